This is an optimization exercise on Yosys and OpenROAD, whose aim is small area, not a production implementation. Only simulation tests tie the RTL to the original design; equivalence was not proved. Order is by start time. A run may have started before the one above it ended, and the first run may already hold edits. The series may have gaps, and a smaller design here may also do less where the tests do not look. Power and IR drop assume default switching activity.

## design/flow/config.mk

```make
export PLATFORM = sky130hd
export DESIGN_NAME = branch_predictor
export DESIGN_NICKNAME = branch_predictor
export VERILOG_FILES = /design/flow/design.v
export SDC_FILE = /design/flow/constraint.sdc
export NUM_CORES = 4
export LEC_CHECK = 0
export CAP_MARGIN = 20
export CORE_MARGIN = 2
export CORE_UTILIZATION = 40
export SLEW_MARGIN = 20
```

## design/flow/constraint.sdc

```tcl
create_clock -name core_clock -period 14.0 [get_ports {CLK}]
set_input_delay 2.8000 -clock core_clock [delete_from_list [all_inputs] [get_ports {CLK}]]
set_output_delay 2.8000 -clock core_clock [all_outputs]
set_load 0.01 [all_outputs]
```

## design/flow/design.v

```verilog
`default_nettype none
package bp_pkg;
	localparam int PC_W = 11;
	localparam int SET_W = 4;
	localparam int TAG_W = 6;
	localparam int WAYS = 4;
	localparam int SETS = 16;
	localparam int WAY_W = 2;
	localparam int CTR_W = 2;
	localparam logic [CTR_W-1:0] CTR_BRANCH_INIT = 2'd1;
	localparam logic [CTR_W-1:0] CTR_JUMP_INIT = 2'd3;
	localparam int BT_BEQ = 5;
	localparam int BT_BNE = 4;
	localparam int BT_BLT = 3;
	localparam int BT_BGE = 2;
	localparam int BT_BLTU = 1;
	localparam int BT_BGEU = 0;
	localparam int CBT_BEQZ = 1;
	localparam int CBT_BNEZ = 0;
	typedef struct packed {
		logic valid;
		logic [TAG_W-1:0] tag;
		logic [PC_W-1:0] target;
		logic [CTR_W-1:0] ctr;
	} bht_entry_t;
	localparam int ENTRY_W = 1 + TAG_W + PC_W + CTR_W;
	localparam int E_VALID = ENTRY_W - 1;
	localparam int E_TAG_LO = PC_W + CTR_W;
	localparam int E_TARGET_LO = CTR_W;
	localparam int E_CTR_LO = 0;
	typedef logic [WAYS*ENTRY_W-1:0] bht_set_t;
	typedef struct packed {
		logic prediction;
		logic [PC_W-1:0] pbt;
	} bp_fetch_t;
	typedef struct packed {
		logic [PC_W-1:0] pc;
		logic [PC_W-1:0] target;
		logic is_jump;
		logic is_btype;
	} bp_decode_t;
	typedef struct packed {
		logic [PC_W-1:0] pc;
		logic z;
		logic less;
		logic [5:0] btype;
		logic [1:0] c_btype;
	} bp_exe_t;
	typedef struct packed {
		logic we;
		logic [SET_W-1:0] set;
		bht_entry_t entry;
	} bht_alloc_t;
	typedef struct packed {
		logic we;
		logic [SET_W-1:0] set;
		logic [WAY_W-1:0] way;
		logic [CTR_W-1:0] ctr;
	} bht_update_t;
	typedef enum logic [1:0] {
		NONE = 2'd0,
		CNI = 2'd2,
		PBT = 2'd3
	} bp_correction_e;
	function automatic logic [SET_W-1:0] pc_set(input logic [PC_W-1:0] pc);
		pc_set = pc[SET_W-1:0];
	endfunction
	function automatic logic [TAG_W-1:0] pc_tag(input logic [PC_W-1:0] pc);
		pc_tag = pc[SET_W+TAG_W-1:SET_W];
	endfunction
endpackage
`default_nettype wire
`timescale 1ns/1ns
`default_nettype none
module bht_way_match (
	input bp_pkg::bht_set_t set_entries,
	input logic [bp_pkg::TAG_W-1:0] tag,
	output logic hit,
	output logic [bp_pkg::WAY_W-1:0] way,
	output bp_pkg::bht_entry_t entry
);
	logic [bp_pkg::WAYS-1:0] match;
	always_comb begin
		for (int i = 0; i < bp_pkg::WAYS; i++) begin
			match[i] = set_entries[i*bp_pkg::ENTRY_W + bp_pkg::E_VALID] &&
				(set_entries[i*bp_pkg::ENTRY_W + bp_pkg::E_TAG_LO +: bp_pkg::TAG_W] == tag);
		end
	end
	always_comb begin
		hit = $onehot(match);
		way = '0;
		entry = '0;
		for (int i = 0; i < bp_pkg::WAYS; i++) begin
			if (hit && match[i]) begin
				way = i[bp_pkg::WAY_W-1:0];
				entry = set_entries[i*bp_pkg::ENTRY_W +: bp_pkg::ENTRY_W];
			end
		end
	end
endmodule
`default_nettype wire
`timescale 1ns/1ns
`default_nettype none
module bht_table (
	input logic CLK,
	input logic nrst,
	input logic en,
	input logic [bp_pkg::SET_W-1:0] if_set,
	input logic [bp_pkg::SET_W-1:0] id_set,
	input logic [bp_pkg::SET_W-1:0] exe_set,
	output bp_pkg::bht_set_t if_ways,
	output bp_pkg::bht_set_t id_ways,
	output bp_pkg::bht_set_t exe_ways,
	input bp_pkg::bht_alloc_t alloc,
	input bp_pkg::bht_update_t upd
);
	bp_pkg::bht_set_t mem [bp_pkg::SETS];
	logic [bp_pkg::WAY_W-1:0] fifo_ptr [bp_pkg::SETS];
	logic alloc_wr;
	logic upd_wr;
	logic [bp_pkg::WAY_W-1:0] alloc_way;
	assign if_ways = mem[if_set];
	assign id_ways = mem[id_set];
	assign exe_ways = mem[exe_set];
	assign alloc_wr = en && alloc.we;
	assign upd_wr = en && upd.we && !alloc.we;
	assign alloc_way = fifo_ptr[alloc.set];
	always_ff @(posedge CLK) begin
		if (!nrst) begin
			for (int s = 0; s < bp_pkg::SETS; s++) begin
				mem[s] <= '0;
				fifo_ptr[s] <= '0;
			end
		end else begin
			if (alloc_wr) begin
				mem[alloc.set][alloc_way*bp_pkg::ENTRY_W +: bp_pkg::ENTRY_W] <= alloc.entry;
				fifo_ptr[alloc.set] <= alloc_way + 1'b1;
			end else if (upd_wr) begin
				mem[upd.set][upd.way*bp_pkg::ENTRY_W + bp_pkg::E_CTR_LO +: bp_pkg::CTR_W] <= upd.ctr;
			end
		end
	end
endmodule
`default_nettype wire
`timescale 1ns/1ns
`default_nettype none
module bp_decode_stage (
	input bp_pkg::bp_decode_t id_in,
	input bp_pkg::bht_set_t id_ways,
	output logic [bp_pkg::SET_W-1:0] id_set,
	output bp_pkg::bht_alloc_t alloc,
	output logic jump_alloc,
	output logic id_jump_in_bht
);
	logic [bp_pkg::TAG_W-1:0] id_tag;
	logic id_hit;
	logic is_ctrl;
	assign id_set = bp_pkg::pc_set(id_in.pc);
	assign id_tag = bp_pkg::pc_tag(id_in.pc);
	bht_way_match u_id_match (
		.set_entries(id_ways),
		.tag(id_tag),
		.hit(id_hit),
		.way(),
		.entry()
	);
	assign is_ctrl = id_in.is_jump || id_in.is_btype;
	always_comb begin
		alloc.we = is_ctrl && !id_hit;
		alloc.set = id_set;
		alloc.entry.valid = 1'b1;
		alloc.entry.tag = id_tag;
		alloc.entry.target = id_in.target;
		alloc.entry.ctr = id_in.is_jump ? bp_pkg::CTR_JUMP_INIT : bp_pkg::CTR_BRANCH_INIT;
	end
	assign jump_alloc = id_in.is_jump && !id_hit;
	assign id_jump_in_bht = id_in.is_jump && id_hit;
endmodule
`default_nettype wire
`timescale 1ns/1ns
`default_nettype none
module bp_resolve_stage (
	input bp_pkg::bp_exe_t exe_in,
	input bp_pkg::bht_set_t exe_ways,
	output logic [bp_pkg::SET_W-1:0] exe_set,
	output bp_pkg::bht_update_t upd,
	output logic mispredict,
	output bp_pkg::bp_correction_e exe_correction,
	output logic [bp_pkg::PC_W-1:0] exe_pbt,
	output logic [bp_pkg::PC_W-1:0] exe_cni
);
	logic [bp_pkg::TAG_W-1:0] exe_tag;
	logic exe_hit;
	logic [bp_pkg::WAY_W-1:0] exe_way;
	bp_pkg::bht_entry_t exe_entry;
	logic taken;
	logic is_branch;
	logic pred;
	logic [bp_pkg::CTR_W-1:0] next_ctr;
	assign exe_set = bp_pkg::pc_set(exe_in.pc);
	assign exe_tag = bp_pkg::pc_tag(exe_in.pc);
	bht_way_match u_exe_match (
		.set_entries(exe_ways),
		.tag(exe_tag),
		.hit(exe_hit),
		.way(exe_way),
		.entry(exe_entry)
	);
	assign taken =
		(exe_in.btype[bp_pkg::BT_BEQ] && exe_in.z) ||
		(exe_in.btype[bp_pkg::BT_BNE] && !exe_in.z) ||
		(exe_in.btype[bp_pkg::BT_BLT] && exe_in.less) ||
		(exe_in.btype[bp_pkg::BT_BGE] && !exe_in.less) ||
		(exe_in.btype[bp_pkg::BT_BLTU] && exe_in.less) ||
		(exe_in.btype[bp_pkg::BT_BGEU] && !exe_in.less) ||
		(exe_in.c_btype[bp_pkg::CBT_BEQZ] && exe_in.z) ||
		(exe_in.c_btype[bp_pkg::CBT_BNEZ] && !exe_in.z);
	assign is_branch = (|exe_in.btype) || (|exe_in.c_btype);
	assign pred = exe_hit && exe_entry.ctr[bp_pkg::CTR_W-1];
	always_comb begin
		next_ctr = exe_entry.ctr;
		if (taken && (exe_entry.ctr != {bp_pkg::CTR_W{1'b1}}))
			next_ctr = exe_entry.ctr + 1'b1;
		else if (!taken && (exe_entry.ctr != '0))
			next_ctr = exe_entry.ctr - 1'b1;
	end
	always_comb begin
		upd.we = is_branch && exe_hit;
		upd.set = exe_set;
		upd.way = exe_way;
		upd.ctr = next_ctr;
	end
	assign mispredict = is_branch && (pred != taken);
	always_comb begin
		exe_correction = bp_pkg::NONE;
		if (mispredict)
			exe_correction = taken ? bp_pkg::PBT : bp_pkg::CNI;
	end
	assign exe_pbt = exe_entry.target;
	assign exe_cni = exe_in.pc + 1'b1;
endmodule
`default_nettype wire
`timescale 1ns/1ns
`default_nettype none
module bp_flush_ctrl (
	input logic CLK,
	input logic nrst,
	input logic en,
	input logic mispredict,
	input logic jump_alloc,
	output logic flush
);
	logic flush_pend;
	always_ff @(posedge CLK) begin
		if (!nrst) begin
			flush_pend <= 1'b0;
		end else if (en) begin
			if (flush_pend)
				flush_pend <= 1'b0;
			else
				flush_pend <= mispredict || jump_alloc;
		end
	end
	assign flush = flush_pend || mispredict;
endmodule
`default_nettype wire
`timescale 1ns/1ns
`default_nettype none
module branch_predictor (
	input logic CLK,
	input logic nrst,
	input logic en,
	input logic [bp_pkg::PC_W-1:0] if_pc,
	input logic [2*bp_pkg::PC_W+1:0] id_in,
	input logic [bp_pkg::PC_W+9:0] exe_in,
	output logic [bp_pkg::PC_W:0] if_out,
	output logic [1:0] exe_correction,
	output logic [bp_pkg::PC_W-1:0] exe_pbt,
	output logic [bp_pkg::PC_W-1:0] exe_cni,
	output logic flush,
	output logic id_jump_in_bht
);
	bp_pkg::bp_decode_t id_d;
	bp_pkg::bp_exe_t exe_d;
	bp_pkg::bp_fetch_t if_f;
	bp_pkg::bp_correction_e exe_corr;
	assign id_d = id_in;
	assign exe_d = exe_in;
	assign if_out = if_f;
	assign exe_correction = exe_corr;
	logic [bp_pkg::SET_W-1:0] if_set;
	logic [bp_pkg::SET_W-1:0] id_set;
	logic [bp_pkg::SET_W-1:0] exe_set;
	bp_pkg::bht_set_t if_ways;
	bp_pkg::bht_set_t id_ways;
	bp_pkg::bht_set_t exe_ways;
	bp_pkg::bht_entry_t if_entry;
	bp_pkg::bht_alloc_t alloc;
	bp_pkg::bht_update_t upd;
	logic mispredict;
	logic jump_alloc;
	bht_table u_bht_table (
		.CLK(CLK),
		.nrst(nrst),
		.en(en),
		.if_set(if_set),
		.id_set(id_set),
		.exe_set(exe_set),
		.if_ways(if_ways),
		.id_ways(id_ways),
		.exe_ways(exe_ways),
		.alloc(alloc),
		.upd(upd)
	);
	assign if_set = bp_pkg::pc_set(if_pc);
	bht_way_match u_if_match (
		.set_entries(if_ways),
		.tag(bp_pkg::pc_tag(if_pc)),
		.hit(),
		.way(),
		.entry(if_entry)
	);
	assign if_f.prediction = if_entry.ctr[bp_pkg::CTR_W-1];
	assign if_f.pbt = if_entry.target;
	bp_decode_stage u_decode (
		.id_in(id_d),
		.id_ways(id_ways),
		.id_set(id_set),
		.alloc(alloc),
		.jump_alloc(jump_alloc),
		.id_jump_in_bht(id_jump_in_bht)
	);
	bp_resolve_stage u_resolve (
		.exe_in(exe_d),
		.exe_ways(exe_ways),
		.exe_set(exe_set),
		.upd(upd),
		.mispredict(mispredict),
		.exe_correction(exe_corr),
		.exe_pbt(exe_pbt),
		.exe_cni(exe_cni)
	);
	bp_flush_ctrl u_flush (
		.CLK(CLK),
		.nrst(nrst),
		.en(en),
		.mispredict(mispredict),
		.jump_alloc(jump_alloc),
		.flush(flush)
	);
endmodule
`default_nettype wire
```

## design/flow/run.sh

```bash
#!/bin/bash
# synth_recipe.tcl (not shown) runs the flow's synth.tcl, then flattens the netlist and writes it again
# the make line also repeats each setting of config.mk as NAME=value (left out here)
make -C /OpenROAD-flow-scripts/flow DESIGN_CONFIG=/design/flow/config.mk WORK_HOME=/design/flow/orfs CLKGATE_MAP_FILE= SYNTH_SCRIPT=/design/flow/synth_recipe.tcl finish
```

==> results of run 1 <==
[worst paths after layout]
path / slack, ps / depth (start not counted) / end / startpoint
max reg2reg: 5510 / 18 / u_bht_table.mem[8][8] / u_bht_table.mem[12][34]
max: 790 / 18 / exe_pbt[7] / exe_in[10]
min: 490 / 2 / u_flush.flush_pend / u_flush.flush_pend
min reg2reg: 490 / 2 / u_flush.flush_pend / u_flush.flush_pend
[layout make-up]
class	count	area, um2	area share (%)
Antenna cell	11	27.5	0.0332
Clock buffer	177	3850	4.65
Clock inverter	84	837	1.01
Inverter	85	324	0.391
Multi-Input combinational cell	3362	32700	39.4
Sequential cell	1313	39400	47.6
Tap cell	2480	3100	3.74
Timing Repair Buffer	306	2640	3.19
[layer usage]
layer	part of all wire, %	global-route usage (%)
met2	45	42.4
met3	13	7.56
met4	6.7	16.1
met5	0.017	0
met1	36	37.2
[worst min-delay path: cells and delay by family (launching register included)]
family          cells  cell delay [ps]
simple gates        1               70
compound gates      1               60
flops               1              310
[power by group]
part / switching, W / total [W] / internal (W)
Combinational: 0.000794 / 0.00128 / 0.000491
Clock: 0.00170 / 0.00388 / 0.00218
Sequential: 0.0000799 / 0.00454 / 0.00446
[synth_stat cells (4+ instances only)]
master	number
buf_4	18
mux2_2	9
and2_1	407
ha_1	17
a22o_1	4
edfxtp_1	1312
nor2_2	12
nor3_1	76
nand3b_1	4
a211oi_1	8
buf_8	6
o22ai_1	13
nand3_1	26
nor2b_1	18
nand2b_1	5
or3_1	20
a21o_1	10
mux4_1	9
nand4_1	13
clkbuf_1	329
a31oi_1	6
o21ai_0	142
mux4_2	848
buf_6	12
inv_1	81
a21oi_1	27
nand2_1	493
mux2i_1	138
o21a_1	6
nor3b_1	5
a221oi_1	16
nor2_1	845
nor4_1	9
buf_1	49
and3_1	4
a22oi_1	30
buf_2	99
xor2_1	30
xnor2_1	51
[logic make-up (layout without fill, tap and decap cells)]
kind of cell             count (synthesis)  after routing  synth area share (%)
AND/OR/NAND/NOR                       1954           1954                  11.8
flip-flops                            1313           1313                  52.8
AO/OA/AOI/OAI                          301            301                  2.66
other                                    0             11                     0
multiplexers                          1005           1005                  27.9
XOR/XNOR                                82             82                 0.971
adder cells (fa/ha/maj)                 20             20                 0.365
buffers and inverters                  601            652                  3.54
[registers in the layout (all words and copies together), names as in the netlist]
| signal | count |
|---|---|
| u_flush.flush_pend | 1 |
| u_bht_table.mem | 1280 |
| u_bht_table.fifo_ptr | 32 |
[cells in the final DEF, fill, tap and decap left out, drive strengths merged, types with 5 or more instances in the layout]
cell and count:
a31oi 10, mux4 858, a32oi 5, a21oi 28
nand2 494, nand4 13, ha 17, buf 228
mux2 9, or3 20, a211oi 8, nand3 26
xor2 31, clkinv 70, xnor2 51, nand2b 5
nor3b 5, nor2 858, diode 11, o21ai 144
nor2b 18, and3 5, nor4 10, a21o 11
nor3 77, clkdlybuf4s50 75, o21a 6, a22oi 32
and2 409, o22ai 13, edfxtp 1312, bufinv 11
inv 88, mux2i 138, clkbuf 180, a221oi 17
[metrics by stage]
step / util [%] / instance area (um2)
after floorplan: - / 74700
after global placement: 42.1 / 78200
after detailed placement: 42.1 / 78200
after CTS: 44.7 / 82800
after global routing: 44.7 / 82900
final: 44.7 / 82900
==> flow_metrics.tcl, run 1 <==
set metrics [dict create \
    status "timing/DRC/antenna clean" \
    cts_tree "built" \
    fillCellCount 16500 \
    syn_inst 5276 \
    dp.cells 7545 \
    whs_ps 491 \
    yosys.area.top_type "edfxtp_1" \
    cts_buffers 148 \
    dp_hpwl_um 176000 \
    path_delay_family "compound AO/OA/AOI/OAI gates" \
    vias_per_cell 6.54 \
    worstHoldPathType "flip-flop to flip-flop" \
    async_flop_share_pct 0 \
    grt_pass1_vias 50100 \
    synth_seq_area_share_pct 52.8 \
    crit_path_max_fanout 61 \
    syn_avg_cell_area_um2 14.2 \
    first_iter_violations 8427 \
    critPathMaxStageDelay_ps 730 \
    dr.pass1.iters 7 \
    gr-usage-all-layers_pct 28.3 \
    yosys_warnings 6 \
    syn_area_um2 74700 \
    nets 5295 \
    clockRootBuffer "clkbuf_16" \
    fp-row-count 158 \
    synth_fp_nets 5355 \
    max_cap_violations 0 \
    post_cts_resized 0 \
    tightest_slew_ps 1240 \
    irDropWorstVdd_uv 93.2 \
    synth_edf_count 1312 \
    rsz0062_at_grt "no" \
    chipWidth_um 436 \
    worstPathRequired_ps 11200 \
    cts.path.max_buffers 3 \
    fin_crit_sh_pct 94.4 \
    fin_tns_setup_ps 0 \
    clock.fmax_ghz 0.0757 \
    slew_headroom_pct 17.3 \
    grt_pass1_wl_um 379000 \
    core_area_um2 185000 \
    antenna_found_initial 16 \
    start_kind "input port" \
    num_vias 51200 \
    routed_wl_um 272000 \
    setup_viol 0 \
    synth-seq-cells 1313 \
    port_buffers 94 \
    min_period_ps 13210 \
    crit_top_cell "mux2i_1" \
    finalPower_w 0.00970 \
    drt.antenna.violating_nets 0 \
    grt-ovfl-total 0 \
    clock-sinks 1313 \
    cts_setup_buffers 0 \
    htree_levels 4 \
    drc 0 \
    fin_ws_ps 788 \
    synth_area_leaders "edfxtp_1 (53%), mux4_2 (26%), nor2_1 (4.2%)" \
    crit_type "input port to output port" \
    clk_latency_ps 840 \
    clk_pin_slew_ps 60 \
    die_y_um 436 \
    cts_hold_buffers 0 \
    die_area_um2 190000 \
    synth_top_area_share_pct 52.7 \
    p_per_area_nw_per_um2 117 \
    initial_core_util_pct 40.3 \
    fin_worst_skew_ps 51.3 \
    critPathBufInv 3 \
    slowest_stage "o22ai_1" \
    hold_viol 0 \
    pin_count 97 \
    final_cells 7818 \
    drive_above_1_share_pct 25.1 \
    areaGrowthSynthToFinish_pct 11.0 \
    place_ws_ps 1190 \
    end_kind "output port" \
    slew_viol_final 0 \
    synth-main-ff-cell "edfxtp_1" \
    leakage_nw 28.9 \
    arrival_ps 10410 \
    gp_congestion 0.963 \
    wl_per_cell_um 34.8 \
    synth_cell_types 86 \
    crit_chain "buf_8, buf_4, mux2i_1, a22o_1, a221oi_1, mux2i_1, a2111oi_4, and3_2, fa_1, ha_1, ha_1, nor2_1, and2_1, nand4_1, o22ai_1, mux2i_1, o21ai_0, clkdlybuf4s50_1" \
    grt_start_max_net_pins 85 \
]
==> inputs of run 2 (changes only) <==
==> design/flow/design.v (replaced) <==
`default_nettype none
package bp_pkg;
	localparam int PC_W = 11;
	localparam int SET_W = 4;
	localparam int TAG_W = 6;
	localparam int WAYS = 4;
	localparam int SETS = 16;
	localparam int WAY_W = 2;
	localparam int CTR_W = 2;
	localparam logic [CTR_W-1:0] CTR_BRANCH_INIT = 2'd1;
	localparam logic [CTR_W-1:0] CTR_JUMP_INIT = 2'd3;
	localparam int BT_BEQ = 5;
	localparam int BT_BNE = 4;
	localparam int BT_BLT = 3;
	localparam int BT_BGE = 2;
	localparam int BT_BLTU = 1;
	localparam int BT_BGEU = 0;
	localparam int CBT_BEQZ = 1;
	localparam int CBT_BNEZ = 0;
	typedef struct packed {
		logic valid;
		logic [TAG_W-1:0] tag;
		logic [PC_W-1:0] target;
		logic [CTR_W-1:0] ctr;
	} bht_entry_t;
	localparam int ENTRY_W = 1 + TAG_W + PC_W + CTR_W;
	localparam int E_VALID = ENTRY_W - 1;
	localparam int E_TAG_LO = PC_W + CTR_W;
	localparam int E_TARGET_LO = CTR_W;
	localparam int E_CTR_LO = 0;
	typedef logic [WAYS*ENTRY_W-1:0] bht_set_t;
	typedef struct packed {
		logic prediction;
		logic [PC_W-1:0] pbt;
	} bp_fetch_t;
	typedef struct packed {
		logic [PC_W-1:0] pc;
		logic [PC_W-1:0] target;
		logic is_jump;
		logic is_btype;
	} bp_decode_t;
	typedef struct packed {
		logic [PC_W-1:0] pc;
		logic z;
		logic less;
		logic [5:0] btype;
		logic [1:0] c_btype;
	} bp_exe_t;
	typedef struct packed {
		logic we;
		logic [SET_W-1:0] set;
		bht_entry_t entry;
	} bht_alloc_t;
	typedef struct packed {
		logic we;
		logic [SET_W-1:0] set;
		logic [WAY_W-1:0] way;
		logic [CTR_W-1:0] ctr;
	} bht_update_t;
	typedef enum logic [1:0] {
		NONE = 2'd0,
		CNI = 2'd2,
		PBT = 2'd3
	} bp_correction_e;
	function automatic logic [SET_W-1:0] pc_set(input logic [PC_W-1:0] pc);
		pc_set = pc[SET_W-1:0];
	endfunction
	function automatic logic [TAG_W-1:0] pc_tag(input logic [PC_W-1:0] pc);
		pc_tag = pc[SET_W+TAG_W-1:SET_W];
	endfunction
endpackage
`default_nettype wire
`timescale 1ns/1ns
`default_nettype none
module bht_aoi222 (
	input logic a0, b0, a1, b1, a2, b2,
	output logic y
);
	assign y = !((a0 && b0) || (a1 && b1) || (a2 && b2));
endmodule
module bht_nand2 (
	input logic a, b,
	output logic y
);
	assign y = !(a && b);
endmodule
module bht_nand3 (
	input logic a, b, c,
	output logic y
);
	assign y = !(a && b && c);
endmodule
module bht_nor2 (
	input logic a, b,
	output logic y
);
	assign y = !(a || b);
endmodule
module bht_mux16n (
	input logic [15:0] sel,
	input logic [15:0] d,
	output logic yn
);
	logic [5:0] t;
	logic [1:0] u;
	genvar i;
	for (i = 0; i < 5; i++) begin : g_aoi
		bht_aoi222 u_aoi (
			.a0(sel[3*i]), .b0(d[3*i]),
			.a1(sel[3*i+1]), .b1(d[3*i+1]),
			.a2(sel[3*i+2]), .b2(d[3*i+2]),
			.y(t[i])
		);
	end
	bht_nand2 u_last (.a(sel[15]), .b(d[15]), .y(t[5]));
	bht_nand3 u_or0 (.a(t[0]), .b(t[1]), .c(t[2]), .y(u[0]));
	bht_nand3 u_or1 (.a(t[3]), .b(t[4]), .c(t[5]), .y(u[1]));
	bht_nor2 u_out (.a(u[0]), .b(u[1]), .y(yn));
endmodule
`default_nettype wire
`timescale 1ns/1ns
`default_nettype none
module bht_table #(
	parameter int W = 1
) (
	input logic [15:0] sel,
	input logic [15:0][W-1:0] rows,
	output logic [W-1:0] rdn
);
	genvar b, s;
	for (b = 0; b < W; b++) begin : g_bit
		logic [15:0] col;
		for (s = 0; s < 16; s++) begin : g_set
			assign col[s] = rows[s][b];
		end
		bht_mux16n u_mux (.sel(sel), .d(col), .yn(rdn[b]));
	end
endmodule
`default_nettype wire
`timescale 1ns/1ns
`default_nettype none
module bp_resolve_stage #(
	parameter int D = 0
) (
	input logic [27+4*D-1:0] rdn,
	input logic [5:0] tag,
	output logic hit,
	output logic [3:0] wsel,
	output logic [(D > 0 ? D : 1)-1:0] data
);
	logic f;
	logic [1:0] p;
	logic [3:0] v, match;
	assign f = !rdn[26];
	assign p = ~rdn[25:24];
	always_comb begin
		for (int w = 0; w < 4; w++) begin
			v[w] = f || (w[1:0] < p);
			match[w] = v[w] && (~rdn[w*6 +: 6] == tag);
		end
		hit = $onehot(match);
		wsel = hit ? match : 4'b0;
	end
	if (D > 0) begin : g_data
		always_comb begin
			data = '0;
			for (int w = 0; w < 4; w++)
				data = data | ({D{wsel[w]}} & ~rdn[27 + w*D +: D]);
		end
	end else begin : g_nodata
		assign data = 1'b0;
	end
endmodule
`default_nettype wire
`timescale 1ns/1ns
`default_nettype none
module branch_predictor (
	input logic CLK,
	input logic nrst,
	input logic en,
	input logic [10:0] if_pc,
	input logic [23:0] id_in,
	input logic [20:0] exe_in,
	output logic [11:0] if_out,
	output logic [1:0] exe_correction,
	output logic [10:0] exe_pbt,
	output logic [10:0] exe_cni,
	output logic flush,
	output logic id_jump_in_bht
);
	logic [15:0][3:0][5:0] tag_q;
	logic [15:0][3:0][10:0] tgt_q;
	logic [15:0][3:0][1:0] ctr_q;
	logic [15:0][1:0] ptr_q;
	logic [15:0] full_q;
	logic flush_pend;
	logic [15:0] if_sel, id_sel, exe_sel;
	logic [15:0][26:0] look_rows;
	logic [15:0][27+4*12-1:0] if_rows;
	logic [15:0][27+4*13-1:0] exe_rows;
	assign if_sel = 16'd1 << if_pc[3:0];
	assign id_sel = 16'd1 << id_in[16:13];
	assign exe_sel = 16'd1 << exe_in[13:10];
	always_comb begin
		for (int s = 0; s < 16; s++) begin
			look_rows[s] = {full_q[s], ptr_q[s], tag_q[s]};
			if_rows[s][26:0] = look_rows[s];
			exe_rows[s][26:0] = look_rows[s];
			for (int w = 0; w < 4; w++) begin
				if_rows[s][27 + w*12 +: 12] = {ctr_q[s][w][1], tgt_q[s][w]};
				exe_rows[s][27 + w*13 +: 13] = {ctr_q[s][w], tgt_q[s][w]};
			end
		end
	end
	logic [27+4*12-1:0] if_rdn;
	logic [26:0] id_rdn;
	logic [27+4*13-1:0] exe_rdn;
	bht_table #(.W(27+4*12)) u_if_rd (.sel(if_sel), .rows(if_rows), .rdn(if_rdn));
	bht_table #(.W(27)) u_id_rd (.sel(id_sel), .rows(look_rows), .rdn(id_rdn));
	bht_table #(.W(27+4*13)) u_exe_rd (.sel(exe_sel), .rows(exe_rows), .rdn(exe_rdn));
	logic if_hit;
	logic [3:0] if_wsel;
	logic [11:0] if_data;
	bp_resolve_stage #(.D(12)) u_if_look (
		.rdn(if_rdn), .tag(if_pc[9:4]), .hit(if_hit), .wsel(if_wsel), .data(if_data)
	);
	assign if_out = if_data;
	logic id_hit;
	logic [3:0] id_wsel;
	logic id_data;
	logic is_jump, is_btype;
	logic alloc;
	logic [1:0] alloc_way;
	bp_resolve_stage #(.D(0)) u_id_look (
		.rdn(id_rdn), .tag(id_in[22:17]), .hit(id_hit), .wsel(id_wsel), .data(id_data)
	);
	assign is_jump = id_in[1];
	assign is_btype = id_in[0];
	assign alloc = (is_jump || is_btype) && !id_hit;
	assign id_jump_in_bht = is_jump && id_hit;
	assign alloc_way = ~id_rdn[25:24];
	logic exe_hit;
	logic [3:0] exe_wsel;
	logic [12:0] exe_data;
	logic [1:0] exe_ctr;
	logic z, less;
	logic [5:0] btype;
	logic [1:0] c_btype;
	logic taken, is_branch, mispredict;
	logic [1:0] next_ctr;
	bp_resolve_stage #(.D(13)) u_exe_look (
		.rdn(exe_rdn), .tag(exe_in[19:14]), .hit(exe_hit), .wsel(exe_wsel), .data(exe_data)
	);
	assign exe_ctr = exe_data[12:11];
	assign z = exe_in[9];
	assign less = exe_in[8];
	assign btype = exe_in[7:2];
	assign c_btype = exe_in[1:0];
	assign taken =
		((btype[5] || c_btype[1]) && z) ||
		((btype[4] || c_btype[0]) && !z) ||
		((btype[3] || btype[1]) && less) ||
		((btype[2] || btype[0]) && !less);
	assign is_branch = (|btype) || (|c_btype);
	assign mispredict = is_branch && (exe_ctr[1] != taken);
	always_comb begin
		next_ctr = exe_ctr;
		if (taken && exe_ctr != 2'd3)
			next_ctr = exe_ctr + 2'd1;
		else if (!taken && exe_ctr != 2'd0)
			next_ctr = exe_ctr - 2'd1;
	end
	assign exe_correction = mispredict ? {1'b1, taken} : 2'b00;
	assign exe_pbt = exe_data[10:0];
	assign exe_cni = exe_in[20:10] + 11'd1;
	logic alloc_wr, upd_wr;
	logic [3:0] alloc_wsel;
	logic [1:0] wr_ctr;
	assign alloc_wr = en && alloc;
	assign upd_wr = en && is_branch && exe_hit && !alloc;
	assign alloc_wsel = 4'd1 << alloc_way;
	assign wr_ctr = alloc ? (is_jump ? 2'd3 : 2'd1) : next_ctr;
	always_ff @(posedge CLK) begin
		for (int s = 0; s < 16; s++) begin
			for (int w = 0; w < 4; w++) begin
				if (alloc_wr && id_sel[s] && alloc_wsel[w]) begin
					tag_q[s][w] <= id_in[22:17];
					tgt_q[s][w] <= id_in[12:2];
				end
				if ((alloc_wr && id_sel[s] && alloc_wsel[w]) || (upd_wr && exe_sel[s] && exe_wsel[w]))
					ctr_q[s][w] <= wr_ctr;
			end
		end
	end
	logic [1:0] ptr_d;
	logic full_d;
	assign ptr_d = nrst ? alloc_way + 2'd1 : 2'd0;
	assign full_d = nrst && (!id_rdn[26] || alloc_way == 2'd3);
	always_ff @(posedge CLK) begin
		for (int s = 0; s < 16; s++) begin
			if (!nrst || (alloc_wr && id_sel[s])) begin
				ptr_q[s] <= ptr_d;
				full_q[s] <= full_d;
			end
		end
	end
	always_ff @(posedge CLK) begin
		if (!nrst)
			flush_pend <= 1'b0;
		else if (en)
			flush_pend <= flush_pend ? 1'b0 : (mispredict || (is_jump && !id_hit));
	end
	assign flush = flush_pend || mispredict;
endmodule
`default_nettype wire
--- a/design/flow/config.mk
+++ b/design/flow/config.mk
@@ -9,3 +9,4 @@
 export CORE_MARGIN = 2
 export CORE_UTILIZATION = 40
 export SLEW_MARGIN = 20
+export SYNTH_HIERARCHICAL = 1
==> run 2 against run 1 <==
Net effect: register-to-register slack better by 1500 ps; die area is 26% lower; setup slack worse by 490 ps; count of clock-buffer cells in the layout is 24 lower; via count is 13% lower; clock power is 8.8% lower; core utilization is 2.2 points higher.
==> flow_metrics.tcl, run 2 <==
set metrics [dict create \
    clockRootBuffer "clkbuf_16" \
    antenna_found_initial 10 \
    wl_per_cell_um 39.4 \
    layout_commonest_cell "edfxtp_1" \
    first_iter_violations 11700 \
    min_path_cells 2 \
    largest_register "tgt_q" \
    crit_path_max_fanout 31 \
    fin_worst_skew_ps 30.2 \
    post_cts_resized 0 \
    hold_viol 0 \
    gr-usage-all-layers_pct 31.6 \
    syn_inst 3600 \
    fillCellCount 11900 \
    syn_area_um2 54900 \
    rsz0062_at_grt "no" \
    end_kind "output port" \
    cts_buffers 136 \
    pin_count 97 \
    areaGrowthSynthToFinish_pct 16.0 \
    r2r_cells 19 \
    clk_pin_slew_ps 70 \
    initial_core_util_pct 40.4 \
    grt_pass1_wl_um 314000 \
    htree_levels 4 \
    r2r_setup_slack_ps 7050 \
    status "timing/DRC/antenna clean" \
    worstHoldPathType "flip-flop to flip-flop" \
    final_cells 5843 \
    tightest_slew_ps 1280 \
    min_period_ps 13700 \
    layout_common_cells "edfxtp_1 (1,264), a222oi_1 (906), nand3_1 (416)" \
    place_ws_ps 903 \
    largest_reg_flops 704 \
    leakage_nw 20.2 \
    crit_type "input port to output port" \
    fin_ws_ps 298 \
    fp-row-count 135 \
    core_area_um2 136000 \
    grt-ovfl-total 0 \
    cts.path.max_buffers 3 \
    arrival_ps 10900 \
    dp.cells 5600 \
    chipWidth_um 375 \
    routed_wl_um 230000 \
    syn_avg_cell_area_um2 15.3 \
    drive_above_1_share_pct 11.9 \
    slowest_stage "o221ai_1" \
    vias_per_cell 7.65 \
    fin_tns_setup_ps 0 \
    grt_pass1_vias 41800 \
    slew_headroom_pct 14.7 \
    max_cap_violations 0 \
    p_per_area_nw_per_um2 133 \
    port_buffers 94 \
    critPathMaxStageDelay_ps 920 \
    die_area_um2 140000 \
    setup_viol 0 \
    cts_hold_buffers 0 \
    drt.antenna.violating_nets 0 \
    clock-sinks 1265 \
    die_y_um 375 \
    dp_hpwl_um 137000 \
    top_regs "tgt_q x704, tag_q x384, ctr_q x128" \
    dr.pass1.iters 13 \
    nets 4037 \
    synth_fp_nets 3680 \
    clk_latency_ps 800 \
    gp_congestion 1.00 \
    grt_start_max_net_pins 81 \
    clock.fmax_ghz 0.0730 \
    worstPathRequired_ps 11200 \
    start_kind "input port" \
    cts_tree "built" \
    fin_crit_sh_pct 97.9 \
    slew_viol_final 0 \
    drc 0 \
    cts_setup_buffers 0 \
    irDropWorstVdd_uv 91.4 \
    num_vias 44700 \
    yosys_warnings 10 \
]
run 2: metal layers:
| layer | vias up | share of wire (%) | track usage [%] |
|---|---|---|---|
| met2 | 4646 | 42 | 45.7 |
| met5 | - | 0.0048 | 0 |
| met4 | 2 | 7.1 | 20.3 |
| met1 | 21800 | 34 | 40.6 |
| met3 | 912 | 17 | 10.5 |
| li1 | 17300 | - | - |
run 2: final cells by class:
type | count | area [um2] | area share, %
diodes | 2 | 5.00 | 0.00785
clock inverters | 88 | 828 | 1.30
well taps | 1781 | 2230 | 3.50
inverters | 21 | 78.8 | 0.124
flip-flops and latches | 1265 | 38000 | 59.6
multi-input cells | 2256 | 16800 | 26.4
clock buffers | 153 | 3490 | 5.47
repair buffers | 277 | 2300 | 3.61
run 2: worst paths after layout:
check,startpoint,endpoint
setup / recovery,exe_in[12],flush
hold reg to reg,flush_pend,flush_pend
setup reg to reg,tag_q[236],ctr_q[23]
hold / removal,flush_pend,flush_pend
run 2: through the flow:
step | power [W] | utilization [%] | cell area, um2 | hold WS [ps]
2_1_floorplan | 0.00465 | - | 54900 | 579
3_3_place_gp | 0.00499 | 43.7 | 59400 | 589
3_5_place_dp | 0.00500 | 43.7 | 59400 | 624
4_1_cts | 0.00848 | 46.9 | 63700 | 639
5_1_grt | 0.00869 | 46.9 | 63700 | 666
6_report | 0.00851 | 46.9 | 63700 | 636
run 2: worst max-delay path: cells and delay by family:
family / cells / cell delay (ps)
xor+xnor: 1 / 140
fa+ha+maj: 3 / 1030
simple gates: 9 / 2500
buf+inv: 8 / 2850
mux: 1 / 200
compound gates: 3 / 1350
run 2: power by group:
part	switching (W)	leakage, nW	internal (W)	total, W
registers	0.0000230	11.5	0.00422	0.00424
logic	0.000529	6.59	0.000192	0.000721
clock network	0.00154	2.10	0.00201	0.00354
total	0.00209	20.2	0.00642	0.00851
==> inputs of run 3 (changes only) <==
--- a/design/flow/design.v
+++ b/design/flow/design.v
@@ -158,8 +158,9 @@
 			v[w] = f || (w[1:0] < p);
 			match[w] = v[w] && (~rdn[w*6 +: 6] == tag);
 		end
-		hit = $onehot(match);
-		wsel = hit ? match : 4'b0;
+		for (int w = 0; w < 4; w++)
+			wsel[w] = match[w] && ((match & ~(4'd1 << w)) == 4'd0);
+		hit = |wsel;
 	end
 	if (D > 0) begin : g_data
 		always_comb begin
--- a/design/flow/config.mk
+++ b/design/flow/config.mk
@@ -7,6 +7,8 @@
 export LEC_CHECK = 0
 export CAP_MARGIN = 20
 export CORE_MARGIN = 2
-export CORE_UTILIZATION = 40
+export CORE_UTILIZATION = 55
+export CTS_BUF_LIST = sky130_fd_sc_hd__clkbuf_4
+export CTS_CLUSTER_SIZE = 12
 export SLEW_MARGIN = 20
 export SYNTH_HIERARCHICAL = 1
==> run 3 against run 2 <==
Net effect: clock power shrank 14%; critical path depth shrank 7; sequential share of layout area grew 1.6 points; non-clock buffer count shrank 13; first-iteration DRC count grew 13%; synthesized cell count shrank 4.0%; clock skew grew 57 ps; critical path type unchanged; highest routed layer unchanged.
==> flow_metrics.tcl, run 3 <==
set metrics [dict create \
    arrival_ps 9860 \
    die_y_um 318 \
    port_buffers 94 \
    largest_reg_flops 704 \
    chipWidth_um 318 \
    cts_hold_buffers 0 \
    cts_buffers 333 \
    synth_fp_nets 3526 \
    syn_area_um2 54300 \
    max_cap_violations 0 \
    first_iter_violations 13200 \
    pwr-share-clk_pct 38.5 \
    routed_wl_um 232000 \
    areaGrowthSynthToFinish_pct 14.5 \
    fin_area_um2 62100 \
    htree_levels 5 \
    yosys_warnings 10 \
    leakage_nw 20.1 \
    grt_pass1_vias 44100 \
    critPathBufInv 4 \
    fin_worst_skew_ps 87.6 \
    top_regs "tgt_q x704, tag_q x384, ctr_q x128" \
    wl_per_cell_um 41.9 \
    layout_commonest_cell "edfxtp_1" \
    vias_per_cell 8.22 \
    layout_common_cells "edfxtp_1 (1,264), a222oi_1 (905), clkbuf_4 (459)" \
    drt.antenna.violating_nets 0 \
    clockRootBuffer "clkbuf_4" \
    grt_start_max_net_pins 76 \
    min_period_ps 12660 \
    place_area_um2 58100 \
    p_per_area_nw_per_um2 128 \
    pin_count 97 \
    setup_viol 0 \
    grt-ovfl-total 0 \
    status "timing/DRC/antenna clean" \
    post_cts_resized 0 \
    grt_pass1_wl_um 314000 \
    dp_hpwl_um 132000 \
    gr-usage-all-layers_pct 44.4 \
    syn_inst 3455 \
    initial_core_util_pct 55.3 \
    crit_chain "clkdlybuf4s50_1, inv_1, ha_1, nand2_1, clkinv_2, a222oi_1, nand3_1, nor2_1, xnor2_1, nor4_2, nand4_1, or4_4, or2_2, o221ai_1, o21ai_0, mux2i_1, or2_2, clkdlybuf4s50_1" \
    fp-row-count 115 \
    antenna_found_initial 11 \
    drc 0 \
    crit_type "input port to output port" \
    dr.pass1.iters 15 \
    fin_crit_sh_pct 90.5 \
    p_int_w 0.00598 \
    critPathMaxStageDelay_ps 830 \
    final_core_util_pct 63.3 \
    r2r_setup_slack_ps 7520 \
    clk_latency_ps 1230 \
    gp_congestion 0.961 \
    slew_headroom_pct 13.7 \
    dp.cells 4973 \
    slew_viol_final 0 \
    drive_above_1_share_pct 18.6 \
    core_area_um2 98100 \
    slowest_stage "clkdlybuf4s50_1" \
    fillCellCount 7371 \
    sw_frac_of_total_pct 25.0 \
    end_kind "output port" \
    p_comb_share_pct 8.3 \
    die_area_um2 101000 \
    seqPwrFrac_pct 53.2 \
    power.switching_w 0.00199 \
    fin_tns_setup_ps 0 \
    worstPathRequired_ps 11200 \
    clk_pin_slew_ps 60 \
    path_delay_family "simple AND/OR/NAND/NOR gates" \
    worstHoldPathType "flip-flop to flip-flop" \
    num_vias 45400 \
    rsz0062_at_grt "no" \
    clock.fmax_ghz 0.0790 \
    irDropWorstVdd_uv 110 \
    nets 4093 \
    largest_register "tgt_q" \
    crit_path_max_fanout 31 \
    cts_setup_buffers 0 \
    start_kind "input port" \
    syn_avg_cell_area_um2 15.7 \
    clock-sinks 1265 \
    hold_viol 0 \
    final_cells 5525 \
    cts_tree "built" \
    tightest_slew_ps 1290 \
    cts.path.max_buffers 4 \
]
-- run 3: area by class of cell --
type | instances | area (um2) | area share, %
Sequential cell | 1265 | 38000 | 61.2
Multi-Input combinational cell | 2142 | 16200 | 26.1
Clock buffer | 459 | 3450 | 5.55
Timing Repair Buffer | 264 | 2300 | 3.70
Tap cell | 1287 | 1610 | 2.59
Clock inverter | 86 | 448 | 0.721
Inverter | 16 | 65.1 | 0.105
Antenna cell | 6 | 15.0 | 0.0242
-- run 3: routing by layer --
layer / global-route usage, % / share of wire, % / vias up
li1: - / - / 17500
met1: 56.3 / 32 / 21800
met2: 65.0 / 43 / 5188
met3: 16.9 / 19 / 1039
met4: 26.9 / 6.8 / 2
met5: 0 / 0.0056 / -
-- run 3: power by group through the flow --
stage,sequential (W),combinational [W],clock (W)
after CTS,0.00424,0.000619,0.00308
after global routing,0.00424,0.000667,0.00328
after global placement,0.00432,0.000606,0
final,0.00424,0.000661,0.00306
after floorplan,0.00431,0.000302,0
after detailed placement,0.00432,0.000617,0
-- run 3: final timing paths --
check	start	endpoint	depth (start not counted)
setup / recovery	exe_in[12]	flush	18
hold / removal	flush_pend	flush_pend	2
setup reg to reg	full_q[0]	ctr_q[123]	14
hold reg to reg	flush_pend	flush_pend	2
-- run 3: through the flow --
stage          setup slack [ps]  hold WS (ps)  total power [W]
6_report                   1340           661          0.00797
5_1_grt                    1370           689          0.00819
4_1_cts                    1730           674          0.00793
3_5_place_dp               1780           659          0.00494
3_3_place_gp               1870           601          0.00492
2_1_floorplan               864           579          0.00462
-- run 3: worst register-to-register path: cells and delay by family (launching register included) --
| family | cells | cell delay (ps) |
|---|---|---|
| AND/OR/NAND/NOR | 8 | 3890 |
| flip-flops | 1 | 420 |
| buffers and inverters | 2 | 680 |
| AO/OA/AOI/OAI | 4 | 1220 |
==> inputs of run 4 (changes only) <==
--- a/design/flow/design.v
+++ b/design/flow/design.v
@@ -78,6 +78,12 @@
 );
 	assign y = !((a0 && b0) || (a1 && b1) || (a2 && b2));
 endmodule
+module bht_aoi22 (
+	input logic a0, b0, a1, b1,
+	output logic y
+);
+	assign y = !((a0 && b0) || (a1 && b1));
+endmodule
 module bht_nand2 (
 	input logic a, b,
 	output logic y
@@ -96,15 +102,35 @@
 );
 	assign y = !(a || b);
 endmodule
+module bht_oai22 (
+	input logic a0, b0, a1, b1,
+	output logic y
+);
+	assign y = !((a0 || b0) && (a1 || b1));
+endmodule
+module bht_nand4 (
+	input logic a, b, c, d,
+	output logic y
+);
+	assign y = !(a && b && c && d);
+endmodule
+module bht_or3 (
+	input logic a, b, c,
+	output logic y
+);
+	assign y = a || b || c;
+endmodule
 module bht_mux16n (
-	input logic [15:0] sel,
+	input logic [11:0] sel,
+	input logic [15:12] seln,
 	input logic [15:0] d,
-	output logic yn
+	output logic y
 );
-	logic [5:0] t;
-	logic [1:0] u;
+	logic [3:0] t;
+	logic [1:0] p;
+	logic q;
 	genvar i;
-	for (i = 0; i < 5; i++) begin : g_aoi
+	for (i = 0; i < 4; i++) begin : g_aoi
 		bht_aoi222 u_aoi (
 			.a0(sel[3*i]), .b0(d[3*i]),
 			.a1(sel[3*i+1]), .b1(d[3*i+1]),
@@ -112,10 +138,15 @@
 			.y(t[i])
 		);
 	end
-	bht_nand2 u_last (.a(sel[15]), .b(d[15]), .y(t[5]));
-	bht_nand3 u_or0 (.a(t[0]), .b(t[1]), .c(t[2]), .y(u[0]));
-	bht_nand3 u_or1 (.a(t[3]), .b(t[4]), .c(t[5]), .y(u[1]));
-	bht_nor2 u_out (.a(u[0]), .b(u[1]), .y(yn));
+	for (i = 0; i < 2; i++) begin : g_oai
+		bht_oai22 u_oai (
+			.a0(seln[12+2*i]), .b0(d[12+2*i]),
+			.a1(seln[13+2*i]), .b1(d[13+2*i]),
+			.y(p[i])
+		);
+	end
+	bht_nand4 u_or0 (.a(t[0]), .b(t[1]), .c(t[2]), .d(t[3]), .y(q));
+	bht_or3 u_out (.a(q), .b(p[0]), .c(p[1]), .y(y));
 endmodule
 `default_nettype wire
 `timescale 1ns/1ns
@@ -124,8 +155,9 @@
 	parameter int W = 1
 ) (
 	input logic [15:0] sel,
+	input logic [15:12] seln,
 	input logic [15:0][W-1:0] rows,
-	output logic [W-1:0] rdn
+	output logic [W-1:0] rd
 );
 	genvar b, s;
 	for (b = 0; b < W; b++) begin : g_bit
@@ -133,7 +165,7 @@
 		for (s = 0; s < 16; s++) begin : g_set
 			assign col[s] = rows[s][b];
 		end
-		bht_mux16n u_mux (.sel(sel), .d(col), .yn(rdn[b]));
+		bht_mux16n u_mux (.sel(sel[11:0]), .seln(seln), .d(col), .y(rd[b]));
 	end
 endmodule
 `default_nettype wire
@@ -142,7 +174,7 @@
 module bp_resolve_stage #(
 	parameter int D = 0
 ) (
-	input logic [27+4*D-1:0] rdn,
+	input logic [27+4*D-1:0] rd,
 	input logic [5:0] tag,
 	output logic hit,
 	output logic [3:0] wsel,
@@ -151,22 +183,32 @@
 	logic f;
 	logic [1:0] p;
 	logic [3:0] v, match;
-	assign f = !rdn[26];
-	assign p = ~rdn[25:24];
+	assign f = rd[26];
+	assign p = rd[25:24];
 	always_comb begin
 		for (int w = 0; w < 4; w++) begin
 			v[w] = f || (w[1:0] < p);
-			match[w] = v[w] && (~rdn[w*6 +: 6] == tag);
+			match[w] = v[w] && (rd[w*6 +: 6] == tag);
 		end
 		for (int w = 0; w < 4; w++)
 			wsel[w] = match[w] && ((match & ~(4'd1 << w)) == 4'd0);
 		hit = |wsel;
 	end
 	if (D > 0) begin : g_data
-		always_comb begin
-			data = '0;
-			for (int w = 0; w < 4; w++)
-				data = data | ({D{wsel[w]}} & ~rdn[27 + w*D +: D]);
+		genvar b;
+		for (b = 0; b < D; b++) begin : g_bit
+			logic [1:0] t;
+			bht_aoi22 u_lo (
+				.a0(wsel[0]), .b0(rd[27 + b]),
+				.a1(wsel[1]), .b1(rd[27 + D + b]),
+				.y(t[0])
+			);
+			bht_aoi22 u_hi (
+				.a0(wsel[2]), .b0(rd[27 + 2*D + b]),
+				.a1(wsel[3]), .b1(rd[27 + 3*D + b]),
+				.y(t[1])
+			);
+			bht_nand2 u_or (.a(t[0]), .b(t[1]), .y(data[b]));
 		end
 	end else begin : g_nodata
 		assign data = 1'b0;
@@ -205,6 +247,8 @@
 	always_comb begin
 		for (int s = 0; s < 16; s++) begin
 			look_rows[s] = {full_q[s], ptr_q[s], tag_q[s]};
+			if (s >= 12)
+				look_rows[s][26:24] = ~look_rows[s][26:24];
 			if_rows[s][26:0] = look_rows[s];
 			exe_rows[s][26:0] = look_rows[s];
 			for (int w = 0; w < 4; w++) begin
@@ -213,17 +257,17 @@
 			end
 		end
 	end
-	logic [27+4*12-1:0] if_rdn;
-	logic [26:0] id_rdn;
-	logic [27+4*13-1:0] exe_rdn;
-	bht_table #(.W(27+4*12)) u_if_rd (.sel(if_sel), .rows(if_rows), .rdn(if_rdn));
-	bht_table #(.W(27)) u_id_rd (.sel(id_sel), .rows(look_rows), .rdn(id_rdn));
-	bht_table #(.W(27+4*13)) u_exe_rd (.sel(exe_sel), .rows(exe_rows), .rdn(exe_rdn));
+	logic [27+4*12-1:0] if_rd;
+	logic [26:0] id_rd;
+	logic [27+4*13-1:0] exe_rd;
+	bht_table #(.W(27+4*12)) u_if_rd (.sel(if_sel), .seln(~if_sel[15:12]), .rows(if_rows), .rd(if_rd));
+	bht_table #(.W(27)) u_id_rd (.sel(id_sel), .seln(~id_sel[15:12]), .rows(look_rows), .rd(id_rd));
+	bht_table #(.W(27+4*13)) u_exe_rd (.sel(exe_sel), .seln(~exe_sel[15:12]), .rows(exe_rows), .rd(exe_rd));
 	logic if_hit;
 	logic [3:0] if_wsel;
 	logic [11:0] if_data;
 	bp_resolve_stage #(.D(12)) u_if_look (
-		.rdn(if_rdn), .tag(if_pc[9:4]), .hit(if_hit), .wsel(if_wsel), .data(if_data)
+		.rd(if_rd), .tag(if_pc[9:4]), .hit(if_hit), .wsel(if_wsel), .data(if_data)
 	);
 	assign if_out = if_data;
 	logic id_hit;
@@ -233,13 +277,13 @@
 	logic alloc;
 	logic [1:0] alloc_way;
 	bp_resolve_stage #(.D(0)) u_id_look (
-		.rdn(id_rdn), .tag(id_in[22:17]), .hit(id_hit), .wsel(id_wsel), .data(id_data)
+		.rd(id_rd), .tag(id_in[22:17]), .hit(id_hit), .wsel(id_wsel), .data(id_data)
 	);
 	assign is_jump = id_in[1];
 	assign is_btype = id_in[0];
 	assign alloc = (is_jump || is_btype) && !id_hit;
 	assign id_jump_in_bht = is_jump && id_hit;
-	assign alloc_way = ~id_rdn[25:24];
+	assign alloc_way = id_rd[25:24];
 	logic exe_hit;
 	logic [3:0] exe_wsel;
 	logic [12:0] exe_data;
@@ -250,7 +294,7 @@
 	logic taken, is_branch, mispredict;
 	logic [1:0] next_ctr;
 	bp_resolve_stage #(.D(13)) u_exe_look (
-		.rdn(exe_rdn), .tag(exe_in[19:14]), .hit(exe_hit), .wsel(exe_wsel), .data(exe_data)
+		.rd(exe_rd), .tag(exe_in[19:14]), .hit(exe_hit), .wsel(exe_wsel), .data(exe_data)
 	);
 	assign exe_ctr = exe_data[12:11];
 	assign z = exe_in[9];
@@ -281,22 +325,40 @@
 	assign upd_wr = en && is_branch && exe_hit && !alloc;
 	assign alloc_wsel = 4'd1 << alloc_way;
 	assign wr_ctr = alloc ? (is_jump ? 2'd3 : 2'd1) : next_ctr;
+	logic [15:0] a_rown, u_rown;
+	logic [3:0] a_coln, u_coln;
+	logic [15:0][3:0] ent_we, ctr_we;
+	assign a_rown = ~({16{alloc_wr}} & id_sel);
+	assign u_rown = ~({16{upd_wr}} & exe_sel);
+	assign a_coln = ~alloc_wsel;
+	assign u_coln = ~exe_wsel;
+	genvar gs, gw;
+	for (gs = 0; gs < 16; gs++) begin : g_we_set
+		for (gw = 0; gw < 4; gw++) begin : g_we_way
+			bht_nor2 u_ent_we (.a(a_rown[gs]), .b(a_coln[gw]), .y(ent_we[gs][gw]));
+			bht_oai22 u_ctr_we (
+				.a0(a_rown[gs]), .b0(a_coln[gw]),
+				.a1(u_rown[gs]), .b1(u_coln[gw]),
+				.y(ctr_we[gs][gw])
+			);
+		end
+	end
 	always_ff @(posedge CLK) begin
 		for (int s = 0; s < 16; s++) begin
 			for (int w = 0; w < 4; w++) begin
-				if (alloc_wr && id_sel[s] && alloc_wsel[w]) begin
-					tag_q[s][w] <= id_in[22:17];
-					tgt_q[s][w] <= id_in[12:2];
+				if (ent_we[s][w]) begin
+					tag_q[s][w] <= (s >= 12) ? ~id_in[22:17] : id_in[22:17];
+					tgt_q[s][w] <= (s >= 12) ? ~id_in[12:2] : id_in[12:2];
 				end
-				if ((alloc_wr && id_sel[s] && alloc_wsel[w]) || (upd_wr && exe_sel[s] && exe_wsel[w]))
-					ctr_q[s][w] <= wr_ctr;
+				if (ctr_we[s][w])
+					ctr_q[s][w] <= (s >= 12) ? ~wr_ctr : wr_ctr;
 			end
 		end
 	end
 	logic [1:0] ptr_d;
 	logic full_d;
 	assign ptr_d = nrst ? alloc_way + 2'd1 : 2'd0;
-	assign full_d = nrst && (!id_rdn[26] || alloc_way == 2'd3);
+	assign full_d = nrst && (id_rd[26] || alloc_way == 2'd3);
 	always_ff @(posedge CLK) begin
 		for (int s = 0; s < 16; s++) begin
 			if (!nrst || (alloc_wr && id_sel[s])) begin
==> design/flow/flow/run.sh (new file) <==
#!/bin/bash
# The standard layout with two changes:
# - clock tree: small sink buffers (clkbuf_4) driving clusters of up to 8 registers,
#   in place of clkbuf_16 clusters, for a smaller clock tree at the same slew limit
# - port buffers: buf_1 in place of the default delay buffer
set -euo pipefail
export CTS_ARGS="-sink_clustering_enable -repair_clock_nets -buf_list sky130_fd_sc_hd__clkbuf_4 -root_buf sky130_fd_sc_hd__clkbuf_16 -sink_buffer_max_cap_derate 1.0 -sink_clustering_size 8 -sink_clustering_max_diameter 60"
export BUFFER_PORTS_ARGS="-buffer_cell sky130_fd_sc_hd__buf_1"
bash standard.sh > standard.log 2>&1
==> design/flow/standard.sh (new file) <==
#!/bin/bash
# synth_recipe.tcl (not shown) runs the flow's synth.tcl, then flattens the netlist and writes it again
# the make line also repeats each setting of config.mk as NAME=value (left out here)
make -C /OpenROAD-flow-scripts/flow DESIGN_CONFIG=/design/flow/config.mk WORK_HOME=/design/flow/orfs CLKGATE_MAP_FILE= SYNTH_SCRIPT=/design/flow/synth_recipe.tcl "${@:-finish}"
--- a/design/flow/config.mk
+++ b/design/flow/config.mk
@@ -8,7 +8,5 @@
 export CAP_MARGIN = 20
 export CORE_MARGIN = 2
 export CORE_UTILIZATION = 55
-export CTS_BUF_LIST = sky130_fd_sc_hd__clkbuf_4
-export CTS_CLUSTER_SIZE = 12
 export SLEW_MARGIN = 20
 export SYNTH_HIERARCHICAL = 1
removed: design/flow/run.sh
==> run 4 against run 3 <==
Net effect: still clean; clock skew rose by 3.2 ps; total power is 14% lower; sequential power about the same; wire length fell by 2.3%; synthesized area is 1.2% lower; fmax grew 13%; sequential share of layout area is 3.6 points higher; first-iteration DRC count fell by 7.9%; largest power group unchanged.
==> flow_metrics.tcl, run 4 <==
set metrics [dict create \
    hold_viol 0 \
    min_path_cells 2 \
    grt-ovfl-total 0 \
    die_y_um 316 \
    r2r_cells 13 \
    pwr-share-clk_pct 28.5 \
    p_per_area_nw_per_um2 117 \
    largest_register "tgt_q" \
    htree_levels 4 \
    gr-usage-all-layers_pct 44.3 \
    vias_per_cell 8.84 \
    drive_above_1_share_pct 14.2 \
    nets 3774 \
    min_period_ps 11240 \
    fin_worst_skew_ps 90.8 \
    slowest_stage "and2_4" \
    core_area_um2 96700 \
    chipWidth_um 316 \
    crit_chain "buf_1, nor2b_1, and2_4, buf_4, a222oi_1, nand4_1, or3_1, xnor2_1, nand4_1, nand4b_1, inv_1, buf_4, a22oi_2, nand2_1, inv_1, a31oi_1, mux2_4, or2_1, buf_1" \
    final_core_util_pct 60.7 \
    fin_tns_setup_ps 0 \
    clk_pin_slew_ps 100 \
    gp_congestion 0.937 \
    clockRootBuffer "clkbuf_16" \
    end_kind "output port" \
    rsz0062_at_grt "no" \
    dp_hpwl_um 129000 \
    power.switching_w 0.00178 \
    post_cts_resized 0 \
    grt_pass1_vias 42000 \
    slew_headroom_pct 18.9 \
    routed_wl_um 226000 \
    top_regs "tgt_q x704, tag_q x384, ctr_q x128" \
    die_area_um2 100000 \
    clock.fmax_ghz 0.0890 \
    synth_fp_nets 3384 \
    r2r_setup_slack_ps 7830 \
    max_cap_violations 0 \
    cts_setup_buffers 0 \
    leakage_nw 17.7 \
    fin_crit_sh_pct 80.3 \
    areaGrowthSynthToFinish_pct 9.46 \
    crit_path_max_fanout 42 \
    layout_common_cells "edfxtp_1 (1,264), a222oi_1 (724), o22ai_1 (427)" \
    syn_area_um2 53600 \
    cts_hold_buffers 0 \
    sw_frac_of_total_pct 25.8 \
    syn_avg_cell_area_um2 16.2 \
    grt_pass1_wl_um 308000 \
    layout_commonest_cell "edfxtp_1" \
    clock-sinks 1265 \
    status "timing/DRC/antenna clean" \
    grt_start_max_net_pins 76 \
    fillCellCount 7289 \
    syn_inst 3312 \
    num_vias 44300 \
    slew_viol_final 0 \
    worstHoldPathType "flip-flop to flip-flop" \
    tightest_slew_ps 1210 \
    crit_type "input port to output port" \
    p_int_w 0.00511 \
    p_comb_share_pct 10.1 \
    arrival_ps 8440 \
    cts.path.max_buffers 3 \
    antenna_found_initial 12 \
    fp-row-count 114 \
    cts_tree "built" \
    critPathMaxStageDelay_ps 860 \
    setup_viol 0 \
    worstPathRequired_ps 11200 \
    drc 0 \
    dr.pass1.iters 20 \
    port_buffers 94 \
    largest_reg_flops 704 \
    drt.antenna.violating_nets 0 \
    start_kind "input port" \
    wl_per_cell_um 45.2 \
    cts_buffers 176 \
    clk_latency_ps 840 \
    irDropWorstVdd_uv 82.5 \
    seqPwrFrac_pct 61.4 \
    pin_count 97 \
    first_iter_violations 12200 \
    yosys_warnings 10 \
    initial_core_util_pct 55.4 \
]
## run 4: cell type report
| type | instances | area [um2] | area share, % |
|---|---|---|---|
| inverter | 58 | 223 | 0.380 |
| tap | 1276 | 1600 | 2.72 |
| clock buffer | 188 | 1430 | 2.44 |
| multi-input combinational | 1975 | 15900 | 27.0 |
| timing repair buffer | 226 | 1380 | 2.35 |
| sequential | 1265 | 38000 | 64.7 |
| clock inverter | 12 | 186 | 0.318 |
| antenna | 7 | 17.5 | 0.0299 |
## run 4: routing by layer
| layer | track usage [%] | vias up | wire [um] |
|---|---|---|---|
| li1 | - | 16600 | - |
| met1 | 59.5 | 21600 | 74900 |
| met2 | 62.9 | 5050 | 94600 |
| met3 | 17.8 | 994 | 43600 |
| met4 | 21.6 | 12 | 13000 |
| met5 | 0.521 | - | 88 |
## run 4: power by group through the flow
stage	logic (W)	registers (W)	clock network [W]
finish	0.000693	0.00423	0.00196
global route	0.000698	0.00424	0.00211
CTS	0.000648	0.00423	0.00196
detailed placement	0.000646	0.00432	0
global placement	0.000634	0.00431	0
floorplan	0.000322	0.00431	0
## run 4: through the flow
step	worst slack [ps]	instance area [um2]	std cells	hold WS, ps	power (W)
global route	2620	58700	5002	589	0.00704
finish	2760	58700	5007	564	0.00689
detailed placement	2990	57000	4800	544	0.00496
floorplan	1300	53600	3312	512	0.00463
CTS	2980	58700	5000	566	0.00683
global placement	3070	57000	4800	524	0.00495
## run 4: critical path, delay by kind of cell
kind | cells | cell delay, ps
XOR/XNOR | 1 | 120
AO/OA/AOI/OAI | 3 | 620
buffers and inverters | 6 | 1820
multiplexers | 1 | 310
AND/OR/NAND/NOR | 8 | 2740
## run 4: path summary, 6_finish.rpt
kind	endpoint	start
setup / recovery	flush	exe_in[13]
hold / removal	flush_pend	flush_pend
setup reg to reg	tgt_q[502]	tag_q[18]
hold reg to reg	flush_pend	flush_pend
==> inputs of run 5 (changes only) <==
==> design/flow/flow/run.sh (replaced) <==
#!/bin/bash
# The standard layout with two changes:
# - clock tree: small sink buffers (clkbuf_4) driving clusters of up to 10 registers,
#   in place of clkbuf_16 clusters, for a smaller clock tree at the same slew limit
# - port buffers: buf_1 in place of the default delay buffer
set -euo pipefail
export CTS_ARGS="-sink_clustering_enable -repair_clock_nets -buf_list sky130_fd_sc_hd__clkbuf_4 -root_buf sky130_fd_sc_hd__clkbuf_16 -sink_buffer_max_cap_derate 1.0 -sink_clustering_size 10 -sink_clustering_max_diameter 60"
export BUFFER_PORTS_ARGS="-buffer_cell sky130_fd_sc_hd__buf_1"
bash standard.sh > standard.log 2>&1
--- a/design/flow/config.mk
+++ b/design/flow/config.mk
@@ -5,8 +5,8 @@
 export SDC_FILE = /design/flow/constraint.sdc
 export NUM_CORES = 4
 export LEC_CHECK = 0
-export CAP_MARGIN = 20
+export CAP_MARGIN = 10
 export CORE_MARGIN = 2
 export CORE_UTILIZATION = 55
-export SLEW_MARGIN = 20
+export SLEW_MARGIN = 10
 export SYNTH_HIERARCHICAL = 1
==> run 5 against run 4 <==
Net effect: still clean on timing, DRC and antenna; sequential cell count is the same; hold slack improved by 4.0 ps; final area shrank 0.26%; critical path type unchanged; largest cell class unchanged.
==> flow_metrics.tcl, run 5 <==
set metrics [dict create \
    fin_crit_sh_pct 80.6 \
    cts.path.max_buffers 3 \
    htree_levels 4 \
    syn_area_um2 53600 \
    max_cap_violations 0 \
    grt_pass1_wl_um 308000 \
    vias_per_cell 8.81 \
    dp_hpwl_um 129000 \
    drc 0 \
    irDropWorstVdd_uv 79.2 \
    status "timing/DRC/antenna clean" \
    cts_hold_buffers 0 \
    antenna_found_initial 16 \
    port_buffers 94 \
    r2r_setup_slack_ps 7770 \
    worstPathRequired_ps 11200 \
    drt.antenna.violating_nets 0 \
    slew_headroom_pct 20.2 \
    clock-sinks 1265 \
    whs_ps 568 \
    min_period_ps 11280 \
    gp_congestion 0.937 \
    arrival_ps 8480 \
    end_kind "output port" \
    fp-row-count 114 \
    initial_core_util_pct 55.4 \
    rsz0062_at_grt "no" \
    largest_register "tgt_q" \
    gr-usage-all-layers_pct 44.3 \
    areaGrowthSynthToFinish_pct 9.18 \
    nets 3746 \
    clockRootBuffer "clkbuf_16" \
    syn_inst 3312 \
    layout_common_cells "edfxtp_1 (1,264), a222oi_1 (724), o22ai_1 (427)" \
    die_area_um2 100000 \
    grt_start_max_net_pins 76 \
    yosys_warnings 10 \
    hold_viol 0 \
    slew_viol_final 0 \
    start_kind "input port" \
    p_per_area_nw_per_um2 116 \
    worstHoldPathType "flip-flop to flip-flop" \
    grt_pass1_vias 42000 \
    pin_count 97 \
    layout_commonest_cell "edfxtp_1" \
    cts_tree "built" \
    cts_setup_buffers 0 \
    routed_wl_um 226000 \
    first_iter_violations 12000 \
    fin_area_um2 58500 \
    wl_per_cell_um 45.3 \
    tightest_slew_ps 1190 \
    setup_viol 0 \
    clk_latency_ps 820 \
    cts_buffers 148 \
    die_y_um 316 \
    crit_path_max_fanout 42 \
    post_cts_resized 0 \
    drive_above_1_share_pct 13.7 \
    place_area_um2 57000 \
    num_vias 44000 \
    chipWidth_um 316 \
    core_area_um2 96700 \
    top_regs "tgt_q x704, tag_q x384, ctr_q x128" \
    syn_avg_cell_area_um2 16.2 \
    grt-ovfl-total 0 \
    synth_fp_nets 3384 \
    clock.fmax_ghz 0.0887 \
    fin_tns_setup_ps 0 \
    dr.pass1.iters 17 \
    crit_type "input port to output port" \
    leakage_nw 17.6 \
    largest_reg_flops 704 \
    clk_pin_slew_ps 100 \
    fin_worst_skew_ps 87.7 \
]
[run 5: power breakdown]
part           total (W)  internal [W]  switching (W)
sequential       0.00423       0.00421      0.0000208
clock            0.00187      0.000643        0.00123
combinational   0.000695      0.000180       0.000514
[run 5: final cells by class]
type | count | area, um2
fillers | 7295 | 38200
clock buffers | 162 | 1230
inverters | 58 | 223
diodes | 7 | 17.5
clock inverters | 21 | 230
multi-input cells | 1975 | 15900
flip-flops and latches | 1265 | 38000
well taps | 1276 | 1600
repair buffers | 226 | 1380
[run 5: worst paths after layout]
check,start,endpoint,cells past startpoint
worst max-delay path,exe_in[13],flush,19
worst min-delay path,flush_pend,flush_pend,2
worst max register to register,tag_q[230],tgt_q[497],13
worst min register to register,flush_pend,flush_pend,2
[run 5: through the flow]
stage | utilization (%) | power [W] | std cells | setup slack [ps]
3_3_place_gp | 59.0 | 0.00495 | 4800 | 3070
3_5_place_dp | 59.0 | 0.00496 | 4800 | 2990
2_1_floorplan | - | 0.00463 | 3312 | 1300
5_1_grt | 60.5 | 0.00694 | 4988 | 2630
4_1_cts | 60.5 | 0.00675 | 4983 | 2970
6_report | 60.5 | 0.00680 | 4990 | 2720
[run 5: worst max-delay path, cell delays in order]
cell,delay [ps]
buf_1,530
nor2b_1,520
and2_4,860
buf_4,740
a222oi_1,300
nand4_1,270
or3_1,190
xnor2_1,120
nand4_1,270
nand4b_1,250
inv_1,50
buf_4,240
a22oi_2,260
nand2_1,190
inv_1,150
a31oi_1,50
mux2_4,310
or2_1,210
buf_1,130
[run 5: metal layers]
layer  GRT usage [%]  wire (um)  vias to the layer above
li1                -          -                    16600
met1            59.4      74600                    21500
met2            62.7      94200                     4934
met3            18.3      44200                      918
met4            21.4      12700                       21
met5            1.89        289                        -
==> inputs of run 6 (changes only) <==
--- a/design/flow/design.v
+++ b/design/flow/design.v
@@ -78,12 +78,6 @@
 );
 	assign y = !((a0 && b0) || (a1 && b1) || (a2 && b2));
 endmodule
-module bht_aoi22 (
-	input logic a0, b0, a1, b1,
-	output logic y
-);
-	assign y = !((a0 && b0) || (a1 && b1));
-endmodule
 module bht_nand2 (
 	input logic a, b,
 	output logic y
@@ -198,16 +192,13 @@
 		genvar b;
 		for (b = 0; b < D; b++) begin : g_bit
 			logic [1:0] t;
-			bht_aoi22 u_lo (
+			bht_aoi222 u_lo (
 				.a0(wsel[0]), .b0(rd[27 + b]),
 				.a1(wsel[1]), .b1(rd[27 + D + b]),
+				.a2(wsel[2]), .b2(rd[27 + 2*D + b]),
 				.y(t[0])
 			);
-			bht_aoi22 u_hi (
-				.a0(wsel[2]), .b0(rd[27 + 2*D + b]),
-				.a1(wsel[3]), .b1(rd[27 + 3*D + b]),
-				.y(t[1])
-			);
+			bht_nand2 u_hi (.a(wsel[3]), .b(rd[27 + 3*D + b]), .y(t[1]));
 			bht_nand2 u_or (.a(t[0]), .b(t[1]), .y(data[b]));
 		end
 	end else begin : g_nodata
==> design/flow/flow/run.sh (replaced) <==
#!/bin/bash
# The standard layout with two changes:
# - clock tree: small sink buffers (clkbuf_4) driving clusters of up to 8 registers,
#   in place of clkbuf_16 clusters, for a smaller clock tree at the same slew limit
# - port buffers: buf_1 in place of the default delay buffer
set -euo pipefail
export CTS_ARGS="-sink_clustering_enable -repair_clock_nets -buf_list sky130_fd_sc_hd__clkbuf_4 -root_buf sky130_fd_sc_hd__clkbuf_16 -sink_buffer_max_cap_derate 1.0 -sink_clustering_size 8 -sink_clustering_max_diameter 60"
export BUFFER_PORTS_ARGS="-buffer_cell sky130_fd_sc_hd__buf_1"
bash standard.sh > standard.log 2>&1
--- a/design/flow/config.mk
+++ b/design/flow/config.mk
@@ -5,8 +5,8 @@
 export SDC_FILE = /design/flow/constraint.sdc
 export NUM_CORES = 4
 export LEC_CHECK = 0
-export CAP_MARGIN = 10
+export CAP_MARGIN = 20
 export CORE_MARGIN = 2
 export CORE_UTILIZATION = 55
-export SLEW_MARGIN = 10
+export SLEW_MARGIN = 20
 export SYNTH_HIERARCHICAL = 1
==> run 6 against run 5 <==
Net effect: still clean on timing, DRC and antenna; first-iteration DRC count is 7.8% higher; critical path depth stayed put; core utilization increased by 0.12 points; register-to-register slack worse by 70 ps; sequential cell count did not move; count of clock-buffer cells in the layout grew 30; combinational power down 3%; largest cell class unchanged; highest routed layer unchanged.
==> flow_metrics.tcl, run 6 <==
set metrics [dict create \
    crit_path_max_fanout 27 \
    r2r_end "tgt_q[132]" \
    clk_pin_slew_ps 90 \
    syn_avg_cell_area_um2 16.1 \
    top_regs "tgt_q x704, tag_q x384, ctr_q x128" \
    whs_ps 582 \
    layout_commonest_cell "edfxtp_1" \
    setup_viol 0 \
    gr-usage-all-layers_pct 43.9 \
    vias_per_cell 8.82 \
    drt.antenna.violating_nets 0 \
    fillCellCount 7361 \
    tightest_slew_ps 1240 \
    initial_core_util_pct 55.3 \
    place_ws_ps 2820 \
    endpoint "flush" \
    min_period_ps 11420 \
    critPathLaunch "exe_in[13]" \
    end_kind "output port" \
    num_vias 44300 \
    cts_tree "built" \
    rsz0062_at_grt "no" \
    r2r_cells 13 \
    slew_headroom_pct 16.9 \
    gp_congestion 0.953 \
    synth_fp_nets 3384 \
    fin_area_um2 58500 \
    syn_area_um2 53300 \
    status "timing/DRC/antenna clean" \
    die_area_um2 99500 \
    nets 3793 \
    fin_worst_skew_ps 81.6 \
    largest_register "tgt_q" \
    rr_startpoint "tag_q[7]" \
    cts.path.max_buffers 3 \
    slew_viol_final 0 \
    grt_start_max_net_pins 81 \
    hold_viol 0 \
    grt-ovfl-total 0 \
    cts_setup_buffers 0 \
    die_y_um 315 \
    syn_inst 3312 \
    routed_wl_um 223000 \
    fin_ws_ps 2580 \
    htree_levels 4 \
    r2r_setup_slack_ps 7700 \
    crit_type "input port to output port" \
    worstHoldPathType "flip-flop to flip-flop" \
    post_cts_resized 0 \
    leakage_nw 17.8 \
    port_buffers 94 \
    grt_pass1_vias 41900 \
    p_per_area_nw_per_um2 117 \
    irDropWorstVdd_uv 92.0 \
    arrival_ps 8620 \
    clk_latency_ps 820 \
    dr.pass1.iters 13 \
    antenna_found_initial 16 \
    layout_common_cells "edfxtp_1 (1,264), a222oi_1 (749), o22ai_1 (427)" \
    chipWidth_um 315 \
    start_kind "input port" \
    dp.cells 4819 \
    largest_reg_flops 704 \
    drc 0 \
    first_iter_violations 12900 \
    drive_above_1_share_pct 13.3 \
    fin_tns_setup_ps 0 \
    clock.fmax_ghz 0.0876 \
    clock-sinks 1265 \
    place_area_um2 56800 \
    grt_pass1_wl_um 304000 \
    worstPathRequired_ps 11200 \
    pin_count 97 \
    core_area_um2 96400 \
    dp_hpwl_um 131000 \
    areaGrowthSynthToFinish_pct 9.65 \
    cts_buffers 176 \
    fp-row-count 114 \
    yosys_warnings 10 \
    min_from "flush_pend" \
    final_cells 5027 \
    max_cap_violations 0 \
    wl_per_cell_um 44.4 \
    clockRootBuffer "clkbuf_16" \
    cts_hold_buffers 0 \
    fin_crit_sh_pct 81.6 \
]
run 6: routing by layer:
metal	up-vias	share of wire [%]	track usage (%)
met3	953	19	16.1
met1	21600	33	58.9
li1	16700	-	-
met5	-	0.047	0.663
met2	5072	42	62.9
met4	14	6.0	22.7
run 6: cell type report:
type                            instances  area, um2  share of cell area (%)
Tap cell                             1276       1600                    2.73
Timing Repair Buffer                  245       1550                    2.64
Inverter                               58        218                   0.372
Clock buffer                          192       1460                    2.50
Sequential cell                      1265      38000                    65.0
Antenna cell                            5       12.5                  0.0214
Clock inverter                         11        156                   0.268
Multi-Input combinational cell       1975      15500                    26.5
run 6: per-stage QoR:
| step | utilization, % | power (W) |
|---|---|---|
| after floorplan | - | 0.00462 |
| after global placement | 58.9 | 0.00493 |
| after detailed placement | 58.9 | 0.00495 |
| after CTS | 60.6 | 0.00681 |
| after global routing | 60.6 | 0.00700 |
| final | 60.6 | 0.00684 |
run 6: worst max-delay path, cell delays in order:
cell	delay (ps)
buf_1	470
nor2b_1	750
and2_4	590
buf_4	580
a222oi_1	160
nand4_1	250
or3_1	210
xor2_1	90
or4_1	700
nand4b_1	200
inv_1	60
buf_4	230
a222oi_1	410
nand2_1	190
inv_1	160
a31oi_1	60
mux2_4	310
or2_1	220
buf_1	130
run 6: worst min-delay path by stage:
stage | end | cells past startpoint
floorplan | flush_pend | 2
global placement | flush_pend | 2
detailed placement | flush_pend | 2
CTS | flush_pend | 2
global route | flush_pend | 2
finish | flush_pend | 2
run 6: power by group:
part	leakage, nW	switching [W]	internal, W
logic	5.41	0.000499	0.000177
clock network	0.972	0.00122	0.000714
registers	11.4	0.0000212	0.00421
total	17.8	0.00174	0.00510
==> inputs of run 7 (changes only) <==
--- a/design/flow/config.mk
+++ b/design/flow/config.mk
@@ -8,5 +8,6 @@
 export CAP_MARGIN = 20
 export CORE_MARGIN = 2
 export CORE_UTILIZATION = 55
+export GPL_TIMING_DRIVEN = 0
 export SLEW_MARGIN = 20
 export SYNTH_HIERARCHICAL = 1
==> run 7 against run 6 <==
Net effect: synthesized area unchanged; non-clock buffer count increased by 109; register-to-register slack better by 210 ps; still clean on timing, DRC and antenna; count of clock-buffer cells in the layout is 3 lower; core utilization increased by 3.6 points; total power rose by 1.0%; combinational power increased by 8.6%; hold slack better by 25 ps.
==> flow_metrics.tcl, run 7 <==
set metrics [dict create \
    status "timing/DRC/antenna clean" \
    synth_fp_nets 3384 \
    fp-row-count 114 \
    whs_ps 608 \
    final_cells 5145 \
    largest_register "tgt_q" \
    arrival_ps 8900 \
    layout_commonest_cell "edfxtp_1" \
    place_ws_ps 2550 \
    start_kind "input port" \
    gr-usage-all-layers_pct 44.7 \
    rsz0062_at_grt "no" \
    dr.pass1.iters 15 \
    clk_pin_slew_ps 100 \
    grt_pass1_vias 42900 \
    crit_type "input port to output port" \
    die_area_um2 99500 \
    first_iter_violations 12100 \
    leakage_nw 19.1 \
    vias_per_cell 8.76 \
    grt_start_max_net_pins 67 \
    port_buffers 89 \
    register_area_um2 38000 \
    final_core_util_pct 64.3 \
    cts_setup_buffers 0 \
    fin_worst_skew_ps 73.6 \
    fillCellCount 6979 \
    syn_inst 3312 \
    wl_per_cell_um 44.1 \
    drive_above_1_share_pct 16.0 \
    areaGrowthSynthToFinish_pct 16.2 \
    top_regs "tgt_q x704, tag_q x384, ctr_q x128" \
    grt_pass1_wl_um 311000 \
    max_cap_violations 0 \
    syn_area_um2 53300 \
    die_y_um 315 \
    finalPower_w 0.00691 \
    slew_headroom_pct 18.4 \
    cts.path.max_buffers 3 \
    worstPathRequired_ps 11200 \
    chipWidth_um 315 \
    yosys_warnings 10 \
    tightest_slew_ps 1220 \
    p_per_area_nw_per_um2 112 \
    clock-sinks 1265 \
    worstHoldPathType "flip-flop to flip-flop" \
    cts_hold_buffers 0 \
    cts_tree "built" \
    clock.fmax_ghz 0.0854 \
    routed_wl_um 227000 \
    grt-ovfl-total 0 \
    gp_congestion 0.898 \
    dp.cells 4927 \
    multiInputGateArea_um2 15800 \
    largest_reg_flops 704 \
    num_vias 45100 \
    crit_path_max_fanout 29 \
    slew_viol_final 0 \
    layout_common_cells "edfxtp_1 (1,264), a222oi_1 (749), o22ai_1 (427)" \
    nets 3902 \
    min_period_ps 11700 \
    initial_core_util_pct 55.3 \
    core_area_um2 96400 \
    drc 0 \
    drt.antenna.violating_nets 0 \
    htree_levels 4 \
    setup_viol 0 \
    fin_crit_sh_pct 83.6 \
    post_cts_resized 0 \
    irDropWorstVdd_uv 86.5 \
    pin_count 97 \
    hold_viol 0 \
    clk_latency_ps 840 \
    end_kind "output port" \
    clockRootBuffer "clkbuf_16" \
    syn_avg_cell_area_um2 16.1 \
    cts_buffers 176 \
    dp_hpwl_um 150000 \
    fin_ws_ps 2300 \
    antenna_found_initial 12 \
]
==> run 7: cell count changes in the layout (fill, tap and decap cells not counted), sizes merged <==
cell / delta
diode: +10
buf: +121
clkbuf: -15
clkinvlp: +2
inv: +1
clkinv: -1
==> run 7: final cells by class <==
class | count | area share (%)
buffer | 14 | 0.111
clock inverter | 13 | 0.264
clock buffer | 189 | 2.32
multi-input combinational | 1975 | 25.5
antenna | 15 | 0.0606
sequential | 1265 | 61.3
inverter | 58 | 0.384
timing repair buffer | 340 | 7.56
tap | 1276 | 2.58
==> run 7: path summary, 6_finish.rpt <==
path / from / endpoint / slack [ps] / depth (start not counted)
worst max register to register: tag_q[92] / tgt_q[138] / 7910 / 14
worst min-delay path: flush_pend / flush_pend / 610 / 2
worst max-delay path: exe_in[13] / flush / 2300 / 22
worst min register to register: flush_pend / flush_pend / 610 / 2
==> run 7: metal layers <==
layer / up-vias / GRT usage [%] / part of all wire (%)
met3: 1072 / 16.1 / 17
met4: 10 / 23.5 / 6.3
li1: 16900 / - / -
met1: 21900 / 56.6 / 32
met5: - / 0.379 / 0.030
met2: 5095 / 68.0 / 44
==> run 7: where the power goes <==
group          leakage (nW)  switching [W]  internal [W]
clock network         0.963        0.00124      0.000705
registers              11.4      0.0000214       0.00421
logic                  6.75       0.000516      0.000219
==> run 7: per-stage QoR <==
step                cell area, um2   TNS, ps
finish                       62000         0
global route                 61900         0
CTS                          61900         0
detailed placement           60300         0
global placement             55300  -1456170
floorplan                    53300         0
==> run 7: critical path, stage by stage <==
cell	delay, ps
buf_1	100
clkbuf_1	480
nor2_1	230
and2_4	370
buf_12	260
buf_12	200
a222oi_1	460
nand4_1	280
or3_1	430
xnor2_1	170
nand4_1	130
or4_1	440
buf_2	190
nand4b_1	160
inv_1	370
a222oi_1	650
nand2_1	240
inv_1	160
a31oi_1	70
mux2_4	320
or2_1	210
buf_1	120
==> inputs of run 8 (changes only) <==
--- a/design/flow/design.v
+++ b/design/flow/design.v
@@ -318,7 +318,7 @@
 	assign wr_ctr = alloc ? (is_jump ? 2'd3 : 2'd1) : next_ctr;
 	logic [15:0] a_rown, u_rown;
 	logic [3:0] a_coln, u_coln;
-	logic [15:0][3:0] ent_we, ctr_we;
+	logic [15:0][3:0] tag_we, tgt_we, ctr_we;
 	assign a_rown = ~({16{alloc_wr}} & id_sel);
 	assign u_rown = ~({16{upd_wr}} & exe_sel);
 	assign a_coln = ~alloc_wsel;
@@ -326,7 +326,8 @@
 	genvar gs, gw;
 	for (gs = 0; gs < 16; gs++) begin : g_we_set
 		for (gw = 0; gw < 4; gw++) begin : g_we_way
-			bht_nor2 u_ent_we (.a(a_rown[gs]), .b(a_coln[gw]), .y(ent_we[gs][gw]));
+			bht_nor2 u_tag_we (.a(a_rown[gs]), .b(a_coln[gw]), .y(tag_we[gs][gw]));
+			bht_nor2 u_tgt_we (.a(a_rown[gs]), .b(a_coln[gw]), .y(tgt_we[gs][gw]));
 			bht_oai22 u_ctr_we (
 				.a0(a_rown[gs]), .b0(a_coln[gw]),
 				.a1(u_rown[gs]), .b1(u_coln[gw]),
@@ -337,10 +338,10 @@
 	always_ff @(posedge CLK) begin
 		for (int s = 0; s < 16; s++) begin
 			for (int w = 0; w < 4; w++) begin
-				if (ent_we[s][w]) begin
+				if (tag_we[s][w])
 					tag_q[s][w] <= (s >= 12) ? ~id_in[22:17] : id_in[22:17];
+				if (tgt_we[s][w])
 					tgt_q[s][w] <= (s >= 12) ? ~id_in[12:2] : id_in[12:2];
-				end
 				if (ctr_we[s][w])
 					ctr_q[s][w] <= (s >= 12) ? ~wr_ctr : wr_ctr;
 			end
--- a/design/flow/config.mk
+++ b/design/flow/config.mk
@@ -8,6 +8,5 @@
 export CAP_MARGIN = 20
 export CORE_MARGIN = 2
 export CORE_UTILIZATION = 55
-export GPL_TIMING_DRIVEN = 0
 export SLEW_MARGIN = 20
 export SYNTH_HIERARCHICAL = 1
==> run 8 against run 7 <==
Net effect: still clean on timing, DRC and antenna; critical path depth decreased by 3; cell count shrank 0.45%; clock power hardly changed; fmax fell by 1.0%; sequential share of layout area is 3.5 points higher; largest power group unchanged.
==> flow_metrics.tcl, run 8 <==
set metrics [dict create \
    antenna_found_initial 7 \
    num_vias 43800 \
    power.switching_w 0.00178 \
    cts_setup_buffers 0 \
    p_comb_share_pct 9.9 \
    clk_latency_ps 850 \
    arrival_ps 9020 \
    grt-ovfl-total 0 \
    wl_per_cell_um 42.1 \
    dr.pass1.iters 22 \
    largest_reg_flops 704 \
    first_iter_violations 11200 \
    die_area_um2 99900 \
    whs_ps 572 \
    drive_above_1_share_pct 12.2 \
    gp_congestion 0.937 \
    htree_levels 4 \
    routed_wl_um 216000 \
    yosys_warnings 10 \
    cts_hold_buffers 0 \
    leakage_nw 18.0 \
    crit_chain "buf_1, nor2b_1, and2_4, buf_4, a222oi_1, nand4_1, or3_1, xnor2_1, nand4_1, or4_1, nand4b_1, inv_1, a222oi_1, nand2_1, inv_1, a31oi_1, mux2_4, or2_1, buf_1" \
    syn_avg_cell_area_um2 15.9 \
    final_core_util_pct 60.7 \
    fin_worst_skew_ps 83.8 \
    end_kind "output port" \
    cts_buffers 178 \
    slew_headroom_pct 19.3 \
    fin_ws_ps 2180 \
    status "timing/DRC/antenna clean" \
    tightest_slew_ps 1210 \
    post_cts_resized 0 \
    initial_core_util_pct 55.5 \
    rsz0062_at_grt "no" \
    core_area_um2 96600 \
    fp-row-count 114 \
    seqPwrFrac_pct 61.6 \
    clockRootBuffer "clkbuf_16" \
    die_y_um 316 \
    drc 0 \
    max_cap_violations 0 \
    place_ws_ps 2530 \
    clk_pin_slew_ps 90 \
    fin_tns_setup_ps 0 \
    min_period_ps 11820 \
    syn_inst 3376 \
    drt.antenna.violating_nets 0 \
    irDropWorstVdd_uv 111 \
    grt_start_max_net_pins 76 \
    grt_pass1_wl_um 296000 \
    cts_tree "built" \
    clock-sinks 1265 \
    clock.fmax_ghz 0.0846 \
    nets 3874 \
    pin_count 97 \
    dp.cells 4898 \
    p_int_w 0.00509 \
    grt_pass1_vias 42100 \
    layout_common_cells "edfxtp_1 (1,264), a222oi_1 (749), o22ai_1 (427)" \
    slew_viol_final 0 \
    top_regs "tgt_q x704, tag_q x384, ctr_q x128" \
    final_cells 5122 \
    sw_frac_of_total_pct 25.9 \
    fin_crit_sh_pct 84.4 \
    cts.path.max_buffers 3 \
    port_buffers 94 \
    start_kind "input port" \
    crit_type "input port to output port" \
    worstHoldPathType "flip-flop to flip-flop" \
    pwr-share-clk_pct 28.5 \
    slowest_stage "and2_4" \
    synth_fp_nets 3448 \
    p_per_area_nw_per_um2 117 \
    hold_viol 0 \
    chipWidth_um 316 \
    areaGrowthSynthToFinish_pct 9.49 \
    vias_per_cell 8.56 \
    syn_area_um2 53600 \
    setup_viol 0 \
    layout_commonest_cell "edfxtp_1" \
    crit_path_max_fanout 48 \
    critPathMaxStageDelay_ps 870 \
    dp_hpwl_um 124000 \
    largest_register "tgt_q" \
    gr-usage-all-layers_pct 42.2 \
    worstPathRequired_ps 11200 \
]
-- run 8: cell count changes in the layout (fill, tap and decap cells not counted), sizes merged, moves of 4 or more --
cell      before  now
buf          349  243
clkbuf       194  210
clkinv         2    7
clkinvlp       2    6
inv           63   57
nor2          99  163
-- run 8: metal layers --
layer / GRT usage [%] / vias to the layer above / wire (um)
met5: 0 / - / 41
met4: 26.3 / 6 / 15600
met3: 12.6 / 965 / 34700
met2: 63.8 / 4590 / 95300
met1: 53.8 / 21300 / 69900
li1: - / 16900 / -
-- run 8: final cells by class --
type | instances | area [um2]
Inverter | 58 | 218
Antenna cell | 16 | 40.0
Sequential cell | 1265 | 38000
Fill cell | 7402 | 37900
Multi-Input combinational cell | 2039 | 15500
Clock buffer | 193 | 1470
Tap cell | 1276 | 1600
Timing Repair Buffer | 260 | 1650
Clock inverter | 15 | 175
-- run 8: final timing paths --
check	startpoint	to	slack (ps)	cells after the start
min reg2reg	flush_pend	flush_pend	570	2
min	flush_pend	flush_pend	570	2
max	exe_in[13]	flush	2180	19
max reg2reg	tag_q[18]	tgt_q[420]	7910	15
-- run 8: metrics by stage --
step	area, um2	total power [W]
3_5_place_dp	56900	0.00496
3_3_place_gp	56900	0.00494
4_1_cts	58600	0.00684
2_1_floorplan	53600	0.00463
6_report	58600	0.00687
5_1_grt	58600	0.00704
-- run 8: power by group through the flow --
stage,logic [W],clock network (W),registers [W]
after floorplan,0.000320,0,0.00431
after global placement,0.000628,0,0.00432
after detailed placement,0.000640,0,0.00432
after CTS,0.000642,0.00197,0.00423
after global routing,0.000684,0.00211,0.00424
final,0.000680,0.00196,0.00423
-- run 8: worst max-delay path, delay by kind of cell --
kind            cells  cell delay, ps
compound gates      3             830
simple gates        9            3020
mux                 1             290
xor+xnor            1             110
buf+inv             5            1910
==> inputs of run 9 (changes only) <==
--- a/design/flow/design.v
+++ b/design/flow/design.v
@@ -318,7 +318,7 @@
 	assign wr_ctr = alloc ? (is_jump ? 2'd3 : 2'd1) : next_ctr;
 	logic [15:0] a_rown, u_rown;
 	logic [3:0] a_coln, u_coln;
-	logic [15:0][3:0] tag_we, tgt_we, ctr_we;
+	logic [15:0][3:0] ent_we, ctr_we;
 	assign a_rown = ~({16{alloc_wr}} & id_sel);
 	assign u_rown = ~({16{upd_wr}} & exe_sel);
 	assign a_coln = ~alloc_wsel;
@@ -326,8 +326,7 @@
 	genvar gs, gw;
 	for (gs = 0; gs < 16; gs++) begin : g_we_set
 		for (gw = 0; gw < 4; gw++) begin : g_we_way
-			bht_nor2 u_tag_we (.a(a_rown[gs]), .b(a_coln[gw]), .y(tag_we[gs][gw]));
-			bht_nor2 u_tgt_we (.a(a_rown[gs]), .b(a_coln[gw]), .y(tgt_we[gs][gw]));
+			bht_nor2 u_ent_we (.a(a_rown[gs]), .b(a_coln[gw]), .y(ent_we[gs][gw]));
 			bht_oai22 u_ctr_we (
 				.a0(a_rown[gs]), .b0(a_coln[gw]),
 				.a1(u_rown[gs]), .b1(u_coln[gw]),
@@ -338,10 +337,10 @@
 	always_ff @(posedge CLK) begin
 		for (int s = 0; s < 16; s++) begin
 			for (int w = 0; w < 4; w++) begin
-				if (tag_we[s][w])
+				if (ent_we[s][w]) begin
 					tag_q[s][w] <= (s >= 12) ? ~id_in[22:17] : id_in[22:17];
-				if (tgt_we[s][w])
 					tgt_q[s][w] <= (s >= 12) ? ~id_in[12:2] : id_in[12:2];
+				end
 				if (ctr_we[s][w])
 					ctr_q[s][w] <= (s >= 12) ? ~wr_ctr : wr_ctr;
 			end
--- a/design/flow/config.mk
+++ b/design/flow/config.mk
@@ -7,6 +7,6 @@
 export LEC_CHECK = 0
 export CAP_MARGIN = 20
 export CORE_MARGIN = 2
-export CORE_UTILIZATION = 55
+export CORE_UTILIZATION = 62
 export SLEW_MARGIN = 20
 export SYNTH_HIERARCHICAL = 1
==> run 9 against run 8 <==
Net effect: non-clock buffer count decreased by 26; first-iteration DRC count increased by 23%; cell count fell by 4.3%; setup slack worse by 310 ps; final area decreased by 0.61%; hold slack barely moved; critical path type unchanged.
==> flow_metrics.tcl, run 9 <==
set metrics [dict create \
    drc 0 \
    tightest_slew_ps 1210 \
    grt_pass1_vias 42600 \
    min_period_ps 12130 \
    final_core_util_pct 68.5 \
    dr_wl_met2_um 90700 \
    finalPower_w 0.00689 \
    max_cap_violations 0 \
    place_ws_ps 2430 \
    initial_core_util_pct 62.6 \
    cts_setup_buffers 0 \
    drive_above_1_share_pct 13.2 \
    dp.cells 4676 \
    grt_pass1_wl_um 300000 \
    arrival_ps 9330 \
    wl_per_cell_um 44.6 \
    cts_buffers 178 \
    yosys_warnings 10 \
    pin_count 97 \
    worstPathRequired_ps 11200 \
    r2r_setup_slack_ps 7400 \
    post_cts_resized 0 \
    slew_viol_final 0 \
    areaGrowthSynthToFinish_pct 9.31 \
    worstHoldPathType "flip-flop to flip-flop" \
    fin_ws_ps 1870 \
    layout_common_cells "edfxtp_1 (1,264), a222oi_1 (749), o22ai_1 (427)" \
    syn_area_um2 53300 \
    crit_path_max_fanout 40 \
    cts.path.max_buffers 3 \
    fp-row-count 107 \
    p_per_area_nw_per_um2 118 \
    setup_viol 0 \
    syn_avg_cell_area_um2 16.1 \
    wl_met3_um 44800 \
    synth_fp_nets 3384 \
    leakage_nw 17.8 \
    hold_viol 0 \
    grt_start_max_net_pins 54 \
    start_kind "input port" \
    htree_levels 4 \
    fin_crit_sh_pct 86.7 \
    top_regs "tgt_q x704, tag_q x384, ctr_q x128" \
    final_cells 4900 \
    routed_wl_um 219000 \
    clk_latency_ps 830 \
    crit_type "input port to output port" \
    clk_pin_slew_ps 100 \
    die_area_um2 88400 \
    layout_commonest_cell "edfxtp_1" \
    largest_reg_flops 704 \
    cts_hold_buffers 0 \
    min_path_cells 2 \
    clockRootBuffer "clkbuf_16" \
    fin_worst_skew_ps 67.1 \
    nets 3784 \
    largest_register "tgt_q" \
    rsz0062_at_grt "no" \
    syn_inst 3312 \
    dr.max_layer_used "met5" \
    chipWidth_um 297 \
    end_kind "output port" \
    cts_tree "built" \
    drt.antenna.violating_nets 0 \
    antenna_found_initial 14 \
    dr.pass1.iters 17 \
    fin_tns_setup_ps 0 \
    irDropWorstVdd_uv 109 \
    first_iter_violations 13800 \
    slew_headroom_pct 19.0 \
    clock-sinks 1265 \
    grt-ovfl-total 0 \
    status "timing/DRC/antenna clean" \
    gr-usage-all-layers_pct 48.2 \
    num_vias 44700 \
    clock.fmax_ghz 0.0824 \
    gp_congestion 0.975 \
    vias_per_cell 9.13 \
    core_area_um2 85100 \
    port_buffers 94 \
    met1_length_um 66600 \
    dp_hpwl_um 124000 \
    die_y_um 297 \
    r2r_cells 13 \
]
## run 9: stage by stage
stage,hold WS (ps),area [um2]
after floorplan,512,53300
after global placement,523,56600
after detailed placement,542,56600
after CTS,564,58200
after global routing,597,58300
final,571,58300
## run 9: where the power goes
part / switching (W) / leakage, nW / internal, W / total [W]
logic: 0.000503 / 5.34 / 0.000177 / 0.000680
registers: 0.0000213 / 11.4 / 0.00421 / 0.00423
clock network: 0.00125 / 0.993 / 0.000735 / 0.00198
total: 0.00177 / 17.8 / 0.00512 / 0.00689
## run 9: metal layers
metal | global-route usage, % | up-vias
met4 | 28.4 | 20
met1 | 62.2 | 21300
met3 | 20.7 | 1298
met2 | 68.0 | 5496
met5 | 0.325 | -
li1 | - | 16700
## run 9: critical path: stages
cell      delay (ps)
buf_1            250
ha_1             290
ha_1             190
nor2b_4          810
buf_4            730
a222oi_1         190
nand4_1          200
or3_1            360
nor3_1           230
nor4_1           360
nand4_1          340
nand4b_1         340
inv_1            750
a222oi_1         320
nand2_1          220
inv_1            100
mux2_4           320
or2_1            220
buf_1            130
## run 9: worst paths after layout
path | to | start
min | flush_pend | flush_pend
max reg2reg | tgt_q[159] | ptr_q[7]
min reg2reg | flush_pend | flush_pend
max | flush | exe_in[11]
## run 9: cell type report
class                   count  area, um2
diodes                     17       42.5
clock buffers             192       1460
clock inverters            15        206
fillers                  5911      26900
inverters                  58        218
multi-input cells        1975      15500
flip-flops and latches   1265      38000
well taps                1144       1430
repair buffers            234       1430

afterwards: timing with drivers on the ports:
In the flow no input, the clock included, has a driving cell. The finished layouts below were timed again as built, in two steps.
Step 1 sets driving cells, clkbuf_16 on the clock port and buf_2 on the other inputs (assumed; they add their load-dependent delay and slew).
Step 2 moves the port delays by t, midway between the first and last clock arrival at a register: inputs arrive t later, outputs are due t later. That takes back most of the time a late clock gives input paths.
Three values: ideal ports, drivers, drivers and shift; two values: the first two.
| run | shift t [ns] | slack for setup (ns) | hold WS [ns] |
|---|---|---|---|
| run 1 | 0.892 | 0.788 / 0.741 / 0.741 | 0.491 / 0.491 / 0.491 |
| run 2 | 0.859 | 0.298 / 0.266 / 0.266 | 0.636 / 0.636 / 0.636 |
| run 3 | 1.261 | 1.337 / 1.306 / 1.306 | 0.661 / 0.661 / 0.661 |
| run 4 | 0.872 | 2.762 / 2.735 / 2.735 | 0.564 / 0.564 / 0.564 |
| run 5 | 0.856 | 2.720 / 2.695 / 2.695 | 0.568 / 0.568 / 0.568 |
| run 6 | 0.858 | 2.580 / 2.558 / 2.558 | 0.582 / 0.582 / 0.582 |
| run 7 | 0.878 | 2.295 / 2.270 / 2.270 | 0.608 / 0.608 / 0.608 |
| run 8 | 0.881 | 2.177 / 2.153 / 2.153 | 0.572 / 0.572 / 0.572 |
| run 9 | 0.863 | 1.865 / 1.844 / 1.844 | 0.571 / 0.571 / 0.571 |
After both steps setup and hold are still met in every run listed. For run 1, which loses most, drivers alone change the setup slack by -0.047 ns; drivers and shift together by -0.047 ns.
